From an optimization exercise on the open Yosys and OpenROAD flow, aimed at a short achievable clock period and few clock cycles; shortcuts taken in it are not production practice.
Where RTL was checked, it was by simulation tests only, not by an equivalence proof against the original.
Order is by start time. A run may have started before the one above it ended, and the first run may already hold edits.
Not every run is shown, and edits may drop behaviour that the tests do not exercise.
Function not checked in run 2: the RTL went through the layout flow alone.
Power is estimated from default activity; no workload was simulated.

### run.sh
#!/bin/bash
# synth_recipe.tcl (not shown) runs the flow's synth.tcl, then flattens the netlist and writes it again
# the make line also repeats each setting of config.mk as NAME=value (left out here)
make -C /OpenROAD-flow-scripts/flow DESIGN_CONFIG=/design/flow/config.mk WORK_HOME=/design/flow/orfs CLKGATE_MAP_FILE= SYNTH_SCRIPT=/design/flow/synth_recipe.tcl finish
### config.mk
export PLATFORM = sky130hd
export DESIGN_NAME = core_top
export DESIGN_NICKNAME = core_top
export VERILOG_FILES = /design/flow/design.v
export SDC_FILE = /design/flow/constraint.sdc
export NUM_CORES = 4
export LEC_CHECK = 0
export CAP_MARGIN = 20
export CORE_MARGIN = 2
export CORE_UTILIZATION = 35
export SLEW_MARGIN = 20
### constraint.sdc
create_clock -name core_clock -period 14.0 [get_ports {clk_i}]
set_input_delay 2.8000 -clock core_clock [delete_from_list [all_inputs] [get_ports {clk_i}]]
set_output_delay 2.8000 -clock core_clock [all_outputs]
set_load 0.01 [all_outputs]
### design.v
package core_pkg;
  localparam int XLEN     = 32;
  localparam int NUM_REGS = 32;
  localparam logic [6:0] OP_ALU    = 7'b0110011;
  localparam logic [6:0] OP_ALUI   = 7'b0010011;
  localparam logic [6:0] OP_LOAD   = 7'b0000011;
  localparam logic [6:0] OP_STORE  = 7'b0100011;
  localparam logic [6:0] OP_BRANCH = 7'b1100011;
  localparam logic [6:0] OP_JAL    = 7'b1101111;
  localparam logic [6:0] OP_JALR   = 7'b1100111;
  localparam logic [6:0] OP_LUI    = 7'b0110111;
  localparam logic [6:0] OP_AUIPC  = 7'b0010111;
  localparam logic [6:0] OP_FENCE  = 7'b0001111;
  localparam logic [6:0] OP_SYSTEM = 7'b1110011;
  typedef enum logic [5:0] {
    OP_ALU_ADD,
    OP_ALU_SUB,
    OP_ALU_SLL,
    OP_ALU_SLT,
    OP_ALU_SLTU,
    OP_ALU_XOR,
    OP_ALU_SRL,
    OP_ALU_SRA,
    OP_ALU_OR,
    OP_ALU_AND,
    OP_ALU_NOP
  } alu_op_e;
  typedef enum logic [2:0] {
    BRANCH_BEQ,
    BRANCH_BNE,
    BRANCH_BLT,
    BRANCH_BGE,
    BRANCH_BLTU,
    BRANCH_BGEU,
    BRANCH_JAL_JALR
  } branch_op_e;
  typedef enum logic [1:0] {
    RES_ALU,
    RES_PC4,
    RES_MEM
  } result_sel_e;
  typedef struct packed {
    logic [6:0] funct7;
    logic [4:0] rs2;
    logic [4:0] rs1;
    logic [2:0] funct3;
    logic [4:0] rd;
    logic [6:0] opcode;
  } r_fmt_t;
  typedef struct packed {
    logic [11:0] imm_11_0;
    logic [4:0]  rs1;
    logic [2:0]  funct3;
    logic [4:0]  rd;
    logic [6:0]  opcode;
  } i_fmt_t;
  typedef struct packed {
    logic [6:0] imm_11_5;
    logic [4:0] rs2;
    logic [4:0] rs1;
    logic [2:0] funct3;
    logic [4:0] imm_4_0;
    logic [6:0] opcode;
  } s_fmt_t;
  typedef struct packed {
    logic       imm_12;
    logic [5:0] imm_10_5;
    logic [4:0] rs2;
    logic [4:0] rs1;
    logic [2:0] funct3;
    logic [3:0] imm_4_1;
    logic       imm_11;
    logic [6:0] opcode;
  } b_fmt_t;
  typedef struct packed {
    logic [19:0] imm_31_12;
    logic [4:0]  rd;
    logic [6:0]  opcode;
  } u_fmt_t;
  typedef struct packed {
    logic       imm_20;
    logic [9:0] imm_10_1;
    logic       imm_11;
    logic [7:0] imm_19_12;
    logic [4:0] rd;
    logic [6:0] opcode;
  } j_fmt_t;
  typedef union packed {
    r_fmt_t r_fmt;
    i_fmt_t i_fmt;
    s_fmt_t s_fmt;
    b_fmt_t b_fmt;
    u_fmt_t u_fmt;
    j_fmt_t j_fmt;
  } inst_u;
  typedef struct packed {
    logic        pc_en;
    logic        branch;
    branch_op_e  branch_op;
    result_sel_e result_sel;
    logic        mem_write;
    logic        mem_read;
    logic        alu_src_a;    
    logic        alu_src_b;    
    logic        reg_write;
    alu_op_e     alu_op;
    logic [4:0]  rs1_addr;
    logic [4:0]  rs2_addr;
    logic [4:0]  rd_addr;
  } ctrl_t;
  typedef struct packed {
    logic [XLEN-1:0] addr;
    logic [XLEN-1:0] wdata;
    logic            we;
    logic            re;
  } dmem_req_t;
endpackage
`timescale 1ns/1ps
module core_alu (
  input  logic [core_pkg::XLEN-1:0] operand_a_i,
  input  logic [core_pkg::XLEN-1:0] operand_b_i,
  input  core_pkg::alu_op_e         alu_op_i,
  input  logic [core_pkg::XLEN-1:0] cmp_a_i,
  input  logic [core_pkg::XLEN-1:0] cmp_b_i,
  input  core_pkg::branch_op_e      branch_op_i,
  output logic [core_pkg::XLEN-1:0] result_o,
  output logic                      branch_taken_o
);
  logic [4:0] shamt;
  logic       lt_signed;
  logic       lt_unsigned;
  assign shamt       = operand_b_i[4:0];
  assign lt_signed   = $signed(operand_a_i) < $signed(operand_b_i);
  assign lt_unsigned = operand_a_i < operand_b_i;
  always_comb
  begin
    case (alu_op_i)
      core_pkg::OP_ALU_ADD:  result_o = operand_a_i + operand_b_i;
      core_pkg::OP_ALU_SUB:  result_o = operand_a_i - operand_b_i;
      core_pkg::OP_ALU_SLL:  result_o = operand_a_i << shamt;
      core_pkg::OP_ALU_SLT:  result_o = {{(core_pkg::XLEN-1){1'b0}}, lt_signed};
      core_pkg::OP_ALU_SLTU: result_o = {{(core_pkg::XLEN-1){1'b0}}, lt_unsigned};
      core_pkg::OP_ALU_XOR:  result_o = operand_a_i ^ operand_b_i;
      core_pkg::OP_ALU_SRL:  result_o = operand_a_i >> shamt;
      core_pkg::OP_ALU_SRA:  result_o = $unsigned($signed(operand_a_i) >>> shamt);
      core_pkg::OP_ALU_OR:   result_o = operand_a_i | operand_b_i;
      core_pkg::OP_ALU_AND:  result_o = operand_a_i & operand_b_i;
      default:               result_o = '0;    
    endcase
  end
  always_comb
  begin
    case (branch_op_i)
      core_pkg::BRANCH_BEQ:      branch_taken_o = (cmp_a_i == cmp_b_i);
      core_pkg::BRANCH_BNE:      branch_taken_o = (cmp_a_i != cmp_b_i);
      core_pkg::BRANCH_BLT:      branch_taken_o = $signed(cmp_a_i) < $signed(cmp_b_i);
      core_pkg::BRANCH_BGE:      branch_taken_o = $signed(cmp_a_i) >= $signed(cmp_b_i);
      core_pkg::BRANCH_BLTU:     branch_taken_o = cmp_a_i < cmp_b_i;
      core_pkg::BRANCH_BGEU:     branch_taken_o = cmp_a_i >= cmp_b_i;
      core_pkg::BRANCH_JAL_JALR: branch_taken_o = 1'b1;    
      default:                   branch_taken_o = 1'b0;
    endcase
  end
endmodule
`timescale 1ns/1ps
module core_regfile (
  input  logic                      clk_i,
  input  logic                      rstn_i,
  input  logic [4:0]                rs1_addr_i,
  input  logic [4:0]                rs2_addr_i,
  input  logic [4:0]                rd_addr_i,
  input  logic                      we_i,
  input  logic [core_pkg::XLEN-1:0] wdata_i,
  output logic [core_pkg::XLEN-1:0] rs1_data_o,
  output logic [core_pkg::XLEN-1:0] rs2_data_o
);
  logic [core_pkg::XLEN-1:0] regs [core_pkg::NUM_REGS];
  always_ff @(posedge clk_i or negedge rstn_i)
  begin
    if (!rstn_i)
    begin
      for (int i = 0; i < core_pkg::NUM_REGS; i++)
        regs[i] <= '0;
    end
    else if (we_i && (rd_addr_i != '0))    
      regs[rd_addr_i] <= wdata_i;
  end
  assign rs1_data_o = regs[rs1_addr_i];
  assign rs2_data_o = regs[rs2_addr_i];
endmodule
`timescale 1ns/1ps
module core_controller (
  input  logic            clk_i,
  input  logic            rstn_i,
  input  core_pkg::inst_u inst_i,
  output core_pkg::inst_u inst_o,
  output core_pkg::ctrl_t ctrl_o
);
  typedef enum logic [1:0] {
    ST_FETCH,
    ST_EXE_1,
    ST_EXE_2
  } state_e;
  state_e               state_q;
  state_e               state_d;
  core_pkg::inst_u      inst_q;
  logic [6:0]           opcode;
  logic [2:0]           funct3;
  logic                 alt_op;
  logic                 two_exe;
  core_pkg::alu_op_e    r_alu_op;
  core_pkg::alu_op_e    i_alu_op;
  core_pkg::branch_op_e br_op;
  assign opcode  = inst_q.r_fmt.opcode;
  assign funct3  = inst_q.r_fmt.funct3;
  assign alt_op  = inst_q.r_fmt.funct7[5];    
  assign two_exe = (opcode == core_pkg::OP_LOAD) || (opcode == core_pkg::OP_JAL) ||
                   (opcode == core_pkg::OP_JALR);
  assign inst_o  = inst_q;
  always_ff @(posedge clk_i or negedge rstn_i)
  begin
    if (!rstn_i)
      state_q <= ST_FETCH;
    else
      state_q <= state_d;
  end
  always_comb
  begin
    case (state_q)
      ST_FETCH: state_d = ST_EXE_1;
      ST_EXE_1: state_d = two_exe ? ST_EXE_2 : ST_FETCH;    
      default:  state_d = ST_FETCH;
    endcase
  end
  always_ff @(posedge clk_i)
  begin
    if (state_q == ST_FETCH)
      inst_q <= inst_i;
  end
  always_comb
  begin
    case ({alt_op, funct3})
      4'b0000: r_alu_op = core_pkg::OP_ALU_ADD;
      4'b1000: r_alu_op = core_pkg::OP_ALU_SUB;
      4'b0001: r_alu_op = core_pkg::OP_ALU_SLL;
      4'b0010: r_alu_op = core_pkg::OP_ALU_SLT;
      4'b0011: r_alu_op = core_pkg::OP_ALU_SLTU;
      4'b0100: r_alu_op = core_pkg::OP_ALU_XOR;
      4'b0101: r_alu_op = core_pkg::OP_ALU_SRL;
      4'b1101: r_alu_op = core_pkg::OP_ALU_SRA;
      4'b0110: r_alu_op = core_pkg::OP_ALU_OR;
      4'b0111: r_alu_op = core_pkg::OP_ALU_AND;
      default: r_alu_op = core_pkg::OP_ALU_NOP;
    endcase
  end
  always_comb
  begin
    case (funct3)
      3'b000:  i_alu_op = core_pkg::OP_ALU_ADD;
      3'b001:  i_alu_op = core_pkg::OP_ALU_SLL;
      3'b010:  i_alu_op = core_pkg::OP_ALU_SLT;
      3'b011:  i_alu_op = core_pkg::OP_ALU_SLTU;
      3'b100:  i_alu_op = core_pkg::OP_ALU_XOR;
      3'b101:  i_alu_op = alt_op ? core_pkg::OP_ALU_SRA : core_pkg::OP_ALU_SRL;
      3'b110:  i_alu_op = core_pkg::OP_ALU_OR;
      default: i_alu_op = core_pkg::OP_ALU_AND;
    endcase
  end
  always_comb
  begin
    case (funct3)
      3'b001:  br_op = core_pkg::BRANCH_BNE;
      3'b100:  br_op = core_pkg::BRANCH_BLT;
      3'b101:  br_op = core_pkg::BRANCH_BGE;
      3'b110:  br_op = core_pkg::BRANCH_BLTU;
      3'b111:  br_op = core_pkg::BRANCH_BGEU;
      default: br_op = core_pkg::BRANCH_BEQ;
    endcase
  end
  always_comb
  begin
    ctrl_o            = '0;
    ctrl_o.branch_op  = core_pkg::BRANCH_BEQ;
    ctrl_o.result_sel = core_pkg::RES_ALU;
    ctrl_o.alu_op     = core_pkg::OP_ALU_ADD;
    ctrl_o.rs1_addr   = inst_q.r_fmt.rs1;
    ctrl_o.rs2_addr   = inst_q.r_fmt.rs2;
    ctrl_o.rd_addr    = inst_q.r_fmt.rd;
    case (state_q)
      ST_EXE_1:
      begin
        ctrl_o.pc_en = !two_exe;    
        case (opcode)
          core_pkg::OP_ALU:
          begin
            ctrl_o.alu_op    = r_alu_op;
            ctrl_o.reg_write = 1'b1;
          end
          core_pkg::OP_ALUI:
          begin
            ctrl_o.alu_op    = i_alu_op;
            ctrl_o.alu_src_b = 1'b1;
            ctrl_o.reg_write = 1'b1;
          end
          core_pkg::OP_LUI:
          begin
            ctrl_o.rs1_addr  = '0;      
            ctrl_o.alu_src_b = 1'b1;
            ctrl_o.reg_write = 1'b1;
          end
          core_pkg::OP_AUIPC:
          begin
            ctrl_o.alu_src_a = 1'b1;
            ctrl_o.alu_src_b = 1'b1;
            ctrl_o.reg_write = 1'b1;
          end
          core_pkg::OP_LOAD:
          begin
            ctrl_o.alu_src_b = 1'b1;
            ctrl_o.mem_read  = 1'b1;    
          end
          core_pkg::OP_STORE:
          begin
            ctrl_o.alu_src_b = 1'b1;
            ctrl_o.mem_write = 1'b1;
          end
          core_pkg::OP_BRANCH:
          begin
            ctrl_o.alu_src_a = 1'b1;    
            ctrl_o.alu_src_b = 1'b1;
            ctrl_o.branch    = 1'b1;
            ctrl_o.branch_op = br_op;
          end
          core_pkg::OP_FENCE, core_pkg::OP_SYSTEM: ctrl_o.alu_op = core_pkg::OP_ALU_NOP;
          default: ;
        endcase
      end
      ST_EXE_2:
      begin
        ctrl_o.pc_en     = 1'b1;
        ctrl_o.alu_src_b = 1'b1;
        ctrl_o.reg_write = 1'b1;
        if (opcode == core_pkg::OP_LOAD)
          ctrl_o.result_sel = core_pkg::RES_MEM;
        else
        begin
          ctrl_o.result_sel = core_pkg::RES_PC4;    
          ctrl_o.alu_src_a  = (opcode == core_pkg::OP_JAL);
          ctrl_o.branch     = 1'b1;
          ctrl_o.branch_op  = core_pkg::BRANCH_JAL_JALR;
        end
      end
      default: ;
    endcase
  end
endmodule
`timescale 1ns/1ps
module core_datapath (
  input  logic                      clk_i,
  input  logic                      rstn_i,
  input  core_pkg::inst_u           inst_i,
  input  core_pkg::ctrl_t           ctrl_i,
  input  logic [core_pkg::XLEN-1:0] rs1_data_i,
  input  logic [core_pkg::XLEN-1:0] rs2_data_i,
  input  logic [core_pkg::XLEN-1:0] alu_result_i,
  input  logic                      branch_taken_i,
  input  logic [core_pkg::XLEN-1:0] dmem_rdata_i,
  output logic [core_pkg::XLEN-1:0] pc_o,
  output logic [core_pkg::XLEN-1:0] alu_a_o,
  output logic [core_pkg::XLEN-1:0] alu_b_o,
  output logic [core_pkg::XLEN-1:0] rd_wdata_o,
  output core_pkg::dmem_req_t       dmem_req_o
);
  logic [core_pkg::XLEN-1:0] pc_q;
  logic [core_pkg::XLEN-1:0] pc_plus4;
  logic [core_pkg::XLEN-1:0] imm;
  logic [core_pkg::XLEN-1:0] target;
  logic [6:0]                opcode;
  assign opcode   = inst_i.r_fmt.opcode;
  assign pc_plus4 = pc_q + 32'd4;
  assign pc_o     = pc_q;
  always_comb
  begin
    case (opcode)
      core_pkg::OP_STORE:
        imm = {{20{inst_i.s_fmt.imm_11_5[6]}}, inst_i.s_fmt.imm_11_5, inst_i.s_fmt.imm_4_0};
      core_pkg::OP_BRANCH:
        imm = {{19{inst_i.b_fmt.imm_12}}, inst_i.b_fmt.imm_12, inst_i.b_fmt.imm_11,
               inst_i.b_fmt.imm_10_5, inst_i.b_fmt.imm_4_1, 1'b0};
      core_pkg::OP_LUI, core_pkg::OP_AUIPC:
        imm = {inst_i.u_fmt.imm_31_12, 12'b0};
      core_pkg::OP_JAL:
        imm = {{11{inst_i.j_fmt.imm_20}}, inst_i.j_fmt.imm_20, inst_i.j_fmt.imm_19_12,
               inst_i.j_fmt.imm_11, inst_i.j_fmt.imm_10_1, 1'b0};
      default:
        imm = {{20{inst_i.i_fmt.imm_11_0[11]}}, inst_i.i_fmt.imm_11_0};    
    endcase
  end
  assign alu_a_o = ctrl_i.alu_src_a ? pc_q : rs1_data_i;
  assign alu_b_o = ctrl_i.alu_src_b ? imm  : rs2_data_i;
  always_comb
  begin
    case (ctrl_i.result_sel)
      core_pkg::RES_PC4: rd_wdata_o = pc_plus4;
      core_pkg::RES_MEM: rd_wdata_o = dmem_rdata_i;
      default:           rd_wdata_o = alu_result_i;
    endcase
  end
  assign dmem_req_o.addr  = alu_result_i;
  assign dmem_req_o.wdata = rs2_data_i;
  assign dmem_req_o.we    = ctrl_i.mem_write;
  assign dmem_req_o.re    = ctrl_i.mem_read;
  always_comb
  begin
    target = alu_result_i;
    if (opcode == core_pkg::OP_JALR)
      target[0] = 1'b0;
  end
  always_ff @(posedge clk_i or negedge rstn_i)
  begin
    if (!rstn_i)
      pc_q <= '0;
    else if (ctrl_i.pc_en)
    begin
      if (ctrl_i.branch && branch_taken_i)
        pc_q <= target;
      else
        pc_q <= pc_plus4;
    end
  end
endmodule
`timescale 1ns/1ps
module core_top (
  input  logic                      clk_i,
  input  logic                      rstn_i,
  output logic [core_pkg::XLEN-1:0] imem_addr_o,
  input  logic [31:0]               imem_data_i,    
  output logic [65:0]               dmem_req_o,     
  input  logic [core_pkg::XLEN-1:0] dmem_rdata_i
);
  core_pkg::inst_u           inst;
  core_pkg::ctrl_t           ctrl;
  logic [core_pkg::XLEN-1:0] rs1_data;
  logic [core_pkg::XLEN-1:0] rs2_data;
  logic [core_pkg::XLEN-1:0] alu_a;
  logic [core_pkg::XLEN-1:0] alu_b;
  logic [core_pkg::XLEN-1:0] alu_result;
  logic [core_pkg::XLEN-1:0] rd_wdata;
  logic                      branch_taken;
  core_pkg::inst_u           imem_data;
  core_pkg::dmem_req_t       dmem_req;
  assign imem_data  = imem_data_i;
  assign dmem_req_o = dmem_req;
  core_controller controller_i (
    .clk_i  (clk_i),
    .rstn_i (rstn_i),
    .inst_i (imem_data),
    .inst_o (inst),
    .ctrl_o (ctrl)
  );
  core_datapath datapath_i (
    .clk_i          (clk_i),
    .rstn_i         (rstn_i),
    .inst_i         (inst),
    .ctrl_i         (ctrl),
    .rs1_data_i     (rs1_data),
    .rs2_data_i     (rs2_data),
    .alu_result_i   (alu_result),
    .branch_taken_i (branch_taken),
    .dmem_rdata_i   (dmem_rdata_i),
    .pc_o           (imem_addr_o),    
    .alu_a_o        (alu_a),
    .alu_b_o        (alu_b),
    .rd_wdata_o     (rd_wdata),
    .dmem_req_o     (dmem_req)
  );
  core_alu alu_i (
    .operand_a_i    (alu_a),
    .operand_b_i    (alu_b),
    .alu_op_i       (ctrl.alu_op),
    .cmp_a_i        (rs1_data),
    .cmp_b_i        (rs2_data),
    .branch_op_i    (ctrl.branch_op),
    .result_o       (alu_result),
    .branch_taken_o (branch_taken)
  );
  core_regfile regfile_i (
    .clk_i      (clk_i),
    .rstn_i     (rstn_i),
    .rs1_addr_i (ctrl.rs1_addr),
    .rs2_addr_i (ctrl.rs2_addr),
    .rd_addr_i  (ctrl.rd_addr),
    .we_i       (ctrl.reg_write),
    .wdata_i    (rd_wdata),
    .rs1_data_o (rs1_data),
    .rs2_data_o (rs2_data)
  );
endmodule
==> run_results.csv, run 1 <==
group,metric,value,unit
timing,drv_slew,0,
clocking,postCtsSetupRepairBufs,0,
drt,num_vias,80420,
synthesis,syn_area,70600,µm²
grt,grt_max_degree,162,
grt,grt_pass1_vias,73960,
placed_design,gp_congestion,1.090,
synthesis,ys_seq_elements,1094,
die,die_width,453.1,µm
critical_path,cp.required,11.20,ns
timing,rsz0062_at_grt,"no",
grt,grt_pass1_wl,672.9,mm
die,rows,164,
synthesis,synth_cells,8270,
status,status,"timing/DRC/antenna clean",
drt,avgRoutedWirePerCell,46.45,µm
clocking,cts_tree,"done",
synthesis,ys.flop_type,"dfrtp_1",
timing,worst_pin_slew,1.427,ns
grt,grt_usage,0.4797,
synthesis,ys_seq_area_frac,0.3897,
drt,viasPerCell,7.360,
critical_path,start_kind,"flop",
clocking,cts_resized,0,
final_layout,drive_gt1_frac,0.1299,
clocking,clkSlewWorstSetupHoldPaths,0.06,ns
clocking,clk_latency,0.85,ns
placed_design,port_buffers,163,
drt,postRouteWirelength,507.6,mm
drt,first_pass_iters,10,
synthesis,yosys_warnings,5,
final_layout,mostFrequentLayoutCells,"1058 x dfrtp_1, 1005 x nand2_1, 667 x nor2_1, 617 x o21ai_0, 454 x a21oi_1",
placed_design,post-dp-hpwl,352.3,mm
synthesis,syn-num-nets,8478,
clocking,numCtsBuffers,121,
die,pin_count,164,
timing,fin_crit,13.47,ns
critical_path,path_class,"flop to output port",
die,die_h,453.1,µm
timing,relSlewSlack,0.04506,
timing,fin_skew,0.07839,ns
clocking,cts_buffer_depth,3,
clocking,htree_levels,3,
synthesis,ys_types,120,
drt,drc_errors,0,
critical_path,end_kind,"output port",
die,initial_utilization,0.3529,
min_path,hold_path_class,"flop to flop",
final_layout,nets,8333,
synthesis,synthArstFlopShare,0.9671,
grt,grt-ovfl-total,0,
synthesis,synth_edf_count,32,
timing,setup_tns,0,ns
placed_design,dp.cells,10650,
critical_path,worstPathArrival,10.67,ns
clocking,cts_root_buffer,"clkbuf_16",
final_layout,area_delta_synth_final,14.43,%
timing,max_freq,74.27,MHz
run,cap_violations,0,
final_layout,finalNonFillerCells,10930,
die,core,200100,µm²
final_layout,fill_cells,20210,
timing,finalCritPeriodShare,0.9618,
clocking,hold_buffers,0,
synthesis,avgSynthCellArea,8.537,µm²
grt,antenna_found_initial,55,
critical_path,worstPathMaxFanout,27,
clocking,cts_num_sinks,1094,
die,dieArea,205300,µm²
timing,hold_viol,0,
timing,setup_viol,0,
drt,first_iter_violations,14570,
final_layout,layout_commonest_cell,"dfrtp_1",
drt,ant_nets,0,
[layout make-up]
cell class | count | area (µm²) | area share
antenna | 42 | 105.1 | 0.001301
tap | 2656 | 3323 | 0.04113
inverter | 161 | 604.3 | 0.007480
sequential | 1094 | 27520 | 0.3406
clock inverter | 61 | 768.2 | 0.009509
timing repair buffer | 587 | 5027 | 0.06223
clock buffer | 166 | 3458 | 0.04280
multi-input combinational | 6160 | 39990 | 0.4950
[kinds of logic (layout without fill, tap and decap cells)]
| group | count (synthesis) | in the layout | synth area share |
|---|---|---|---|
| and+or+nand+nor | 2672 | 2672 | 0.1745 |
| adders and majority gates | 142 | 142 | 0.02538 |
| DFF | 1094 | 1094 | 0.3897 |
| other | 0 | 42 | 0 |
| xor gates and xnor gates | 36 | 36 | 0.004466 |
| buffers and inverters | 1016 | 975 | 0.05990 |
| AOI/OAI and AO/OA | 3047 | 3047 | 0.3050 |
| muxes | 263 | 263 | 0.04101 |
[registers in the layout, indices dropped and copies added (netlist names)]
| name | flops |
|---|---|
| regfile_i.regs | 1024 |
| controller_i.inst_q | 32 |
| datapath_i.pc_q | 32 |
| controller_i.r_alu_op | 4 |
| controller_i.state_q | 2 |
[synth_stat cells, types with 70 or more instances]
library cell  count  area share
nor3_1           92      0.0065
nand4_1          82      0.0073
a31oi_1         173       0.015
clkbuf_1        577       0.031
a211oi_1         70      0.0074
mux2_2          148       0.024
o22ai_1          90      0.0080
a221oi_1         97       0.012
nand2_1        1037       0.055
a22oi_1         380       0.040
a22o_1          104       0.013
ha_1            140       0.025
and3_1          102      0.0090
buf_2           182       0.013
o2111a_1        198       0.032
o21ai_0         620       0.044
inv_1           144      0.0077
dfrtp_1        1058        0.37
a21oi_1         467       0.033
mux2i_1         103       0.015
a2111oi_0        93       0.012
a21o_1           72      0.0077
nor4_1           74      0.0066
o21ai_1         131      0.0093
o211ai_1         71      0.0075
nor2_1          734       0.039
nand3_1         235       0.017
[critical path, cell delays in order (launching register included)]
cell and delay [ns]:
dfrtp_1 0.41, inv_1 0.10, ha_1 0.40, and4bb_2 1.06, buf_4 0.47, a21oi_4 0.26
buf_4 0.43, buf_4 0.33, and3_1 0.20, a2111oi_0 0.37, a31oi_1 0.31, buf_4 0.28
mux2i_2 0.58, inv_1 0.19, ha_1 0.43, or2_2 0.37, or4_1 0.51, o31ai_1 0.82
o31a_1 0.28, a21boi_0 0.18, o31ai_1 0.30, mux2i_1 0.12, nor4b_1 0.39, nand3_1 0.31
clkdlybuf4s50_1 0.59
[layer usage]
layer  GRT usage  vias to the layer above  wire length, µm
li1            -                    30860                -
met4      0.4437                       41            58800
met1      0.5596                    39370           177300
met3      0.1893                     2569            68190
met2      0.6689                     7582           202900
met5    0.006996                        -              387
[worst paths after layout]
check	start	end	slack (ns)	depth (start not counted)
max in group asynchronous	rstn_i	regfile_i.regs[4][13]	9.47	3
max	controller_i.state_q[1]	dmem_req_o[65]	0.53	24
min reg2reg	regfile_i.regs[0][25]	regfile_i.regs[0][25]	0.38	0
min in group asynchronous	rstn_i	regfile_i.regs[3][16]	2.03	1
max reg2reg	controller_i.state_q[1]	datapath_i.pc_q[13]	3.44	26
min	regfile_i.regs[0][25]	regfile_i.regs[0][25]	0.38	0
[through the flow]
| step | area, µm² | utilization | setup slack (ns) | hold slack, ns |
|---|---|---|---|---|
| after floorplan | 70600 | - | 4.778 | 0.4290 |
| after global placement | 76380 | 0.3818 | 1.422 | 0.3646 |
| after detailed placement | 76390 | 0.3818 | 1.701 | 0.3680 |
| after CTS | 80620 | 0.4030 | 0.8365 | 0.3821 |
| after global routing | 80700 | 0.4034 | 0.3832 | 0.4026 |
| final | 80790 | 0.4038 | 0.5350 | 0.3828 |
Testbench counts, summed over its fixed seeds: cycles 58,034.
Power of run 1 is not shown: the default activity estimate is doubtful for this run.
==> run 2, diff against run 1 <==
==> design.v (replaced) <==
package core_pkg;
  localparam int XLEN     = 32;
  localparam int NUM_REGS = 32;
  localparam logic [6:0] OP_ALU    = 7'b0110011;
  localparam logic [6:0] OP_ALUI   = 7'b0010011;
  localparam logic [6:0] OP_LOAD   = 7'b0000011;
  localparam logic [6:0] OP_STORE  = 7'b0100011;
  localparam logic [6:0] OP_BRANCH = 7'b1100011;
  localparam logic [6:0] OP_JAL    = 7'b1101111;
  localparam logic [6:0] OP_JALR   = 7'b1100111;
  localparam logic [6:0] OP_LUI    = 7'b0110111;
  localparam logic [6:0] OP_AUIPC  = 7'b0010111;
  localparam logic [6:0] OP_FENCE  = 7'b0001111;
  localparam logic [6:0] OP_SYSTEM = 7'b1110011;
  typedef enum logic [5:0] {
    OP_ALU_ADD,
    OP_ALU_SUB,
    OP_ALU_SLL,
    OP_ALU_SLT,
    OP_ALU_SLTU,
    OP_ALU_XOR,
    OP_ALU_SRL,
    OP_ALU_SRA,
    OP_ALU_OR,
    OP_ALU_AND,
    OP_ALU_NOP
  } alu_op_e;
  typedef enum logic [2:0] {
    BRANCH_BEQ,
    BRANCH_BNE,
    BRANCH_BLT,
    BRANCH_BGE,
    BRANCH_BLTU,
    BRANCH_BGEU,
    BRANCH_JAL_JALR
  } branch_op_e;
  typedef enum logic [1:0] {
    RES_ALU,
    RES_PC4,
    RES_MEM
  } result_sel_e;
  typedef struct packed {
    logic [6:0] funct7;
    logic [4:0] rs2;
    logic [4:0] rs1;
    logic [2:0] funct3;
    logic [4:0] rd;
    logic [6:0] opcode;
  } r_fmt_t;
  typedef struct packed {
    logic [11:0] imm_11_0;
    logic [4:0]  rs1;
    logic [2:0]  funct3;
    logic [4:0]  rd;
    logic [6:0]  opcode;
  } i_fmt_t;
  typedef struct packed {
    logic [6:0] imm_11_5;
    logic [4:0] rs2;
    logic [4:0] rs1;
    logic [2:0] funct3;
    logic [4:0] imm_4_0;
    logic [6:0] opcode;
  } s_fmt_t;
  typedef struct packed {
    logic       imm_12;
    logic [5:0] imm_10_5;
    logic [4:0] rs2;
    logic [4:0] rs1;
    logic [2:0] funct3;
    logic [3:0] imm_4_1;
    logic       imm_11;
    logic [6:0] opcode;
  } b_fmt_t;
  typedef struct packed {
    logic [19:0] imm_31_12;
    logic [4:0]  rd;
    logic [6:0]  opcode;
  } u_fmt_t;
  typedef struct packed {
    logic       imm_20;
    logic [9:0] imm_10_1;
    logic       imm_11;
    logic [7:0] imm_19_12;
    logic [4:0] rd;
    logic [6:0] opcode;
  } j_fmt_t;
  typedef union packed {
    r_fmt_t r_fmt;
    i_fmt_t i_fmt;
    s_fmt_t s_fmt;
    b_fmt_t b_fmt;
    u_fmt_t u_fmt;
    j_fmt_t j_fmt;
  } inst_u;
  typedef struct packed {
    logic        pc_en;
    logic        branch;
    branch_op_e  branch_op;
    result_sel_e result_sel;
    logic        mem_write;
    logic        mem_read;
    logic        alu_src_a;    
    logic        alu_src_b;    
    logic        reg_write;
    alu_op_e     alu_op;
    logic [4:0]  rs1_addr;
    logic [4:0]  rs2_addr;
    logic [4:0]  rd_addr;
  } ctrl_t;
  typedef struct packed {
    logic [XLEN-1:0] addr;
    logic [XLEN-1:0] wdata;
    logic            we;
    logic            re;
  } dmem_req_t;
  typedef struct packed {
    logic add;
    logic sub;
    logic sll;
    logic slt;
    logic sltu;
    logic xr;
    logic srl;
    logic sra;
    logic orr;
    logic andd;
    logic pre;     
  } alu_sel_t;
  typedef struct packed {
    logic eq;
    logic ne;
    logic lt;
    logic ge;
    logic ltu;
    logic geu;
  } br_sel_t;
endpackage
`timescale 1ns/1ps
module core_alu (
  input  logic [core_pkg::XLEN-1:0] operand_a_i,
  input  logic [core_pkg::XLEN-1:0] operand_b_i,
  input  logic [core_pkg::XLEN-1:0] pre_i,         
  input  core_pkg::alu_sel_t        sel_i,         
  input  core_pkg::br_sel_t         br_i,          
  output logic [core_pkg::XLEN-1:0] sum_o,
  output logic [core_pkg::XLEN-1:0] result_o,
  output logic                      branch_taken_o
);
  logic [core_pkg::XLEN-1:0] a;
  logic [core_pkg::XLEN-1:0] b;
  logic [core_pkg::XLEN-1:0] diff;
  logic [4:0]                shamt;
  logic                      eq;
  logic                      lt_signed;
  logic                      lt_unsigned;
  assign a           = operand_a_i;
  assign b           = operand_b_i;
  assign shamt       = b[4:0];
  assign sum_o       = a + b;
  assign diff        = a - b;
  assign eq          = (a == b);
  assign lt_unsigned = a < b;
  assign lt_signed   = $signed(a) < $signed(b);
  always_comb
  begin
    result_o = ({32{sel_i.add}}  & sum_o)
             | ({32{sel_i.sub}}  & diff)
             | ({32{sel_i.sll}}  & (a << shamt))
             | ({32{sel_i.slt}}  & {31'b0, lt_signed})
             | ({32{sel_i.sltu}} & {31'b0, lt_unsigned})
             | ({32{sel_i.xr}}   & (a ^ b))
             | ({32{sel_i.srl}}  & (a >> shamt))
             | ({32{sel_i.sra}}  & $unsigned($signed(a) >>> shamt))
             | ({32{sel_i.orr}}  & (a | b))
             | ({32{sel_i.andd}} & (a & b))
             | ({32{sel_i.pre}}  & pre_i);
  end
  assign branch_taken_o = (br_i.eq  & eq)
                        | (br_i.ne  & !eq)
                        | (br_i.lt  & lt_signed)
                        | (br_i.ge  & !lt_signed)
                        | (br_i.ltu & lt_unsigned)
                        | (br_i.geu & !lt_unsigned);
endmodule
`timescale 1ns/1ps
module core_regfile (
  input  logic                      clk_i,
  input  logic                      rstn_i,
  input  logic [4:0]                rs1_addr_i,
  input  logic [4:0]                rs2_addr_i,
  input  logic [4:0]                rd_addr_i,
  input  logic                      we_i,
  input  logic [core_pkg::XLEN-1:0] wdata_i,
  output logic [core_pkg::XLEN-1:0] rs1_data_o,
  output logic [core_pkg::XLEN-1:0] rs2_data_o
);
  logic [core_pkg::XLEN-1:0] regs [1:core_pkg::NUM_REGS-1];
  always_ff @(posedge clk_i or negedge rstn_i)
  begin
    if (!rstn_i)
    begin
      for (int i = 1; i < core_pkg::NUM_REGS; i++)
        regs[i] <= '0;
    end
    else if (we_i && (rd_addr_i != '0))
      regs[rd_addr_i] <= wdata_i;
  end
  assign rs1_data_o = (rs1_addr_i == '0) ? '0 : regs[rs1_addr_i];
  assign rs2_data_o = (rs2_addr_i == '0) ? '0 : regs[rs2_addr_i];
endmodule
`timescale 1ns/1ps
module core_controller (
  input  logic [31:0]        inst_i,
  output logic               uses_rs1_o,
  output logic               uses_rs2_o,
  output logic               writes_rd_o,    
  output logic               load_o,
  output logic               store_o,
  output logic               branch_o,
  output logic               jal_o,
  output logic               jalr_o,
  output logic               b_imm_o,        
  output logic               pre_imm_o,      
  output logic               pre_pcimm_o,    
  output logic               pre_pc4_o,      
  output logic [31:0]        imm_o,
  output core_pkg::alu_sel_t alu_sel_o,
  output core_pkg::br_sel_t  br_sel_o
);
  logic [6:0] opcode;
  logic [2:0] funct3;
  logic       alt;
  logic       op_r;
  logic       op_i;
  logic       op_lui;
  logic       op_auipc;
  assign opcode   = inst_i[6:0];
  assign funct3   = inst_i[14:12];
  assign alt      = inst_i[30];
  assign op_r     = (opcode == core_pkg::OP_ALU);
  assign op_i     = (opcode == core_pkg::OP_ALUI);
  assign op_lui   = (opcode == core_pkg::OP_LUI);
  assign op_auipc = (opcode == core_pkg::OP_AUIPC);
  assign load_o   = (opcode == core_pkg::OP_LOAD);
  assign store_o  = (opcode == core_pkg::OP_STORE);
  assign branch_o = (opcode == core_pkg::OP_BRANCH);
  assign jal_o    = (opcode == core_pkg::OP_JAL);
  assign jalr_o   = (opcode == core_pkg::OP_JALR);
  assign uses_rs1_o  = op_r | op_i | load_o | store_o | branch_o | jalr_o;
  assign uses_rs2_o  = op_r | store_o | branch_o;
  assign writes_rd_o = (op_r | op_i | load_o | jal_o | jalr_o | op_lui | op_auipc) &&
                       (inst_i[11:7] != 5'd0);
  assign b_imm_o     = !(op_r | branch_o);
  assign pre_imm_o   = op_lui;
  assign pre_pcimm_o = op_auipc;
  assign pre_pc4_o   = jal_o | jalr_o;
  always_comb
  begin
    case (opcode)
      core_pkg::OP_STORE:
        imm_o = {{20{inst_i[31]}}, inst_i[31:25], inst_i[11:7]};
      core_pkg::OP_BRANCH:
        imm_o = {{20{inst_i[31]}}, inst_i[7], inst_i[30:25], inst_i[11:8], 1'b0};
      core_pkg::OP_LUI, core_pkg::OP_AUIPC:
        imm_o = {inst_i[31:12], 12'b0};
      core_pkg::OP_JAL:
        imm_o = {{12{inst_i[31]}}, inst_i[19:12], inst_i[20], inst_i[30:21], 1'b0};
      default:
        imm_o = {{20{inst_i[31]}}, inst_i[31:20]};
    endcase
  end
  always_comb
  begin
    alu_sel_o = '0;
    if (op_r)
    begin
      case ({alt, funct3})
        4'b0000: alu_sel_o.add  = 1'b1;
        4'b1000: alu_sel_o.sub  = 1'b1;
        4'b0001: alu_sel_o.sll  = 1'b1;
        4'b0010: alu_sel_o.slt  = 1'b1;
        4'b0011: alu_sel_o.sltu = 1'b1;
        4'b0100: alu_sel_o.xr   = 1'b1;
        4'b0101: alu_sel_o.srl  = 1'b1;
        4'b1101: alu_sel_o.sra  = 1'b1;
        4'b0110: alu_sel_o.orr  = 1'b1;
        4'b0111: alu_sel_o.andd = 1'b1;
        default: ;    
      endcase
    end
    else if (op_i)
    begin
      case (funct3)
        3'b000:  alu_sel_o.add  = 1'b1;
        3'b001:  alu_sel_o.sll  = 1'b1;
        3'b010:  alu_sel_o.slt  = 1'b1;
        3'b011:  alu_sel_o.sltu = 1'b1;
        3'b100:  alu_sel_o.xr   = 1'b1;
        3'b101:
        begin
          alu_sel_o.sra = alt;
          alu_sel_o.srl = !alt;
        end
        3'b110:  alu_sel_o.orr  = 1'b1;
        default: alu_sel_o.andd = 1'b1;
      endcase
    end
    else if (op_lui | op_auipc | jal_o | jalr_o)
      alu_sel_o.pre = 1'b1;
    else
      alu_sel_o.add = 1'b1;
  end
  always_comb
  begin
    br_sel_o = '0;
    case (funct3)
      3'b001:  br_sel_o.ne  = 1'b1;
      3'b100:  br_sel_o.lt  = 1'b1;
      3'b101:  br_sel_o.ge  = 1'b1;
      3'b110:  br_sel_o.ltu = 1'b1;
      3'b111:  br_sel_o.geu = 1'b1;
      default: br_sel_o.eq  = 1'b1;
    endcase
  end
endmodule
`timescale 1ns/1ps
module core_datapath #(
  parameter int N = 2
) (
  input  logic        clk_i,
  input  logic        rstn_i,
  input  logic [31:0] pc_i,         
  output logic        hit_o,
  output logic [31:0] target_o,
  input  logic        we_i,         
  input  logic [31:0] we_pc_i,
  input  logic [31:0] we_target_i
);
  logic         valid_q  [N];
  logic [31:1]  tag_q    [N];
  logic [31:1]  target_q [N];
  logic [$clog2(N)-1:0] ptr_q;
  logic [N-1:0] hit;
  always_comb
  begin
    target_o = '0;
    for (int i = 0; i < N; i++)
    begin
      hit[i] = valid_q[i] && (tag_q[i] == pc_i[31:1]);
      target_o[31:1] = target_o[31:1] | ({31{hit[i]}} & target_q[i]);
    end
  end
  assign hit_o = |hit;
  always_ff @(posedge clk_i or negedge rstn_i)
  begin
    if (!rstn_i)
    begin
      for (int i = 0; i < N; i++)
        valid_q[i] <= 1'b0;
      ptr_q <= '0;
    end
    else if (we_i)
    begin
      valid_q[ptr_q] <= 1'b1;
      ptr_q          <= ptr_q + 1'b1;
    end
  end
  always_ff @(posedge clk_i)
  begin
    if (we_i)
    begin
      tag_q[ptr_q]    <= we_pc_i[31:1];
      target_q[ptr_q] <= we_target_i[31:1];
    end
  end
endmodule
`timescale 1ns/1ps
module core_top (
  input  logic                      clk_i,
  input  logic                      rstn_i,
  output logic [core_pkg::XLEN-1:0] imem_addr_o,
  input  logic [31:0]               imem_data_i,    
  output logic [65:0]               dmem_req_o,     
  input  logic [core_pkg::XLEN-1:0] dmem_rdata_i
);
  logic [31:0] pc_q;
  logic        d_valid_q;
  logic [31:0] d_inst_q;
  logic [31:0] d_pc_q;
  logic        d_bp_q;          
  logic               e_valid_q;
  logic [31:0]        e_a_q;
  logic [31:0]        e_b_q;
  logic [31:0]        e_sdata_q;
  logic [31:0]        e_pre_q;
  logic [31:0]        e_alt_pc_q;    
  core_pkg::alu_sel_t e_sel_q;
  core_pkg::br_sel_t  e_br_q;
  logic               e_branch_q;
  logic               e_jalr_q;
  logic               e_pred_q;      
  logic               e_load_q;
  logic               e_store_q;
  logic               e_wr_q;        
  logic [4:0]         e_rd_q;
  logic        m_wr_q;
  logic        m_load_q;
  logic [4:0]  m_rd_q;
  logic [31:0] m_res_q;
  logic [31:0] m_addr_q;
  logic [31:0] m_wdata_q;
  logic        m_we_q;
  logic        m_re_q;
  logic        w_wr_q;
  logic        w_load_q;
  logic [4:0]  w_rd_q;
  logic [31:0] w_res_q;
  logic        btb_hit;
  logic [31:0] btb_target;
  logic        btb_we;
  logic [31:0] pc_plus4;
  logic [31:0] pc_d;
  logic        ex_redirect;
  logic [31:0] ex_target;
  logic        id_redirect;
  logic [31:0] id_target;
  logic        stall;
  assign imem_addr_o = pc_q;
  assign pc_plus4    = pc_q + 32'd4;
  core_datapath #(.N(2)) btb_i (
    .clk_i       (clk_i),
    .rstn_i      (rstn_i),
    .pc_i        (pc_q),
    .hit_o       (btb_hit),
    .target_o    (btb_target),
    .we_i        (btb_we),
    .we_pc_i     (d_pc_q),
    .we_target_i (id_target)
  );
  always_comb
  begin
    if (ex_redirect)
      pc_d = ex_target;
    else if (id_redirect)
      pc_d = id_target;
    else if (stall)
      pc_d = pc_q;
    else if (btb_hit)
      pc_d = btb_target;
    else
      pc_d = pc_plus4;
  end
  always_ff @(posedge clk_i or negedge rstn_i)
  begin
    if (!rstn_i)
      pc_q <= '0;
    else
      pc_q <= pc_d;
  end
  always_ff @(posedge clk_i or negedge rstn_i)
  begin
    if (!rstn_i)
      d_valid_q <= 1'b0;
    else if (ex_redirect || id_redirect)
      d_valid_q <= 1'b0;
    else if (!stall)
      d_valid_q <= 1'b1;
  end
  always_ff @(posedge clk_i)
  begin
    if (!stall)
    begin
      d_inst_q <= imem_data_i;
      d_pc_q   <= pc_q;
      d_bp_q   <= btb_hit;
    end
  end
  logic               id_uses_rs1;
  logic               id_uses_rs2;
  logic               id_writes;
  logic               id_load;
  logic               id_store;
  logic               id_branch;
  logic               id_jal;
  logic               id_jalr;
  logic               id_b_imm;
  logic               id_pre_imm;
  logic               id_pre_pcimm;
  logic               id_pre_pc4;
  logic [31:0]        id_imm;
  core_pkg::alu_sel_t id_sel;
  core_pkg::br_sel_t  id_br;
  logic [4:0]         rs1;
  logic [4:0]         rs2;
  logic [4:0]         rd;
  logic [31:0]        rf_rs1;
  logic [31:0]        rf_rs2;
  logic [31:0]        id_pc_imm;
  logic [31:0]        id_pc4;
  logic               id_pred;
  logic [31:0]        ex_res;
  logic [31:0]        wb_data;
  logic               wb_we;
  assign rs1 = d_inst_q[19:15];
  assign rs2 = d_inst_q[24:20];
  assign rd  = d_inst_q[11:7];
  core_controller dec_i (
    .inst_i      (d_inst_q),
    .uses_rs1_o  (id_uses_rs1),
    .uses_rs2_o  (id_uses_rs2),
    .writes_rd_o (id_writes),
    .load_o      (id_load),
    .store_o     (id_store),
    .branch_o    (id_branch),
    .jal_o       (id_jal),
    .jalr_o      (id_jalr),
    .b_imm_o     (id_b_imm),
    .pre_imm_o   (id_pre_imm),
    .pre_pcimm_o (id_pre_pcimm),
    .pre_pc4_o   (id_pre_pc4),
    .imm_o       (id_imm),
    .alu_sel_o   (id_sel),
    .br_sel_o    (id_br)
  );
  core_regfile regfile_i (
    .clk_i      (clk_i),
    .rstn_i     (rstn_i),
    .rs1_addr_i (rs1),
    .rs2_addr_i (rs2),
    .rd_addr_i  (w_rd_q),
    .we_i       (wb_we),
    .wdata_i    (wb_data),
    .rs1_data_o (rf_rs1),
    .rs2_data_o (rf_rs2)
  );
  assign id_pc_imm = d_pc_q + id_imm;
  assign id_pc4    = d_pc_q + 32'd4;
  assign id_pred   = id_jal || (id_branch && d_inst_q[31]);    
  assign id_target = id_pc_imm;
  assign id_redirect = d_valid_q && !stall && (id_pred != d_bp_q);
  assign btb_we      = d_valid_q && !stall && id_pred && !d_bp_q;
  logic ex1_hit, mem1_hit, wb1_hit;
  logic ex2_hit, mem2_hit, wb2_hit;
  logic [31:0] rs1_old;
  logic [31:0] rs2_old;
  logic [31:0] rs1_val;
  logic [31:0] rs2_val;
  assign ex1_hit  = e_wr_q && (e_rd_q == rs1);
  assign mem1_hit = m_wr_q && (m_rd_q == rs1);
  assign wb1_hit  = w_wr_q && (w_rd_q == rs1);
  assign ex2_hit  = e_wr_q && (e_rd_q == rs2);
  assign mem2_hit = m_wr_q && (m_rd_q == rs2);
  assign wb2_hit  = w_wr_q && (w_rd_q == rs2);
  assign stall = d_valid_q &&
                 ((id_uses_rs1 && ((ex1_hit && e_load_q) || (!ex1_hit && mem1_hit && m_load_q))) ||
                  (id_uses_rs2 && ((ex2_hit && e_load_q) || (!ex2_hit && mem2_hit && m_load_q))));
  assign rs1_old = mem1_hit ? m_res_q : wb1_hit ? wb_data : rf_rs1;
  assign rs2_old = mem2_hit ? m_res_q : wb2_hit ? wb_data : rf_rs2;
  assign rs1_val = ex1_hit ? ex_res : rs1_old;
  assign rs2_val = ex2_hit ? ex_res : rs2_old;
  always_ff @(posedge clk_i or negedge rstn_i)
  begin
    if (!rstn_i)
    begin
      e_valid_q  <= 1'b0;
      e_wr_q     <= 1'b0;
      e_load_q   <= 1'b0;
      e_store_q  <= 1'b0;
      e_branch_q <= 1'b0;
      e_jalr_q   <= 1'b0;
    end
    else
    begin
      e_valid_q  <= d_valid_q && !stall && !ex_redirect;
      e_wr_q     <= d_valid_q && !stall && !ex_redirect && id_writes;
      e_load_q   <= d_valid_q && !stall && !ex_redirect && id_load;
      e_store_q  <= d_valid_q && !stall && !ex_redirect && id_store;
      e_branch_q <= d_valid_q && !stall && !ex_redirect && id_branch;
      e_jalr_q   <= d_valid_q && !stall && !ex_redirect && id_jalr;
    end
  end
  always_ff @(posedge clk_i)
  begin
    e_a_q      <= rs1_val;
    e_b_q      <= id_b_imm ? id_imm : rs2_val;
    e_sdata_q  <= rs2_val;
    e_pre_q    <= id_pre_imm ? id_imm : id_pre_pcimm ? id_pc_imm : id_pc4;
    e_alt_pc_q <= id_pred ? id_pc4 : id_pc_imm;
    e_sel_q    <= id_sel;
    e_br_q     <= id_br;
    e_pred_q   <= id_pred;
    e_rd_q     <= rd;
  end
  logic [31:0] ex_sum;
  logic        ex_taken;
  core_alu alu_i (
    .operand_a_i    (e_a_q),
    .operand_b_i    (e_b_q),
    .pre_i          (e_pre_q),
    .sel_i          (e_sel_q),
    .br_i           (e_br_q),
    .sum_o          (ex_sum),
    .result_o       (ex_res),
    .branch_taken_o (ex_taken)
  );
  assign ex_redirect = e_jalr_q || (e_branch_q && (ex_taken != e_pred_q));
  assign ex_target   = e_jalr_q ? {ex_sum[31:1], 1'b0} : e_alt_pc_q;
  always_ff @(posedge clk_i or negedge rstn_i)
  begin
    if (!rstn_i)
    begin
      m_wr_q   <= 1'b0;
      m_load_q <= 1'b0;
      m_we_q   <= 1'b0;
      m_re_q   <= 1'b0;
    end
    else
    begin
      m_wr_q   <= e_wr_q;
      m_load_q <= e_load_q;
      m_we_q   <= e_store_q;
      m_re_q   <= e_load_q;
    end
  end
  always_ff @(posedge clk_i)
  begin
    m_rd_q    <= e_rd_q;
    m_res_q   <= ex_res;
    m_addr_q  <= ex_sum;
    m_wdata_q <= e_sdata_q;
  end
  assign dmem_req_o = {m_addr_q, m_wdata_q, m_we_q, m_re_q};
  always_ff @(posedge clk_i or negedge rstn_i)
  begin
    if (!rstn_i)
    begin
      w_wr_q   <= 1'b0;
      w_load_q <= 1'b0;
    end
    else
    begin
      w_wr_q   <= m_wr_q;
      w_load_q <= m_load_q;
    end
  end
  always_ff @(posedge clk_i)
  begin
    w_rd_q  <= m_rd_q;
    w_res_q <= m_res_q;
  end
  assign wb_data = w_load_q ? dmem_rdata_i : w_res_q;
  assign wb_we   = w_wr_q;
endmodule
--- a/config.mk
+++ b/config.mk
@@ -6,4 +6,5 @@
 export NUM_CORES = 4
 export LEC_CHECK = 0
+export ABC_CLOCK_PERIOD_IN_PS = 3500
 export CAP_MARGIN = 20
 export CORE_MARGIN = 2
==> run_results.csv, run 2 <==
group,metric,value,unit
synthesis,synth_edf_count,189,
power,clkPwrFrac,0.318,
clocking,numCtsBuffers,171,
synthesis,synth_cells,8625,
placed_design,dp.cells,11270,
min_path,hold_path_class,"flop to flop",
critical_path,cp.required,14.79,ns
timing,max_freq,179.0,MHz
power,seq_power_share,0.406,
clocking,htree_levels,4,
synthesis,synthArstFlopShare,0.6662,
power,switchingPower,5.622,mW
die,die_h,478.7,µm
synthesis,yosysTopAreaCell,"dfrtp_1",
synthesis,syn-num-nets,8824,
synthesis,ys_seq_area_frac,0.4852,
final_layout,drive_gt1_frac,0.1004,
critical_path,worstPathArrival,6.37,ns
drt,viasPerCell,6.527,
placed_design,port_buffers,163,
grt,grt_usage,0.3368,
clocking,cts_buffer_depth,3,
critical_path,path_class,"flop to flop",
die,core,224500,µm²
clocking,hold_buffers,0,
timing,fin_crit,5.587,ns
final_layout,top_register,"regfile_i.regs",
power,finalPower,15.03,mW
power,pwr-share-comb,0.276,
power,p_sw_frac,0.3740,
critical_path,ff2ff_path_depth,13,
grt,grt_max_degree,172,
die,pin_count,164,
synthesis,synth_top_area_share,0.3293,
power,cellPowerDensity,166.6,nW/µm²
synthesis,avgSynthCellArea,9.146,µm²
synthesis,ys_seq_elements,1558,
final_layout,largest_reg_flops,992,
run,cap_violations,0,
timing,setup_viol,0,
timing,drv_slew,0,
die,rows,174,
critical_path,cp_slowest_cell,"a2111oi_1",
grt,grt_pass1_vias,70740,
timing,worst_pin_slew,1.338,ns
synthesis,yosys-top-cells-area,"dfrtp_1 33%, dfxtp_1 8.4%, a22oi_1 8.2%",
critical_path,path_cells,"inv_1 -> ha_1 -> inv_1 -> a21oi_1 -> o31ai_1 -> a2111oi_1 -> or4b_1 -> a211o_1 -> nand4_2 -> buf_4 -> or3_1 -> o22ai_1 -> a211oi_2",
critical_path,cp_common_cell,"inv_1",
grt,grt_pass1_wl,553.0,mm
synthesis,netlist_top_cells_count,"1038 x dfrtp_1, 1023 x nor2_1, 958 x a21oi_1, 876 x nand2_1, 860 x a22oi_1",
drt,drc_errors,0,
die,die_width,478.7,µm
final_layout,reg_top3,"regfile_i.regs (992), btb_i.tag_q (62), btb_i.target_q (62)",
synthesis,yosys_warnings,7,
drt,first_iter_violations,13470,
drt,num_vias,75750,
clocking,clk_latency,0.89,ns
timing,relSlewSlack,0.1059,
placed_design,post-dp-hpwl,250.3,mm
critical_path,worstPathMaxFanout,57,
clocking,cts_resized,0,
min_path,whs_path_depth,0,
critical_path,end_kind,"flop",
drt,ant_nets,0,
grt,antenna_found_initial,24,
synthesis,ys_types,97,
synthesis,synthMostInstantiatedCell,"dfrtp_1",
placed_design,gp_congestion,0.9998,
status,status,"timing/DRC/antenna clean",
power,power_leakage,34.78,nW
timing,layout_setup_ws,8.413,ns
critical_path,cpPeakStageDelay,0.89,ns
die,dieArea,229200,µm²
final_layout,nets,8657,
timing,hold_viol,0,
synthesis,ys.flop_type,"dfrtp_1",
synthesis,syn_area,78880,µm²
final_layout,layout_commonest_cell,"dfrtp_1",
final_layout,area_delta_synth_final,14.42,%
final_layout,mostFrequentLayoutCells,"1037 x dfrtp_1, 958 x a21oi_1, 946 x nor2_1, 864 x nand2_1, 860 x a22oi_1",
clocking,postCtsSetupRepairBufs,0,
drt,postRouteWirelength,400.2,mm
critical_path,start_kind,"flop",
timing,fin_skew,0.1070,ns
drt,avgRoutedWirePerCell,34.49,µm
timing,setup_tns,0,ns
timing,finalCritPeriodShare,0.3991,
final_layout,finalNonFillerCells,11600,
clocking,cts_root_buffer,"clkbuf_16",
grt,grt-ovfl-total,0,
clocking,cts_tree,"done",
die,initial_utilization,0.3514,
placed_design,pre_cts_slack,8.545,ns
clocking,cts_num_sinks,1558,
clocking,clkSlewWorstSetupHoldPaths,0.07,ns
drt,first_pass_iters,12,
power,internal_power,9.412,mW
timing,rsz0062_at_grt,"no",
power,max-vdd-ir-drop,0.0001556,V
==> run 2: cell count changes after synthesis, moves of 115 or more <==
| cell | delta |
|---|---|
| edfxtp_1 | +157 |
| nand2_1 | -161 |
| a22oi_1 | +480 |
| o2111a_1 | -198 |
| nand3_1 | -115 |
| a21oi_1 | +491 |
| a31oi_1 | -144 |
| buf_2 | -157 |
| nor2_1 | +289 |
| dfxtp_1 | +327 |
| o21ai_1 | -129 |
==> run 2: worst max-delay path, delay by kind of cell, from the launching register on <==
kind / cells / cell delay, ns
AO/OA/AOI/OAI: 6 / 1.97
AND/OR/NAND/NOR: 3 / 1.19
buffers and inverters: 3 / 1.03
flip-flops: 1 / 0.80
adder cells (fa/ha/maj): 1 / 0.50
==> run 2: final cells by class <==
cell class                      count  area, µm²
Timing Repair Buffer              400       3560
Antenna cell                        9      22.52
Sequential cell                  1558      38290
Clock inverter                     77      954.7
Inverter                          144      540.5
Tap cell                         2992       3744
Multi-Input combinational cell   6183      38200
Clock buffer                      241       4949
Fill cell                       21780     134200
==> run 2: final timing paths <==
| check | from | end | slack (ns) |
|---|---|---|---|
| hold / removal | e_sdata_q[27] | m_wdata_q[27] | 0.33 |
| setup reg to reg | e_a_q[31] | pc_q[28] | 8.41 |
| min in group asynchronous | rstn_i | regfile_i.regs[16][24] | 1.99 |
| setup / recovery | e_a_q[31] | pc_q[28] | 8.41 |
| hold reg to reg | e_sdata_q[27] | m_wdata_q[27] | 0.33 |
| max in group asynchronous | rstn_i | regfile_i.regs[24][6] | 9.57 |
==> run 2: kinds of logic after synthesis <==
group	share of synthesized area
XOR/XNOR	0.02376
adder cells (fa/ha/maj)	0.02138
buffers and inverters	0.04338
flip-flops	0.4852
AO/OA/AOI/OAI	0.2354
AND/OR/NAND/NOR	0.1462
multiplexers	0.04467
==> run 2: power by group through the flow <==
stage	Clock, mW	Sequential, mW	Combinational (mW)
finish	4.78	6.11	4.15
detailed placement	0	6.16	3.96
global placement	0	6.15	3.94
global route	4.97	6.15	4.36
CTS	4.79	6.09	3.98
floorplan	0	5.78	2.32
==> run 2: stage by stage <==
step           area (µm²)  hold WS [ns]  utilization
2_1_floorplan       78880        0.3096            -
3_3_place_gp        84090        0.3121       0.3747
5_1_grt             90240        0.3295       0.4020
6_report            90260        0.3262       0.4021
3_5_place_dp        84160        0.3121       0.3750
4_1_cts             90070        0.3267       0.4013
==> run 2: routing by layer <==
metal | global-route usage | wire, µm | up-vias
met5 | 0 | 243 | -
met4 | 0.2512 | 37720 | 21
met3 | 0.1272 | 54000 | 1927
met2 | 0.4821 | 164600 | 6328
met1 | 0.4108 | 143600 | 36400
li1 | - | - | 31070
==> run 3, diff against run 2 <==
--- a/design.v
+++ b/design.v
@@ -327,5 +327,5 @@
 `timescale 1ns/1ps
 module core_datapath #(
-  parameter int N = 2
+  parameter int N = 2    
 ) (
   input  logic        clk_i,
@@ -334,20 +334,25 @@
   output logic        hit_o,
   output logic [31:0] target_o,
+  output logic [31:0] next_inst_o,
   input  logic        we_i,         
   input  logic [31:0] we_pc_i,
-  input  logic [31:0] we_target_i
+  input  logic [31:0] we_target_i,
+  input  logic [31:0] we_next_inst_i
 );
   logic         valid_q  [N];
   logic [31:1]  tag_q    [N];
   logic [31:1]  target_q [N];
-  logic [$clog2(N)-1:0] ptr_q;
+  logic [31:0]  next_q   [N];
+  logic         ptr_q;        
   logic [N-1:0] hit;
   always_comb
   begin
-    target_o = '0;
+    target_o    = '0;
+    next_inst_o = '0;
     for (int i = 0; i < N; i++)
     begin
       hit[i] = valid_q[i] && (tag_q[i] == pc_i[31:1]);
       target_o[31:1] = target_o[31:1] | ({31{hit[i]}} & target_q[i]);
+      next_inst_o    = next_inst_o | ({32{hit[i]}} & next_q[i]);
     end
   end
@@ -364,5 +369,5 @@
     begin
       valid_q[ptr_q] <= 1'b1;
-      ptr_q          <= ptr_q + 1'b1;
+      ptr_q          <= !ptr_q;
     end
   end
@@ -373,4 +378,5 @@
       tag_q[ptr_q]    <= we_pc_i[31:1];
       target_q[ptr_q] <= we_target_i[31:1];
+      next_q[ptr_q]   <= we_next_inst_i;
     end
   end
@@ -390,4 +396,5 @@
   logic [31:0] d_pc_q;
   logic        d_bp_q;          
+  logic [31:0] d_next_q;        
   logic               e_valid_q;
   logic [31:0]        e_a_q;
@@ -396,4 +403,7 @@
   logic [31:0]        e_pre_q;
   logic [31:0]        e_alt_pc_q;    
+  logic [31:0]        e_pc4_q;
+  logic [31:0]        e_next_q;      
+  logic               e_restart_q;   
   core_pkg::alu_sel_t e_sel_q;
   core_pkg::br_sel_t  e_br_q;
@@ -419,4 +429,5 @@
   logic        btb_hit;
   logic [31:0] btb_target;
+  logic [31:0] btb_next;
   logic        btb_we;
   logic [31:0] pc_plus4;
@@ -435,7 +446,9 @@
     .hit_o       (btb_hit),
     .target_o    (btb_target),
+    .next_inst_o (btb_next),
     .we_i        (btb_we),
     .we_pc_i     (d_pc_q),
-    .we_target_i (id_target)
+    .we_target_i (id_pc_imm),
+    .we_next_inst_i (imem_data_i)    
   );
   always_comb
@@ -463,5 +476,7 @@
     if (!rstn_i)
       d_valid_q <= 1'b0;
-    else if (ex_redirect || id_redirect)
+    else if (ex_redirect)
+      d_valid_q <= e_restart_q;
+    else if (id_redirect)
       d_valid_q <= 1'b0;
     else if (!stall)
@@ -470,9 +485,16 @@
   always_ff @(posedge clk_i)
   begin
-    if (!stall)
+    if (ex_redirect)
+    begin
+      d_inst_q <= e_next_q;
+      d_pc_q   <= e_pc4_q;
+      d_bp_q   <= 1'b0;
+    end
+    else if (!stall)
     begin
       d_inst_q <= imem_data_i;
       d_pc_q   <= pc_q;
       d_bp_q   <= btb_hit;
+      d_next_q <= btb_next;
     end
   end
@@ -499,5 +521,10 @@
   logic [31:0]        id_pc_imm;
   logic [31:0]        id_pc4;
+  logic [31:0]        id_pc8;
+  logic               jalr_now;
+  logic [31:0]        jalr_sum;
   logic               id_pred;
+  logic               ex1_hit, mem1_hit, wb1_hit;
+  logic               ex2_hit, mem2_hit, wb2_hit;
   logic [31:0]        ex_res;
   logic [31:0]        wb_data;
@@ -535,12 +562,46 @@
     .rs2_data_o (rf_rs2)
   );
-  assign id_pc_imm = d_pc_q + id_imm;
+  logic [31:0] imm_b;
+  logic [31:0] imm_j;
+  logic [31:0] imm_u;
+  logic [31:0] imm_i;
+  logic [31:0] pc_imm_b;
+  logic [31:0] pc_imm_j;
+  logic [31:0] pc_imm_u;
+  assign imm_b    = {{20{d_inst_q[31]}}, d_inst_q[7], d_inst_q[30:25], d_inst_q[11:8], 1'b0};
+  assign imm_j    = {{12{d_inst_q[31]}}, d_inst_q[19:12], d_inst_q[20], d_inst_q[30:21], 1'b0};
+  assign imm_u    = {d_inst_q[31:12], 12'b0};
+  assign imm_i    = {{20{d_inst_q[31]}}, d_inst_q[31:20]};
+  assign pc_imm_b = d_pc_q + imm_b;
+  assign pc_imm_j = d_pc_q + imm_j;
+  assign pc_imm_u = d_pc_q + imm_u;
+  assign id_pc_imm = id_jal ? pc_imm_j : pc_imm_b;    
   assign id_pc4    = d_pc_q + 32'd4;
+  assign id_pc8    = d_pc_q + 32'd8;
   assign id_pred   = id_jal || (id_branch && d_inst_q[31]);    
-  assign id_target = id_pc_imm;
-  assign id_redirect = d_valid_q && !stall && (id_pred != d_bp_q);
+  logic [31:0] jalr_sum_e;
+  logic [31:0] jalr_sum_m;
+  assign jalr_sum_e = e_pre_q + imm_i;
+  assign jalr_sum_m = m_res_q + imm_i;
+  always_comb
+  begin
+    jalr_now = 1'b0;
+    jalr_sum = imm_i;
+    if (rs1 == 5'd0)
+      jalr_now = 1'b1;
+    else if (ex1_hit)
+    begin
+      jalr_now = e_sel_q.pre;
+      jalr_sum = jalr_sum_e;
+    end
+    else if (mem1_hit)
+    begin
+      jalr_now = !m_load_q;
+      jalr_sum = jalr_sum_m;
+    end
+  end
+  assign id_target = (id_jalr && jalr_now) ? {jalr_sum[31:1], 1'b0} : id_pc_imm;
+  assign id_redirect = d_valid_q && !stall && ((id_pred != d_bp_q) || (id_jalr && jalr_now));
   assign btb_we      = d_valid_q && !stall && id_pred && !d_bp_q;
-  logic ex1_hit, mem1_hit, wb1_hit;
-  logic ex2_hit, mem2_hit, wb2_hit;
   logic [31:0] rs1_old;
   logic [31:0] rs2_old;
@@ -578,5 +639,5 @@
       e_store_q  <= d_valid_q && !stall && !ex_redirect && id_store;
       e_branch_q <= d_valid_q && !stall && !ex_redirect && id_branch;
-      e_jalr_q   <= d_valid_q && !stall && !ex_redirect && id_jalr;
+      e_jalr_q   <= d_valid_q && !stall && !ex_redirect && id_jalr && !jalr_now;
     end
   end
@@ -586,6 +647,9 @@
     e_b_q      <= id_b_imm ? id_imm : rs2_val;
     e_sdata_q  <= rs2_val;
-    e_pre_q    <= id_pre_imm ? id_imm : id_pre_pcimm ? id_pc_imm : id_pc4;
-    e_alt_pc_q <= id_pred ? id_pc4 : id_pc_imm;
+    e_pre_q    <= id_pre_imm ? imm_u : id_pre_pcimm ? pc_imm_u : id_pc4;
+    e_alt_pc_q <= id_pred ? id_pc8 : pc_imm_b;
+    e_pc4_q    <= id_pc4;
+    e_next_q   <= d_bp_q ? d_next_q : imem_data_i;
+    e_restart_q <= id_branch && id_pred;
     e_sel_q    <= id_sel;
     e_br_q     <= id_br;
==> flow/run.sh (new file) <==
#!/bin/bash
# Standard layout, with timing repair asked to leave setup slack beyond the clock period so
# that the layout is optimised for a short achieved period. The constraints are unchanged.
set -euo pipefail
export SETUP_SLACK_MARGIN=10
bash standard.sh finish > standard_flow.log 2>&1
==> standard.sh (new file) <==
#!/bin/bash
# synth_recipe.tcl (not shown) runs the flow's synth.tcl, then flattens the netlist and writes it again
# the make line also repeats each setting of config.mk as NAME=value (left out here)
make -C /OpenROAD-flow-scripts/flow DESIGN_CONFIG=/design/flow/config.mk WORK_HOME=/design/flow/orfs CLKGATE_MAP_FILE= SYNTH_SCRIPT=/design/flow/synth_recipe.tcl "${@:-finish}"
--- a/config.mk
+++ b/config.mk
@@ -9,4 +9,5 @@
 export CAP_MARGIN = 20
 export CORE_MARGIN = 2
-export CORE_UTILIZATION = 35
+export CORE_UTILIZATION = 30
+export PLACE_DENSITY = 0.5
 export SLEW_MARGIN = 20
removed: run.sh
==> run_results.csv, run 3 <==
group,metric,value,unit
power,finalPower,19.69,mW
final_layout,largest_reg_flops,992,
clocking,clk_latency,0.92,ns
critical_path,worstPathArrival,1.56,ns
final_layout,reg_top3,"regfile_i.regs (992), btb_i.next_q (64)",
placed_design,gp_congestion,0.9868,
die,pin_count,164,
critical_path,cp_top_family,"flip-flops",
min_path,min-delay-start,"e_sdata_q[19]",
final_layout,drive_gt1_frac,0.1655,
critical_path,path_buf_inv,1,
power,cellPowerDensity,181.5,nW/µm²
final_layout,fin_area,108500,µm²
drt,first_iter_violations,16470,
drt,postRouteWirelength,510.0,mm
final_layout,area_delta_synth_final,21.11,%
critical_path,worstPathMaxFanout,2,
final_layout,final_core_util,0.3654,
clocking,clkSlewWorstSetupHoldPaths,0.06,ns
clocking,cts_tree,"done",
clocking,cts_buffer_depth,4,
synthesis,ys.flop_type,"dfrtp_1",
final_layout,finalNonFillerCells,13990,
min_path,hold_path_class,"flop to flop",
status,status,"timing/DRC/antenna clean",
final_layout,mostFrequentLayoutCells,"1074 x nand2_1, 1016 x dfrtp_1, 948 x nor2_1, 867 x a21oi_1, 786 x o21ai_0",
placed_design,port_buffers,163,
final_layout,top_register,"regfile_i.regs",
die,rows,200,
timing,relSlewSlack,0.1165,
grt,grt_pass1_vias,82870,
synthesis,synthMostInstantiatedCell,"nand2_1",
critical_path,start_kind,"flop",
synthesis,ys_types,114,
timing,hold_viol,0,
grt,grt_usage,0.3245,
synthesis,avgSynthCellArea,9.190,µm²
drt,ant_nets,0,
critical_path,path_class,"flop to output port",
synthesis,syn-num-nets,10040,
synthesis,netlist_top_cells_count,"1091 x nand2_1, 1038 x dfrtp_1, 1033 x nor2_1, 885 x a21oi_1, 820 x o21ai_0",
die,die_h,550.5,µm
synthesis,yosys_warnings,7,
placed_design,dp.cells,13310,
die,initial_utilization,0.3017,
die,dieArea,303100,µm²
synthesis,synthArstFlopShare,0.6042,
timing,fin_skew,0.1274,ns
synthesis,synth_cells,9751,
timing,layout_setup_ws,9.639,ns
critical_path,setup.worst_path.start,"pc_q[2]",
drt,viasPerCell,6.417,
timing,setup_viol,0,
synthesis,yosys-top-cells-area,"dfrtp_1 29%, edfxtp_1 9.5%, dfxtp_1 8.8%",
timing,setup_tns,0,ns
critical_path,rrSetupSlack,9.84,ns
clocking,numCtsBuffers,201,
synthesis,synth_top_area_share,0.2899,
drt,avgRoutedWirePerCell,36.46,µm
power,power_leakage,42.25,nW
clocking,cts_num_sinks,1718,
grt,grt-ovfl-total,0,
timing,fin_crit,4.361,ns
critical_path,path_cells,"buf_6",
critical_path,cp.required,11.20,ns
placed_design,post-dp-hpwl,314.9,mm
grt,grt_pass1_wl,690.7,mm
grt,antenna_found_initial,51,
synthesis,synth_edf_count,284,
timing,drv_slew,0,
drt,num_vias,89770,
critical_path,end_kind,"output port",
placed_design,pre_cts_slack,7.610,ns
placed_design,dpl_cell_area,96350,µm²
timing,rsz0062_at_grt,"yes",
die,die_width,550.5,µm
grt,grt_max_degree,157,
run,cap_violations,0,
synthesis,syn_area,89610,µm²
synthesis,yosysTopAreaCell,"dfrtp_1",
timing,max_freq,229.3,MHz
power,max-vdd-ir-drop,0.0001115,V
drt,first_pass_iters,10,
clocking,htree_levels,4,
clocking,cts_root_buffer,"clkbuf_16",
final_layout,fill_cells,29690,
die,core,297000,µm²
timing,hold_ws,0.3275,ns
drt,drc_errors,0,
timing,finalCritPeriodShare,0.3115,
final_layout,nets,10150,
critical_path,cpPeakStageDelay,0.54,ns
final_layout,layout_commonest_cell,"nand2_1",
timing,worst_pin_slew,1.311,ns
synthesis,ys_seq_area_frac,0.4735,
critical_path,cp_slowest_cell,"dfrtp_4",
critical_path,rr_startpoint,"d_inst_q[15]",
synthesis,ys_seq_elements,1718,
-- run 3: cell types whose count changed after synthesis, sizes merged, moves of 95 or more --
cell,change
a221oi,+155
a22o,+142
a22oi,-237
edfxtp,+95
nand2,+216
o21ai,+218
-- run 3: what timing repair did --
item / CTS / global route
gates cloned: 36 / 5
endpoints found under the setup margin: 1284 / 672
pin swaps: 42 / 62
hold buffers: 0 / 0
setup buffers: 150 / 94
gates resized for setup: 874 / 250
-- run 3: cells by family (layout without fill, tap and decap cells) --
group	Yosys count	after routing	share of synthesized area
AO/OA/AOI/OAI	3384	3384	0.2483
XOR/XNOR	344	344	0.03362
adder cells (fa/ha/maj)	221	221	0.03144
buffers and inverters	1001	1247	0.04429
flip-flops	1718	1718	0.4735
multiplexers	173	189	0.02665
other	0	31	0
AND/OR/NAND/NOR	2910	2917	0.1422
-- run 3: final timing paths --
check / endpoint / cells past startpoint
worst max-delay path: imem_addr_o[2] / 1
worst min-delay path: m_wdata_q[19] / 0
worst max register to register: e_a_q[15] / 12
worst min register to register: m_wdata_q[19] / 0
max in group asynchronous: pc_q[21] / 3
min in group asynchronous: regfile_i.regs[22][2] / 1
-- run 3: cell type report --
class,count,area [µm²],area share
antenna,31,77.57,0.0007148
timing repair buffer,706,7029,0.06477
clock buffer,281,5791,0.05336
timing repair inverter,2,16.27,0.0001499
sequential,1718,42630,0.3928
tap,3939,4928,0.04541
clock inverter,82,967.2,0.008912
inverter,176,691.9,0.006376
multi-input combinational,7055,46390,0.4275
-- run 3: routing by layer --
layer  up-vias  wire length (µm)  part of all wire  GRT usage
li1      36070                 -                 -          -
met1     44360            200100              0.39     0.4357
met2      7478            202200              0.40     0.4433
met3      1831             71590              0.14     0.1165
met4        36             35810             0.070     0.1900
met5         -               346           0.00068   0.005472
-- run 3: power breakdown --
group          total [mW]  internal (mW)  switching, mW
clock                5.55           3.23           2.31
sequential           6.96           5.92           1.04
combinational        7.19           2.51           4.68
total                19.7           11.7           8.03
Testbench counts for the RTL of run 3, summed over its fixed seeds: cycles 29,440.
==> run 4, diff against run 3 <==
--- a/design.v
+++ b/design.v
@@ -392,4 +392,5 @@
 );
   logic [31:0] pc_q;
+  logic [31:0] imem_addr_q;     
   logic        d_valid_q;
   logic [31:0] d_inst_q;
@@ -438,5 +439,5 @@
   logic [31:0] id_target;
   logic        stall;
-  assign imem_addr_o = pc_q;
+  assign imem_addr_o = imem_addr_q;
   assign pc_plus4    = pc_q + 32'd4;
   core_datapath #(.N(2)) btb_i (
@@ -472,4 +473,11 @@
       pc_q <= pc_d;
   end
+  always_ff @(posedge clk_i)
+  begin
+    if (!rstn_i)
+      imem_addr_q <= '0;
+    else
+      imem_addr_q <= pc_d;
+  end
   always_ff @(posedge clk_i or negedge rstn_i)
   begin
@@ -677,6 +685,4 @@
       m_wr_q   <= 1'b0;
       m_load_q <= 1'b0;
-      m_we_q   <= 1'b0;
-      m_re_q   <= 1'b0;
     end
     else
@@ -684,6 +690,17 @@
       m_wr_q   <= e_wr_q;
       m_load_q <= e_load_q;
-      m_we_q   <= e_store_q;
-      m_re_q   <= e_load_q;
+    end
+  end
+  always_ff @(posedge clk_i)
+  begin
+    if (!rstn_i)
+    begin
+      m_we_q <= 1'b0;
+      m_re_q <= 1'b0;
+    end
+    else
+    begin
+      m_we_q <= e_store_q;
+      m_re_q <= e_load_q;
     end
   end
==> run_results.csv, run 4 <==
group,metric,value,unit
timing,hold_viol,0,
timing,max_freq,235.1,MHz
drt,num_vias,92740,
synthesis,ys_seq_elements,1751,
timing,drv_slew,0,
clocking,cts_tree,"done",
synthesis,synthArstFlopShare,0.5922,
die,dieArea,312100,µm²
synthesis,avgSynthCellArea,9.035,µm²
die,die_width,558.6,µm
drt,wl_met3,66.78,mm
critical_path,path_buf_inv,10,
drt,viasPerCell,6.338,
final_layout,fill_cells,30520,
grt,grt_max_degree,174,
synthesis,ys_seq_area_frac,0.4669,
drt,ant_nets,0,
run,cap_violations,0,
clocking,cts_num_sinks,1751,
final_layout,mostFrequentLayoutCells,"1106 x nand2_1, 1035 x dfrtp_1, 935 x nor2_1, 903 x a21oi_1, 829 x a22oi_1",
final_layout,layout_commonest_cell,"nand2_1",
critical_path,path_cells,"buf_12 -> clkinvlp_4 -> buf_12 -> ha_4 -> nor2b_4 -> a211oi_4 -> o41a_1 -> a211oi_4 -> nand4_1 -> buf_6 -> buf_6 -> a31oi_4 -> o31a_1 -> nor3_4 -> buf_12 -> buf_12 -> buf_16 -> buf_12 -> buf_12 -> nand2_2 -> nand2_1",
grt,grt_usage,0.3295,
clocking,cts_root_buffer,"clkbuf_16",
synthesis,netlist_top_cells_count,"1211 x nand2_1, 1037 x dfrtp_1, 1012 x nor2_1, 940 x a21oi_1, 833 x a22oi_1",
timing,relSlewSlack,0.1411,
placed_design,dpl_cell_area,99470,µm²
clocking,cts_buffer_depth,4,
critical_path,cp_top_family,"compound AO/OA/AOI/OAI gates",
final_layout,nets,10630,
synthesis,yosysTopAreaCell,"dfrtp_1",
critical_path,end_kind,"flop",
placed_design,pre_cts_slack,7.787,ns
synthesis,ys.flop_type,"dfrtp_1",
grt,grt_pass1_vias,86490,
placed_design,post-dp-hpwl,336.5,mm
final_layout,fin_area,113800,µm²
timing,hold_ws,0.3045,ns
clocking,htree_levels,4,
die,initial_utilization,0.3015,
drt,drc_errors,0,
grt,antenna_found_initial,35,
critical_path,path_class,"flop to flop",
die,rows,203,
timing,fin_skew,0.1238,ns
timing,layout_setup_ws,9.746,ns
synthesis,synth_edf_count,284,
final_layout,final_core_util,0.3718,
timing,rsz0062_at_grt,"yes",
drt,avgRoutedWirePerCell,36.47,µm
timing,fin_crit,4.254,ns
status,status,"timing/DRC/antenna clean",
final_layout,drive_gt1_frac,0.1778,
critical_path,start_kind,"flop",
drt,wl_met1,199.0,mm
synthesis,synth_top_area_share,0.2812,
timing,setup_tns,0,ns
synthesis,syn_area,92290,µm²
clocking,clk_latency,0.94,ns
grt,grt_pass1_wl,721.9,mm
die,core,306100,µm²
drt,highest_layer,"met5",
clocking,hold_buffers,0,
synthesis,synthMostInstantiatedCell,"nand2_1",
timing,setup_viol,0,
synthesis,ys_types,96,
min_path,hold_path_class,"flop to flop",
final_layout,reg_top3,"regfile_i.regs (992), btb_i.next_q (64)",
critical_path,worstPathArrival,4.86,ns
critical_path,cp.required,14.60,ns
placed_design,gp_congestion,0.9903,
critical_path,cp_slowest_cell,"o41a_1",
critical_path,cpPeakStageDelay,0.51,ns
die,die_h,558.6,µm
timing,worst_pin_slew,1.277,ns
synthesis,yosys-top-cells-area,"dfrtp_1 28%, dfxtp_1 9.3%, edfxtp_1 9.2%",
timing,finalCritPeriodShare,0.3038,
drt,wl_met2,219.6,mm
drt,postRouteWirelength,533.6,mm
clocking,clkSlewWorstSetupHoldPaths,0.07,ns
drt,first_pass_iters,14,
critical_path,cp_common_cell,"buf_12",
final_layout,area_delta_synth_final,23.30,%
grt,grt-ovfl-total,0,
final_layout,top_register,"regfile_i.regs",
drt,first_iter_violations,16380,
placed_design,port_buffers,163,
power,power_leakage,45.00,nW
synthesis,syn-num-nets,10500,
synthesis,synth_cells,10210,
power,max-vdd-ir-drop,0.00009629,V
final_layout,largest_reg_flops,992,
synthesis,yosys_warnings,7,
critical_path,worstPathMaxFanout,6,
die,pin_count,164,
clocking,numCtsBuffers,202,
power,cellPowerDensity,176.8,nW/µm²
[run 4: cell count changes in the layout (fill, tap and decap cells not counted), moves of 28 or more]
cell,previous run,this run
a21oi_1,867,903
a21o_1,73,118
a22o_1,172,65
nand2_2,7,63
nand2_4,10,40
nand3_1,131,171
mux2i_1,48,89
xor2_1,146,115
a221oi_1,183,64
dfxtp_4,20,48
a22oi_1,622,829
nor4_1,25,54
nand2_1,1074,1106
[run 4: per-stage QoR]
stage,instances,power (mW)
finish,14630,20.12
CTS,14520,19.55
detailed placement,13930,13.39
global placement,13920,13.35
global route,14620,20.65
floorplan,10210,10.25
[run 4: final cells by class]
cell class              instances  area (µm²)  area share
multi-input cells            7436       49330      0.4335
clock buffers                 269        5776     0.05075
repair buffers                759        8021     0.07049
inverters                     196       778.2    0.006839
flip-flops and latches       1751       43340      0.3809
well taps                    4100        5130     0.04508
clock inverters                98        1346     0.01183
repair inverters                1       16.27   0.0001429
diodes                         21       52.55   0.0004618
[run 4: path summary, 6_finish.rpt]
| check | cells past startpoint | to | start | slack (ns) |
|---|---|---|---|---|
| max in group asynchronous | 3 | regfile_i.regs[4][16] | rstn_i | 10.17 |
| worst max register to register | 21 | d_pc_q[27] | e_b_q[3] | 9.75 |
| worst max-delay path | 21 | d_pc_q[27] | e_b_q[3] | 9.75 |
| worst min-delay path | 0 | m_wdata_q[24] | e_sdata_q[24] | 0.30 |
| min in group asynchronous | 1 | btb_i.valid_q[1] | rstn_i | 1.89 |
| worst min register to register | 0 | m_wdata_q[24] | e_sdata_q[24] | 0.30 |
[run 4: per-layer routing]
layer,vias to the layer above,GRT usage
met5,-,0.007101
met4,22,0.2408
met3,2035,0.1012
met2,7464,0.4736
met1,45480,0.4150
li1,37740,-
[run 4: cell families (layout without fill, tap and decap cells)]
kind of cell             Yosys count  in the layout  share of synthesized area
multiplexers                     261            269                    0.03674
XOR/XNOR                         300            300                    0.02847
adder cells (fa/ha/maj)          221            221                    0.03053
AO/OA/AOI/OAI                   3499           3499                     0.2441
AND/OR/NAND/NOR                 3135           3147                     0.1498
flip-flops                      1751           1751                     0.4669
buffers and inverters           1047           1323                    0.04347
other                              0             21                          0
[run 4: what timing repair did]
action                     in CTS  in global routing
cloned                         45                  5
setup buffers                 178                 84
setup endpoints to repair    1290                931
pin swaps                     120                110
resized for setup            1042                385
[run 4: power by group]
group	internal, mW	switching, mW
combinational	2.48	4.67
sequential	6.03	1.15
clock	3.43	2.37
Testbench counts for the RTL of run 4, summed over its fixed seeds: cycles 29,440.
==> run 5, diff against run 4 <==
--- a/flow/run.sh
+++ b/flow/run.sh
@@ -3,4 +3,4 @@
 # that the layout is optimised for a short achieved period. The constraints are unchanged.
 set -euo pipefail
-export SETUP_SLACK_MARGIN=10
+export SETUP_SLACK_MARGIN=10.4
 bash standard.sh finish > standard_flow.log 2>&1
--- a/config.mk
+++ b/config.mk
@@ -10,4 +10,6 @@
 export CORE_MARGIN = 2
 export CORE_UTILIZATION = 30
+export CTS_CLUSTER_DIAMETER = 100
+export CTS_CLUSTER_SIZE = 20
 export PLACE_DENSITY = 0.5
 export SLEW_MARGIN = 20
==> run_results.csv, run 5 <==
group,metric,value,unit
placed_design,port_buffers,163,
die,rows,203,
die,die_h,558.6,µm
critical_path,path_class,"flop to flop",
critical_path,rr_startpoint,"e_a_q[29]",
critical_path,ff2ff_path_depth,17,
drt,viasPerCell,6.394,
final_layout,final_core_util,0.3737,
drt,first_iter_violations,15730,
power,internal_power,10.43,mW
synthesis,synth_top_area_share,0.2812,
timing,drv_slew,0,
grt,antenna_found_initial,46,
critical_path,cpPeakStageDelay,0.55,ns
clocking,cts_root_buffer,"clkbuf_16",
timing,fin_skew,0.1208,ns
status,status,"timing/DRC/antenna clean",
synthesis,synthMostInstantiatedCell,"nand2_1",
min_path,hold_path_class,"flop to flop",
die,dieArea,312100,µm²
synthesis,avgSynthCellArea,9.035,µm²
synthesis,ys.flop_type,"dfrtp_1",
die,pin_count,164,
power,switchingPower,8.421,mW
clocking,clk_latency,0.83,ns
timing,setup_viol,0,
clocking,numCtsBuffers,106,
min_path,hold_path_end,"m_wdata_q[1]",
clocking,clkSlewWorstSetupHoldPaths,0.09,ns
power,seq_power_share,0.379,
grt,grt_pass1_vias,87060,
die,core,306100,µm²
timing,setup_tns,0,ns
synthesis,netlist_top_cells_count,"1211 x nand2_1, 1037 x dfrtp_1, 1012 x nor2_1, 940 x a21oi_1, 833 x a22oi_1",
drt,num_vias,93740,
drt,avgRoutedWirePerCell,37.60,µm
min_path,min-delay-start,"e_sdata_q[1]",
timing,finalCritPeriodShare,0.3032,
critical_path,worstPathMaxFanout,6,
grt,grt_max_degree,147,
synthesis,ys_seq_elements,1751,
grt,grt_pass1_wl,736.8,mm
synthesis,yosys_warnings,7,
die,initial_utilization,0.3015,
run,cap_violations,0,
power,cellPowerDensity,164.8,nW/µm²
final_layout,drive_gt1_frac,0.1976,
critical_path,cp_slowest_cell,"or4_4",
final_layout,top_register,"regfile_i.regs",
clocking,htree_levels,3,
grt,grt_usage,0.3377,
drt,first_pass_iters,17,
final_layout,area_delta_synth_final,23.94,%
min_path,whs_path_depth,0,
synthesis,yosysTopAreaCell,"dfrtp_1",
timing,max_freq,235.6,MHz
critical_path,worstPathArrival,4.83,ns
final_layout,fill_cells,30610,
clocking,cts_num_sinks,1751,
synthesis,synth_edf_count,284,
synthesis,yosys-top-cells-area,"dfrtp_1 28%, dfxtp_1 9.3%, edfxtp_1 9.2%",
final_layout,multi_input_area,50950,µm²
critical_path,path_cells,"buf_4 -> ha_1 -> a21o_4 -> a221o_1 -> or4_4 -> or3_4 -> and4_4 -> buf_6 -> nor4_4 -> nor3_4 -> buf_6 -> buf_16 -> buf_12 -> buf_8 -> buf_16 -> nand2_2 -> nand2_1",
synthesis,synthArstFlopShare,0.5922,
final_layout,largest_reg_flops,992,
synthesis,ys_seq_area_frac,0.4669,
power,power_leakage,44.66,nW
critical_path,r2r_end,"d_pc_q[9]",
synthesis,syn_area,92290,µm²
drt,postRouteWirelength,551.3,mm
power,pwr-share-comb,0.435,
timing,worst_pin_slew,1.267,ns
drt,ant_nets,0,
critical_path,cp.required,14.59,ns
timing,fin_crit,4.245,ns
final_layout,mostFrequentLayoutCells,"1097 x nand2_1, 1034 x dfrtp_1, 925 x nor2_1, 890 x a21oi_1, 819 x a22oi_1",
power,p_sw_frac,0.4468,
final_layout,layout_commonest_cell,"nand2_1",
die,die_width,558.6,µm
power,max-vdd-ir-drop,0.0001157,V
critical_path,start_kind,"flop",
final_layout,reg_top3,"regfile_i.regs (992), btb_i.next_q (64)",
timing,hold_ws,0.3353,ns
clocking,cts_buffer_depth,3,
clocking,cts_tree,"done",
synthesis,synth_cells,10210,
clocking,hold_buffers,0,
critical_path,end_kind,"flop",
timing,hold_viol,0,
synthesis,syn-num-nets,10500,
final_layout,nets,10760,
final_layout,seqCellArea,43350,µm²
drt,drc_errors,0,
placed_design,post-dp-hpwl,340.7,mm
synthesis,ys_types,96,
placed_design,gp_congestion,1.011,
power,clkPwrFrac,0.186,
timing,rsz0062_at_grt,"yes",
grt,grt-ovfl-total,0,
timing,relSlewSlack,0.1463,
critical_path,rrSetupSlack,9.76,ns
-- run 5: worst max-delay path: cells and delay by family (launching register included) --
family	cells	cell delay [ns]
AND/OR/NAND/NOR	7	1.85
buffers and inverters	7	1.03
AO/OA/AOI/OAI	2	0.53
flip-flops	1	0.36
adder cells (fa/ha/maj)	1	0.22
-- run 5: how the worst max path moves through the flow --
stage / start / endpoint / cells after the start
after global routing: e_b_q[29] / imem_addr_q[14] / 17
after global placement: e_b_q[4] / d_next_q[17] / 12
after detailed placement: e_b_q[4] / d_next_q[17] / 12
after floorplan: e_b_q[2] / d_next_q[0] / 18
final: e_a_q[29] / d_pc_q[9] / 17
after CTS: m_wdata_q[16] / dmem_req_o[18] / 1
-- run 5: cell type report --
cell class,count,area share
multi-input cells,7453,0.4454
flip-flops and latches,1751,0.3790
repair buffers,957,0.09454
well taps,4100,0.04485
clock buffers,148,0.02519
inverters,196,0.006815
clock inverters,26,0.003424
diodes,26,0.0005688
repair inverters,3,0.0001969
-- run 5: metal layers --
layer,vias up,GRT usage,wire [µm]
met5,-,0.0009262,394
met1,46050,0.4136,200500
li1,37950,-,-
met4,42,0.2475,51250
met3,2127,0.1144,71440
met2,7564,0.4916,227700
-- run 5: cells by family (layout without fill, tap and decap cells) --
| kind of cell | after synthesis | count (layout) | share of synthesized area |
|---|---|---|---|
| AO/OA/AOI/OAI | 3499 | 3499 | 0.2441 |
| AND/OR/NAND/NOR | 3135 | 3152 | 0.1498 |
| flip-flops | 1751 | 1751 | 0.4669 |
| buffers and inverters | 1047 | 1330 | 0.04347 |
| XOR/XNOR | 300 | 300 | 0.02847 |
| multiplexers | 261 | 281 | 0.03674 |
| adder cells (fa/ha/maj) | 221 | 221 | 0.03053 |
| other | 0 | 26 | 0 |
-- run 5: power groups by stage --
stage          Sequential (mW)  Combinational [mW]  Clock (mW)
2_1_floorplan             6.53                3.82           0
3_3_place_gp              7.12                6.52           0
3_5_place_dp              7.11                6.57           0
4_1_cts                   7.04                7.52        3.51
5_1_grt                   7.14                8.46        3.69
6_report                  7.14                8.20        3.51
-- run 5: repair_timing --
| action | CTS | global route |
|---|---|---|
| pin swaps | 176 | 172 |
| setup buffers | 283 | 145 |
| endpoints found under the setup margin | 2088 | 1217 |
| gates cloned | 74 | 16 |
| resized for setup | 1406 | 502 |
-- run 5: metrics by stage --
step	instance area (µm²)	cells	setup WS [ns]	total power, mW
3_3_place_gp	99710	13930	7.728	13.64
5_1_grt	114300	14640	9.700	19.28
2_1_floorplan	93300	10210	9.719	10.35
6_report	114400	14660	9.755	18.85
4_1_cts	110600	14470	9.815	18.07
3_5_place_dp	99880	13940	7.577	13.69
==> run 6, diff against run 5 <==
--- a/design.v
+++ b/design.v
@@ -408,8 +408,6 @@
   logic               e_restart_q;   
   core_pkg::alu_sel_t e_sel_q;
-  core_pkg::br_sel_t  e_br_q;
-  logic               e_branch_q;
+  core_pkg::br_sel_t  e_redir_q;     
   logic               e_jalr_q;
-  logic               e_pred_q;      
   logic               e_load_q;
   logic               e_store_q;
@@ -629,4 +627,18 @@
   assign rs1_val = ex1_hit ? ex_res : rs1_old;
   assign rs2_val = ex2_hit ? ex_res : rs2_old;
+  core_pkg::br_sel_t id_redir;
+  always_comb
+  begin
+    id_redir = id_br;
+    if (id_pred)
+    begin
+      id_redir.eq  = id_br.ne;
+      id_redir.ne  = id_br.eq;
+      id_redir.lt  = id_br.ge;
+      id_redir.ge  = id_br.lt;
+      id_redir.ltu = id_br.geu;
+      id_redir.geu = id_br.ltu;
+    end
+  end
   always_ff @(posedge clk_i or negedge rstn_i)
   begin
@@ -637,5 +649,5 @@
       e_load_q   <= 1'b0;
       e_store_q  <= 1'b0;
-      e_branch_q <= 1'b0;
+      e_redir_q  <= '0;
       e_jalr_q   <= 1'b0;
     end
@@ -646,5 +658,5 @@
       e_load_q   <= d_valid_q && !stall && !ex_redirect && id_load;
       e_store_q  <= d_valid_q && !stall && !ex_redirect && id_store;
-      e_branch_q <= d_valid_q && !stall && !ex_redirect && id_branch;
+      e_redir_q  <= (d_valid_q && !stall && !ex_redirect && id_branch) ? id_redir : '0;
       e_jalr_q   <= d_valid_q && !stall && !ex_redirect && id_jalr && !jalr_now;
     end
@@ -661,6 +673,4 @@
     e_restart_q <= id_branch && id_pred;
     e_sel_q    <= id_sel;
-    e_br_q     <= id_br;
-    e_pred_q   <= id_pred;
     e_rd_q     <= rd;
   end
@@ -672,10 +682,10 @@
     .pre_i          (e_pre_q),
     .sel_i          (e_sel_q),
-    .br_i           (e_br_q),
+    .br_i           (e_redir_q),
     .sum_o          (ex_sum),
     .result_o       (ex_res),
     .branch_taken_o (ex_taken)
   );
-  assign ex_redirect = e_jalr_q || (e_branch_q && (ex_taken != e_pred_q));
+  assign ex_redirect = e_jalr_q || ex_taken;    
   assign ex_target   = e_jalr_q ? {ex_sum[31:1], 1'b0} : e_alt_pc_q;
   always_ff @(posedge clk_i or negedge rstn_i)
--- a/config.mk
+++ b/config.mk
@@ -6,10 +6,8 @@
 export NUM_CORES = 4
 export LEC_CHECK = 0
-export ABC_CLOCK_PERIOD_IN_PS = 3500
+export ABC_CLOCK_PERIOD_IN_PS = 2500
 export CAP_MARGIN = 20
 export CORE_MARGIN = 2
 export CORE_UTILIZATION = 30
-export CTS_CLUSTER_DIAMETER = 100
-export CTS_CLUSTER_SIZE = 20
 export PLACE_DENSITY = 0.5
 export SLEW_MARGIN = 20
==> run_results.csv, run 6 <==
group,metric,value,unit
status,status,"timing/DRC/antenna clean",
placed_design,dpl_cell_area,98980,µm²
drt,postRouteWirelength,552.4,mm
final_layout,mostFrequentLayoutCells,"1053 x nand2_1, 1032 x dfrtp_1, 952 x nor2_1, 921 x a21oi_1, 837 x a22oi_1",
timing,finalCritPeriodShare,0.3007,
clocking,clk_latency,0.89,ns
final_layout,drive_gt1_frac,0.2241,
timing,max_freq,237.5,MHz
critical_path,path_cells,"buf_8",
final_layout,final_core_util,0.3890,
final_layout,fill_cells,30060,
power,internal_power,12.46,mW
power,cellPowerDensity,182.0,nW/µm²
synthesis,yosys_warnings,7,
timing,setup_tns,0,ns
grt,grt_max_degree,157,
synthesis,ys_seq_elements,1749,
power,seq_power_share,0.339,
final_layout,top_register,"regfile_i.regs",
synthesis,ys_seq_area_frac,0.4684,
critical_path,end_kind,"output port",
timing,worst_pin_slew,1.161,ns
final_layout,finalNonFillerCells,14780,
grt,antenna_found_initial,47,
power,switchingPower,9.153,mW
synthesis,synth_cells,10120,
die,die_width,557.6,µm
synthesis,syn-num-nets,10410,
final_layout,area_delta_synth_final,29.15,%
clocking,cts_root_buffer,"clkbuf_16",
clocking,cts_buffer_depth,4,
power,power_leakage,46.30,nW
die,core,305300,µm²
drt,ant_nets,0,
synthesis,synthArstFlopShare,0.5958,
timing,setup_viol,0,
synthesis,synth_top_area_share,0.2836,
timing,drv_slew,0,
min_path,hold_path_class,"flop to flop",
clocking,cts_tree,"done",
final_layout,layout_commonest_cell,"nand2_1",
critical_path,start_kind,"flop",
critical_path,worstPathArrival,1.41,ns
clocking,clkSlewWorstSetupHoldPaths,0.06,ns
placed_design,dp.cells,13800,
grt,grt_pass1_wl,732.2,mm
timing,hold_viol,0,
clocking,cts_num_sinks,1749,
power,pwr-share-comb,0.408,
die,die_h,557.6,µm
synthesis,yosys-top-cells-area,"dfrtp_1 28%, edfxtp_1 9.3%, dfxtp_1 9.2%",
drt,viasPerCell,6.361,
final_layout,reg_top3,"regfile_i.regs (992), btb_i.next_q (64)",
placed_design,port_buffers,163,
synthesis,syn_area,91950,µm²
placed_design,post-dp-hpwl,332.2,mm
clocking,hold_buffers,0,
synthesis,netlist_top_cells_count,"1158 x nand2_1, 1044 x nor2_1, 1042 x dfrtp_1, 973 x a21oi_1, 853 x a22oi_1",
final_layout,multi_input_area,51520,µm²
critical_path,rrSetupSlack,10.11,ns
synthesis,yosysTopAreaCell,"dfrtp_1",
grt,grt_usage,0.3365,
grt,grt-ovfl-total,0,
critical_path,r2r_end,"imem_addr_q[30]",
min_path,hold_path_end,"m_wdata_q[1]",
timing,layout_setup_ws,9.790,ns
die,pin_count,164,
synthesis,avgSynthCellArea,9.088,µm²
run,cap_violations,0,
min_path,whs_path_depth,0,
grt,grt_pass1_vias,86340,
grt,busiest_layer,"met2",
synthesis,synthMostInstantiatedCell,"nand2_1",
critical_path,cpPeakStageDelay,0.40,ns
min_path,min-delay-start,"e_sdata_q[1]",
die,rows,203,
critical_path,cp.required,11.20,ns
timing,rsz0062_at_grt,"yes",
critical_path,cp_slowest_cell,"dfxtp_4",
timing,fin_crit,4.210,ns
clocking,htree_levels,4,
synthesis,ys_types,108,
placed_design,pre_cts_slack,8.242,ns
timing,relSlewSlack,0.2110,
drt,first_pass_iters,13,
critical_path,rr_startpoint,"e_b_q[0]",
grt,met2_usage,0.4920,
final_layout,largest_reg_flops,992,
drt,num_vias,94040,
final_layout,seqCellArea,43320,µm²
critical_path,path_buf_inv,1,
synthesis,ys.flop_type,"dfrtp_1",
drt,avgRoutedWirePerCell,37.37,µm
timing,fin_skew,0.09200,ns
clocking,numCtsBuffers,199,
final_layout,nets,10790,
die,dieArea,311000,µm²
drt,first_iter_violations,15520,
power,p_sw_frac,0.4234,
placed_design,gp_congestion,1.022,
critical_path,path_class,"flop to output port",
critical_path,ff2ff_path_depth,17,
grt,grtUsageMet3,0.1106,
grt,grtUsageMet1,0.4111,
die,initial_utilization,0.3012,
drt,drc_errors,0,
power,max-vdd-ir-drop,0.00009645,V
critical_path,worstPathMaxFanout,1,
power,clkPwrFrac,0.253,
critical_path,cp_top_family,"flip-flops",
final_layout,fin_area,118800,µm²
synthesis,synth_edf_count,284,
==> run 6: cell count changes after synthesis, moves of 30 or more <==
cell / change
inv_1: -43
a21oi_1: +33
o221ai_1: -34
xor2_1: +39
o21ai_0: -57
nor2_1: +32
a21o_1: -30
buf_2: +42
nand3_1: -32
nand2_1: -53
==> run 6: how the worst max path moves through the flow <==
stage | cells after the start | slack [ns] | from | to
6_report | 1 | 9.79 | m_re_q | dmem_req_o[0]
3_3_place_gp | 14 | 8.37 | e_b_q[1] | imem_addr_q[30]
4_1_cts | 1 | 9.74 | m_re_q | dmem_req_o[0]
5_1_grt | 1 | 9.77 | m_re_q | dmem_req_o[0]
2_1_floorplan | 5 | 9.35 | d_inst_q[31] | btb_i.next_q[0][0]
3_5_place_dp | 14 | 8.24 | e_b_q[1] | imem_addr_q[30]
==> run 6: metrics by stage <==
stage	power, mW	hold slack [ns]
final	21.62	0.3242
after global routing	22.10	0.3327
after CTS	20.66	0.3246
after detailed placement	13.98	0.3121
after global placement	13.92	0.3114
after floorplan	10.61	0.3096
==> run 6: area by class of cell <==
type                    count  share of cell area
diodes                     27           0.0005689
clock buffers             274             0.04787
clock inverters            84            0.007933
inverters                 157            0.005268
multi-input cells        7391              0.4338
flip-flops and latches   1749              0.3648
well taps                4100             0.04320
repair buffers           1000             0.09640
repair inverters            2           0.0001264
==> run 6: logic make-up after synthesis <==
logic type      Yosys count  share of synthesized area
compound gates         3469                     0.2435
xor+xnor                317                    0.03019
fa+ha+maj               221                    0.03064
buf+inv                1017                    0.04273
flops                  1749                     0.4684
mux                     254                    0.03553
simple gates           3091                     0.1491
==> run 6: metal layers <==
layer	vias to the layer above	share of wire
li1	37910	-
met1	46250	0.36
met3	2310	0.13
met5	-	0.00036
met2	7538	0.41
met4	28	0.095
==> run 6: power groups by stage <==
| stage | Combinational, mW | Clock [mW] | Sequential [mW] |
|---|---|---|---|
| 2_1_floorplan | 4.00 | 0 | 6.61 |
| 3_3_place_gp | 6.61 | 0 | 7.32 |
| 4_1_cts | 7.94 | 5.49 | 7.23 |
| 5_1_grt | 9.11 | 5.68 | 7.31 |
| 3_5_place_dp | 6.67 | 0 | 7.31 |
| 6_report | 8.83 | 5.47 | 7.32 |
==> run 6: timing repair <==
action,in CTS,in global routing
setup buffers,300,205
gates resized for setup,1425,661
endpoints found under the setup margin,1791,926
gates cloned,60,33
pin swaps,154,266
Testbench counts for the RTL of run 6, summed over its fixed seeds: cycles 29,440.
==> run 7, diff against run 6 <==
--- a/config.mk
+++ b/config.mk
@@ -10,4 +10,6 @@
 export CORE_MARGIN = 2
 export CORE_UTILIZATION = 30
+export CTS_CLUSTER_DIAMETER = 100
+export CTS_CLUSTER_SIZE = 20
 export PLACE_DENSITY = 0.5
 export SLEW_MARGIN = 20
==> run_results.csv, run 7 <==
group,metric,value,unit
critical_path,cp.required,11.20,ns
final_layout,fill_cells,30360,
grt,grtUsageMet1,0.4118,
timing,worst_pin_slew,1.316,ns
timing,setup_viol,0,
die,core,305300,µm²
synthesis,netlist_top_cells_count,"1158 x nand2_1, 1044 x nor2_1, 1042 x dfrtp_1, 973 x a21oi_1, 853 x a22oi_1",
clocking,htree_levels,3,
final_layout,final_core_util,0.3789,
grt,busiest_layer,"met2",
final_layout,largest_reg_flops,992,
timing,finalCritPeriodShare,0.2988,
grt,grtUsageMet3,0.1075,
final_layout,layout_commonest_cell,"nand2_1",
clocking,cts_num_sinks,1749,
drt,viasPerCell,6.356,
clocking,clkSlewWorstSetupHoldPaths,0.10,ns
grt,antenna_found_initial,48,
synthesis,synthArstFlopShare,0.5958,
drt,avgRoutedWirePerCell,37.57,µm
grt,grt_pass1_vias,85330,
status,status,"timing/DRC/antenna clean",
run,cap_violations,0,
timing,hold_ws,0.3020,ns
drt,num_vias,92760,
synthesis,yosys_warnings,7,
die,pin_count,164,
synthesis,synth_cells,10120,
synthesis,synth_top_area_share,0.2836,
die,initial_utilization,0.3012,
critical_path,end_kind,"output port",
synthesis,yosysTopAreaCell,"dfrtp_1",
power,cellPowerDensity,169.8,nW/µm²
critical_path,cp_top_family,"flip-flops",
synthesis,ys.flop_type,"dfrtp_1",
die,die_h,557.6,µm
final_layout,top_register,"regfile_i.regs",
die,die_width,557.6,µm
grt,grt_usage,0.3342,
synthesis,avgSynthCellArea,9.088,µm²
power,power_leakage,44.72,nW
critical_path,path_cells,"buf_6",
drt,drc_errors,0,
timing,fin_skew,0.09632,ns
critical_path,worstPathMaxFanout,1,
timing,setup_tns,0,ns
timing,max_freq,239.1,MHz
min_path,hold_path_class,"flop to flop",
critical_path,worstPathArrival,1.38,ns
grt,grt_pass1_wl,726.6,mm
power,max-vdd-ir-drop,0.0001292,V
final_layout,multi_input_area,51880,µm²
synthesis,syn_area,91950,µm²
grt,grt-ovfl-total,0,
clocking,cts_buffer_depth,3,
critical_path,cp_slowest_cell,"dfxtp_4",
synthesis,synthMostInstantiatedCell,"nand2_1",
clocking,cts_tree,"done",
die,dieArea,311000,µm²
drt,postRouteWirelength,548.3,mm
clocking,numCtsBuffers,104,
synthesis,ys_types,108,
die,rows,203,
placed_design,port_buffers,163,
drt,ant_nets,0,
final_layout,drive_gt1_frac,0.2137,
timing,relSlewSlack,0.1174,
final_layout,mostFrequentLayoutCells,"1033 x nand2_1, 1031 x dfrtp_1, 949 x nor2_1, 916 x a21oi_1, 844 x a22oi_1",
synthesis,ys_seq_elements,1749,
critical_path,start_kind,"flop",
synthesis,ys_seq_area_frac,0.4684,
synthesis,yosys-top-cells-area,"dfrtp_1 28%, edfxtp_1 9.3%, dfxtp_1 9.2%",
grt,met2_usage,0.4887,
clocking,hold_buffers,0,
critical_path,path_class,"flop to output port",
clocking,cts_root_buffer,"clkbuf_16",
timing,hold_viol,0,
final_layout,nets,10690,
critical_path,path_buf_inv,1,
final_layout,seqCellArea,43320,µm²
final_layout,reg_top3,"regfile_i.regs (992), btb_i.next_q (64)",
drt,first_pass_iters,11,
drt,first_iter_violations,15740,
placed_design,gp_congestion,1.022,
timing,rsz0062_at_grt,"yes",
timing,drv_slew,0,
critical_path,cpPeakStageDelay,0.42,ns
synthesis,synth_edf_count,284,
grt,grt_max_degree,157,
synthesis,syn-num-nets,10410,
power,finalPower,19.64,mW
timing,fin_crit,4.183,ns
clocking,clk_latency,0.86,ns
placed_design,post-dp-hpwl,332.2,mm
final_layout,area_delta_synth_final,25.80,%
[run 7: cell counts after synthesis]
No cell type changed its count.
[run 7: logic make-up (layout without fill, tap and decap cells)]
| logic type | count (synthesis) | count (layout) | synth area share |
|---|---|---|---|
| compound gates | 3469 | 3470 | 0.2435 |
| buf+inv | 1017 | 1334 | 0.04273 |
| flops | 1749 | 1749 | 0.4684 |
| xor+xnor | 317 | 317 | 0.03019 |
| other cells | 0 | 25 | 0 |
| fa+ha+maj | 221 | 221 | 0.03064 |
| mux | 254 | 277 | 0.03553 |
| simple gates | 3091 | 3102 | 0.1491 |
[run 7: worst register-to-register path, cell delays in order, from the launching register on]
cell	delay, ns
dfxtp_4	0.42
buf_6	0.14
buf_12	0.12
ha_4	0.15
fa_2	0.39
nor2_4	0.14
o221ai_4	0.13
buf_6	0.15
a211o_1	0.32
and3_4	0.21
o22a_4	0.26
mux2i_4	0.23
buf_12	0.15
buf_12	0.12
nor3_4	0.31
buf_6	0.16
o211ai_1	0.10
o22ai_1	0.22
and2_1	0.15
[run 7: per-layer routing]
layer | wire (µm) | vias up
met3 | 69260 | 2178
met2 | 228000 | 7439
met1 | 199500 | 45540
met5 | 438 | -
li1 | - | 37570
met4 | 51110 | 38
[run 7: path summary, 6_finish.rpt]
| path | start | end | slack [ns] | depth (start not counted) |
|---|---|---|---|---|
| min reg2reg | e_sdata_q[1] | m_wdata_q[1] | 0.30 | 0 |
| min | e_sdata_q[1] | m_wdata_q[1] | 0.30 | 0 |
| max | m_wdata_q[1] | dmem_req_o[3] | 9.82 | 1 |
| max reg2reg | e_b_q[0] | imem_addr_q[29] | 10.09 | 18 |
| max in group asynchronous | rstn_i | regfile_i.regs[31][5] | 10.53 | 3 |
| min in group asynchronous | rstn_i | regfile_i.regs[11][26] | 1.85 | 1 |
[run 7: what timing repair did]
item | in CTS | in global routing
gates resized for setup | 1440 | 734
endpoints found under the setup margin | 1848 | 1008
pin swaps | 163 | 318
setup buffers | 293 | 214
cloned | 58 | 33
[run 7: area by class of cell]
type,count,share of cell area
multi-input combinational,7387,0.4485
sequential,1749,0.3745
timing repair buffer,1003,0.09936
tap,4100,0.04435
clock buffer,149,0.02396
inverter,157,0.005484
clock inverter,23,0.003245
antenna,25,0.0005408
timing repair inverter,2,0.0001298
[run 7: where the power goes]
part | total [mW] | internal (mW) | switching (mW)
Sequential | 7.33 | 6.07 | 1.26
Clock | 3.42 | 1.44 | 1.98
Combinational | 8.89 | 3.29 | 5.60
[run 7: through the flow]
step	instance area [µm²]	cells	worst slack (ns)
finish	115700	14600	9.817
global route	115600	14570	9.795
CTS	109800	14320	9.787
detailed placement	98980	13800	8.242
global placement	98820	13790	8.371
floorplan	92650	10120	9.354

-- port drivers added, routing unchanged --
Ports are ideal in the flow. The routed layouts listed here were re-timed in OpenROAD. Step 1 assumes that a clkbuf_16 drives the clock port and a buf_2 every other input. Step 2, shift: input delay + t, output delay - t, t = (earliest + latest rising clock arrival at the registers) / 2. This alone moves slack from input paths to output paths. Three values: no drivers, after step 1, after step 2; two values: the first two.
run	t (ns)	setup WS [ns]	hold WS [ns]	worst data-port slew with drivers (ns)	pins driven straight from the clock port
run 1	0.895	0.535 / 0.446 / 1.342	0.383 / 0.383 / 0.383	0.13	1
run 2	0.935	8.413 / 8.413 / 8.413	0.326 / 0.326 / 0.326	0.09	1
run 3	0.962	9.639 / 9.534 / 9.097	0.328 / 0.328 / 0.328	0.12	1
run 4	0.970	9.746 / 9.666 / 8.993	0.304 / 0.304 / 0.304	0.06	1
run 5	0.883	9.755 / 9.739 / 9.220	0.335 / 0.335 / 0.335	0.07	1
run 6	0.965	9.790 / 9.688 / 9.382	0.324 / 0.324 / 0.324	0.22	1
run 7	0.908	9.817 / 9.713 / 9.365	0.302 / 0.302 / 0.302	0.23	1
After both steps every run listed still meets setup and hold. For run 4, which loses most, drivers alone change the setup slack by -0.080 ns; drivers and shift together by -0.753 ns.
